Background: an optimization exercise with open tools, aiming at small area, a short achievable clock period and few clock cycles. Do not read the settings as production practice.
Only simulation tests tie the RTL to the original design; equivalence was not proved.
The runs stand in the order in which they began. Some may have run side by side, so a run need not build on the results above it, and the first need not be the original design.
The series may have gaps, and a smaller design here may also do less where the tests do not look.

==> design.v <==
package tli_pkg;
    localparam int TABLE_DEPTH = 64;
    localparam int ADDR_W      = $clog2(TABLE_DEPTH);
    localparam int DATA_W      = 32;
    localparam int PIU_W       = 7;
    localparam int INDEX_W     = 6;
    localparam int STATUS_W    = 2;
    localparam int PADDR_W     = 3;
    localparam int PDATA_W     = 32;
    localparam int DIV_STAGES  = DATA_W / 2;    
    localparam logic OP_WRITE = 1'b0;
    localparam logic OP_QUERY = 1'b1;
    localparam logic [STATUS_W-1:0] STATUS_OK    = 2'd0;
    localparam logic [STATUS_W-1:0] STATUS_RANGE = 2'd1;
    localparam logic [STATUS_W-1:0] STATUS_SHORT = 2'd2;
endpackage
import tli_pkg::*;
module tli_ram (
    input  logic                                clk,
    input  logic                                wr_en,
    input  logic [tli_pkg::ADDR_W-1:0]          wr_addr,
    input  logic [tli_pkg::DATA_W-1:0]          wr_x,
    input  logic [tli_pkg::DATA_W-1:0]          wr_y,
    input  logic [tli_pkg::DATA_W-1:0]          cmp_e,
    input  logic [tli_pkg::ADDR_W-1:0]          cmp_last,
    output logic [tli_pkg::TABLE_DEPTH-1:1]     cmp_ext,     
    output logic                                cmp_found,   
    output logic                                cmp_range,   
    input  logic [tli_pkg::ADDR_W-1:0]          rd_seg,
    output logic [tli_pkg::DATA_W-1:0]          rd_x0,
    output logic [tli_pkg::DATA_W-1:0]          rd_y0,
    output logic [tli_pkg::DATA_W-1:0]          rd_x1,
    output logic [tli_pkg::DATA_W-1:0]          rd_y1
);
    localparam int HALF = TABLE_DEPTH / 2;
    logic [HALF-1:0][DATA_W-1:0] ex_q, ey_q;    
    logic [HALF-1:0][DATA_W-1:0] ox_q, oy_q;    
    genvar k;
    generate
        for (k = 0; k < HALF; k++) begin : g_row
            always_ff @(posedge clk) begin
                if (wr_en && wr_addr == ADDR_W'(2*k)) begin
                    ex_q[k] <= wr_x;
                    ey_q[k] <= wr_y;
                end
                if (wr_en && wr_addr == ADDR_W'(2*k+1)) begin
                    ox_q[k] <= wr_x;
                    oy_q[k] <= wr_y;
                end
            end
        end
    endgenerate
    logic [TABLE_DEPTH-1:0] lt, le;
    generate
        for (k = 0; k < HALF; k++) begin : g_cmp
            assign lt[2*k]   = (cmp_e <  ex_q[k]);
            assign le[2*k]   = (cmp_e <= ex_q[k]);
            assign lt[2*k+1] = (cmp_e <  ox_q[k]);
            assign le[2*k+1] = (cmp_e <= ox_q[k]);
        end
    endgenerate
    logic [TABLE_DEPTH-1:1] hit;
    generate
        for (k = 1; k < TABLE_DEPTH; k++) begin : g_hit
            assign hit[k]     = !lt[k-1] && le[k] && (ADDR_W'(k) <= cmp_last);
            assign cmp_ext[k] = hit[k] || (ADDR_W'(k) == cmp_last);
        end
    endgenerate
    assign cmp_found = |hit;
    assign cmp_range = lt[0] || !le[cmp_last];
    logic [ADDR_W-2:0] ea, oa;
    logic [ADDR_W-1:0] seg_m1;
    logic [DATA_W-1:0] ex, ey, ox, oy;
    assign seg_m1 = rd_seg - ADDR_W'(1);
    assign ea     = rd_seg[ADDR_W-1:1];
    assign oa     = seg_m1[ADDR_W-1:1];
    assign ex     = ex_q[ea];
    assign ey     = ey_q[ea];
    assign ox     = ox_q[oa];
    assign oy     = oy_q[oa];
    always_comb begin
        if (rd_seg[0]) begin
            rd_x0 = ex;  rd_y0 = ey;  rd_x1 = ox;  rd_y1 = oy;
        end else begin
            rd_x0 = ox;  rd_y0 = oy;  rd_x1 = ex;  rd_y1 = ey;
        end
    end
endmodule
import tli_pkg::*;
module tli_front (
    input  logic                          aclk,
    input  logic                          aresetn,
    input  logic                          psel,
    input  logic                          penable,
    input  logic                          pwrite,
    input  logic [tli_pkg::PADDR_W-1:0]   paddr,
    input  logic [tli_pkg::PDATA_W-1:0]   pwdata,
    output logic [tli_pkg::PDATA_W-1:0]   prdata,
    input  logic                          s_valid,
    input  logic                          s_ready,
    input  logic                          s_operation,
    input  logic [tli_pkg::INDEX_W-1:0]   s_point_index,
    input  logic [tli_pkg::DATA_W-1:0]    s_point_energy,
    input  logic [tli_pkg::DATA_W-1:0]    s_point_mu,
    input  logic [tli_pkg::DATA_W-1:0]    s_query_energy,
    input  logic                          adv,           
    output logic                          acc,           
    output logic                          c_valid,
    output logic                          c_write,
    output logic                          c_short,
    output logic [tli_pkg::ADDR_W-1:0]    c_last,
    output logic [tli_pkg::ADDR_W-1:0]    c_index,
    output logic [tli_pkg::DATA_W-1:0]    c_energy,
    output logic [tli_pkg::DATA_W-1:0]    c_mu
);
    logic [PIU_W-1:0] piu_q;
    logic [PIU_W-1:0] piu_d;
    logic [PIU_W-1:0] prd_q;
    logic             reg_wr;
    logic [PIU_W-1:0] n_eff;
    assign reg_wr = psel && penable && pwrite && !paddr[2];
    assign piu_d  = reg_wr ? pwdata[PIU_W-1:0] : piu_q;
    always_ff @(posedge aclk) begin
        if (!aresetn) begin
            piu_q <= '0;
            prd_q <= '0;
        end else begin
            piu_q <= piu_d;
            prd_q <= paddr[2] ? '0 : piu_d;
        end
    end
    assign prdata = PDATA_W'(prd_q);
    assign n_eff = (piu_q > PIU_W'(TABLE_DEPTH)) ? PIU_W'(TABLE_DEPTH) : piu_q;
    assign acc   = s_valid && s_ready;
    always_ff @(posedge aclk) begin
        if (!aresetn) begin
            c_valid <= 1'b0;
        end else if (adv) begin
            c_valid <= acc;
        end
        if (acc) begin
            c_write  <= (s_operation == OP_WRITE);
            c_short  <= (n_eff < PIU_W'(2));
            c_last   <= ADDR_W'(n_eff - PIU_W'(1));
            c_index  <= s_point_index;
            c_energy <= (s_operation == OP_WRITE) ? s_point_energy : s_query_energy;
            c_mu     <= s_point_mu;
        end
    end
endmodule
import tli_pkg::*;
module tli_div_stage (
    input  logic                        aclk,
    input  logic                        aresetn,
    input  logic                        en,
    input  logic                        i_valid,
    input  logic [2+2+tli_pkg::DATA_W-1:0] i_side,
    input  logic [2*tli_pkg::DATA_W-1:0]   i_z,
    input  logic [tli_pkg::DATA_W-1:0]     i_dx,
    input  logic [tli_pkg::DATA_W+1:0]     i_dx3,
    output logic                        o_valid,
    output logic [2+2+tli_pkg::DATA_W-1:0] o_side,
    output logic [2*tli_pkg::DATA_W-1:0]   o_z,
    output logic [tli_pkg::DATA_W-1:0]     o_dx,
    output logic [tli_pkg::DATA_W+1:0]     o_dx3
);
    logic [DATA_W+1:0] w;
    logic [DATA_W+2:0] t1, t2, t3;
    logic [1:0]        q;
    logic [DATA_W-1:0] r;
    assign w  = i_z[2*DATA_W-1:DATA_W-2];
    assign t1 = {1'b0, w} - {3'b0, i_dx};
    assign t2 = {1'b0, w} - {2'b0, i_dx, 1'b0};
    assign t3 = {1'b0, w} - {1'b0, i_dx3};
    always_comb begin
        if (!t3[DATA_W+2]) begin
            q = 2'd3;  r = t3[DATA_W-1:0];
        end else if (!t2[DATA_W+2]) begin
            q = 2'd2;  r = t2[DATA_W-1:0];
        end else if (!t1[DATA_W+2]) begin
            q = 2'd1;  r = t1[DATA_W-1:0];
        end else begin
            q = 2'd0;  r = w[DATA_W-1:0];
        end
    end
    always_ff @(posedge aclk) begin
        if (!aresetn) begin
            o_valid <= 1'b0;
        end else if (en) begin
            o_valid <= i_valid;
        end
        if (en) begin
            o_side <= i_side;
            o_z    <= {r, i_z[DATA_W-3:0], q};
            o_dx   <= i_dx;
            o_dx3  <= i_dx3;
        end
    end
endmodule
module tli_back (
    input  logic                          aclk,
    input  logic                          aresetn,
    input  logic                          acc,
    input  logic                          acc_write,
    input  logic                          c_valid,
    input  logic                          c_write,
    input  logic                          c_short,
    input  logic [tli_pkg::ADDR_W-1:0]    c_last,
    input  logic [tli_pkg::ADDR_W-1:0]    c_index,
    input  logic [tli_pkg::DATA_W-1:0]    c_energy,
    input  logic [tli_pkg::DATA_W-1:0]    c_mu,
    output logic                          adv,
    output logic                          s_ready,
    output logic                          m_valid,
    input  logic                          m_ready,
    output logic [tli_pkg::DATA_W-1:0]    m_mu_result,
    output logic [tli_pkg::STATUS_W-1:0]  m_status
);
    localparam int SIDE_W = 2 + STATUS_W + DATA_W;    
    logic [TABLE_DEPTH-1:1] ext;
    logic                   found, range_err;
    logic [DATA_W-1:0]      rd_x0, rd_y0, rd_x1, rd_y1;
    logic                   r1_valid, r1_write, r1_short, r1_range, r1_found;
    logic [TABLE_DEPTH-1:1] r1_ext;
    logic [ADDR_W-1:0]      r1_index;
    logic [DATA_W-1:0]      r1_energy, r1_mu;
    logic                   r2_valid, r2_write, r2_found;
    logic [STATUS_W-1:0]    r2_status;
    logic [ADDR_W-1:0]      r2_seg;
    logic [DATA_W-1:0]      r2_energy, r2_mu;
    logic                   r3_valid, r3_zero, r3_found;
    logic [STATUS_W-1:0]    r3_status;
    logic [DATA_W-1:0]      r3_x0, r3_x1, r3_y0, r3_y1, r3_energy;
    logic                   r4_valid, r4_special, r4_neg;
    logic [STATUS_W-1:0]    r4_status;
    logic [DATA_W-1:0]      r4_off, r4_dy, r4_dx, r4_base;
    logic                   r5_valid, r5_special, r5_neg;
    logic [STATUS_W-1:0]    r5_status;
    logic [3:0][DATA_W+7:0] r5_pp;
    logic [DATA_W-1:0]      r5_dx, r5_base;
    logic [DATA_W+1:0]      r5_dx3;
    tli_ram u_table (
        .clk       (aclk),
        .wr_en     (r2_valid && r2_write),
        .wr_addr   (r2_seg),
        .wr_x      (r2_energy),
        .wr_y      (r2_mu),
        .cmp_e     (c_energy),
        .cmp_last  (c_last),
        .cmp_ext   (ext),
        .cmp_found (found),
        .cmp_range (range_err),
        .rd_seg    (r2_seg),
        .rd_x0     (rd_x0),
        .rd_y0     (rd_y0),
        .rd_x1     (rd_x1),
        .rd_y1     (rd_y1)
    );
    always_ff @(posedge aclk) begin
        if (!aresetn) begin
            r1_valid <= 1'b0;
        end else if (adv) begin
            r1_valid <= c_valid;
        end
        if (adv) begin
            r1_write  <= c_write;
            r1_short  <= c_short;
            r1_range  <= range_err;
            r1_found  <= found;
            r1_ext    <= ext;
            r1_index  <= c_index;
            r1_energy <= c_energy;
            r1_mu     <= c_mu;
        end
    end
    logic [7:0]        grp_any;
    logic [2:0]        grp_sel;
    logic [7:0]        grp_bits;
    logic [2:0]        bit_sel;
    logic [63:0]       ext_full;
    assign ext_full = {r1_ext, 1'b0};
    always_comb begin
        for (int g = 0; g < 8; g++) begin
            grp_any[g] = |ext_full[8*g +: 8];
        end
        grp_sel = 3'd7;
        for (int g = 6; g >= 0; g--) begin
            if (grp_any[g]) grp_sel = 3'(g);
        end
        grp_bits = ext_full[8*grp_sel +: 8];
        bit_sel = 3'd7;
        for (int b = 6; b >= 0; b--) begin
            if (grp_bits[b]) bit_sel = 3'(b);
        end
    end
    always_ff @(posedge aclk) begin
        if (!aresetn) begin
            r2_valid <= 1'b0;
        end else if (adv) begin
            r2_valid <= r1_valid;
        end
        if (adv) begin
            r2_write  <= r1_write;
            r2_found  <= r1_found;
            r2_status <= r1_write ? STATUS_OK :
                         r1_short ? STATUS_SHORT :
                         r1_range ? STATUS_RANGE : STATUS_OK;
            r2_seg    <= r1_write ? r1_index : {grp_sel, bit_sel};
            r2_energy <= r1_energy;
            r2_mu     <= r1_mu;
        end
    end
    always_ff @(posedge aclk) begin
        if (!aresetn) begin
            r3_valid <= 1'b0;
        end else if (adv) begin
            r3_valid <= r2_valid;
        end
        if (adv) begin
            r3_zero   <= r2_write || (r2_status != STATUS_OK);
            r3_status <= r2_status;
            r3_found  <= r2_found;
            r3_x0     <= rd_x0;
            r3_x1     <= rd_x1;
            r3_y0     <= rd_y0;
            r3_y1     <= rd_y1;
            r3_energy <= r2_energy;
        end
    end
    logic [DATA_W:0]   dy_up;
    logic [DATA_W-1:0] dy_down;
    logic              neg;
    assign dy_up   = {1'b0, r3_y1} - {1'b0, r3_y0};
    assign dy_down = r3_y0 - r3_y1;
    assign neg     = dy_up[DATA_W];
    always_ff @(posedge aclk) begin
        if (!aresetn) begin
            r4_valid <= 1'b0;
        end else if (adv) begin
            r4_valid <= r3_valid;
        end
        if (adv) begin
            r4_special <= r3_zero || !r3_found || (r3_x1 == r3_x0);
            r4_neg     <= neg;
            r4_status  <= r3_status;
            r4_off     <= r3_energy - r3_x0;
            r4_dy      <= neg ? dy_down : dy_up[DATA_W-1:0];
            r4_dx      <= r3_x1 - r3_x0;
            r4_base    <= r3_zero ? '0 : (r3_found ? r3_y0 : r3_y1);
        end
    end
    always_ff @(posedge aclk) begin
        if (!aresetn) begin
            r5_valid <= 1'b0;
        end else if (adv) begin
            r5_valid <= r4_valid;
        end
        if (adv) begin
            r5_special <= r4_special;
            r5_neg     <= r4_neg;
            r5_status  <= r4_status;
            for (int p = 0; p < 4; p++) begin
                r5_pp[p] <= (DATA_W+8)'(r4_off) * (DATA_W+8)'(r4_dy[8*p +: 8]);
            end
            r5_dx      <= r4_dx;
            r5_dx3     <= {2'b0, r4_dx} + {1'b0, r4_dx, 1'b0};
            r5_base    <= r4_base;
        end
    end
    logic [DIV_STAGES:0]                       d_valid;
    logic [DIV_STAGES:0][SIDE_W-1:0]           d_side;
    logic [DIV_STAGES:0][2*DATA_W-1:0]         d_z;
    logic [DIV_STAGES:0][DATA_W-1:0]           d_dx;
    logic [DIV_STAGES:0][DATA_W+1:0]           d_dx3;
    logic                r6_valid;
    logic [SIDE_W-1:0]   r6_side;
    logic [2*DATA_W-1:0] r6_z;
    logic [DATA_W-1:0]   r6_dx;
    logic [DATA_W+1:0]   r6_dx3;
    always_ff @(posedge aclk) begin
        if (!aresetn) begin
            r6_valid <= 1'b0;
        end else if (adv) begin
            r6_valid <= r5_valid;
        end
        if (adv) begin
            r6_side <= {r5_special, r5_neg, r5_status, r5_base};
            r6_z    <= (2*DATA_W)'(r5_pp[0])
                     + ((2*DATA_W)'(r5_pp[1]) << 8)
                     + ((2*DATA_W)'(r5_pp[2]) << 16)
                     + ((2*DATA_W)'(r5_pp[3]) << 24);
            r6_dx   <= r5_dx;
            r6_dx3  <= r5_dx3;
        end
    end
    assign d_valid[0] = r6_valid;
    assign d_side[0]  = r6_side;
    assign d_z[0]     = r6_z;
    assign d_dx[0]    = r6_dx;
    assign d_dx3[0]   = r6_dx3;
    genvar s;
    generate
        for (s = 0; s < DIV_STAGES; s++) begin : g_div
            tli_div_stage u_stage (
                .aclk    (aclk),
                .aresetn (aresetn),
                .en      (adv),
                .i_valid (d_valid[s]),
                .i_side  (d_side[s]),
                .i_z     (d_z[s]),
                .i_dx    (d_dx[s]),
                .i_dx3   (d_dx3[s]),
                .o_valid (d_valid[s+1]),
                .o_side  (d_side[s+1]),
                .o_z     (d_z[s+1]),
                .o_dx    (d_dx[s+1]),
                .o_dx3   (d_dx3[s+1])
            );
        end
    endgenerate
    logic                f_special, f_neg;
    logic [STATUS_W-1:0] f_status;
    logic [DATA_W-1:0]   f_base, f_quo, f_mu;
    logic                push, pop;
    logic                skid_valid;
    logic [DATA_W-1:0]   skid_mu;
    logic [STATUS_W-1:0] skid_status;
    logic                out_valid;
    logic                skid_valid_d;
    logic [1:0]          cool_q, cool_d;
    assign {f_special, f_neg, f_status, f_base} = d_side[DIV_STAGES];
    assign f_quo = d_z[DIV_STAGES][DATA_W-1:0];
    assign f_mu  = f_special ? f_base : (f_neg ? f_base - f_quo : f_base + f_quo);
    assign adv  = !skid_valid;
    assign push = adv && d_valid[DIV_STAGES];
    assign pop  = out_valid && m_ready;
    always_comb begin
        skid_valid_d = skid_valid;
        if (!out_valid || pop) begin
            skid_valid_d = 1'b0;
        end else if (push) begin
            skid_valid_d = 1'b1;
        end
    end
    always_comb begin
        if (acc && acc_write) begin
            cool_d = 2'd2;
        end else if (adv && cool_q != 2'd0) begin
            cool_d = cool_q - 2'd1;
        end else begin
            cool_d = cool_q;
        end
    end
    always_ff @(posedge aclk) begin
        if (!aresetn) begin
            out_valid  <= 1'b0;
            skid_valid <= 1'b0;
            s_ready    <= 1'b0;
            cool_q     <= 2'd0;
        end else begin
            skid_valid <= skid_valid_d;
            cool_q     <= cool_d;
            s_ready    <= !skid_valid_d && (cool_d == 2'd0);
            if (!out_valid || pop) begin
                out_valid <= skid_valid || push;
            end
        end
        if (!out_valid || pop) begin
            if (skid_valid) begin
                m_mu_result <= skid_mu;
                m_status    <= skid_status;
            end else if (push) begin
                m_mu_result <= f_mu;
                m_status    <= f_status;
            end
        end
        if (push && out_valid && !pop) begin
            skid_mu     <= f_mu;
            skid_status <= f_status;
        end
    end
    assign m_valid = out_valid;
endmodule
import tli_pkg::*;
module table_linear_interpolator_core (
    input  logic                          aclk,
    input  logic                          aresetn,
    input  logic                          psel,
    input  logic                          penable,
    input  logic                          pwrite,
    input  logic [tli_pkg::PADDR_W-1:0]   paddr,
    input  logic [tli_pkg::PDATA_W-1:0]   pwdata,
    output logic [tli_pkg::PDATA_W-1:0]   prdata,
    output logic                          pready,
    input  logic                          s_valid,
    output logic                          s_ready,
    input  logic                          s_operation,
    input  logic [tli_pkg::INDEX_W-1:0]   s_point_index,
    input  logic [tli_pkg::DATA_W-1:0]    s_point_energy,
    input  logic [tli_pkg::DATA_W-1:0]    s_point_mu,
    input  logic [tli_pkg::DATA_W-1:0]    s_query_energy,
    output logic                          m_valid,
    input  logic                          m_ready,
    output logic [tli_pkg::DATA_W-1:0]    m_mu_result,
    output logic [tli_pkg::STATUS_W-1:0]  m_status
);
    logic                          adv;
    logic                          acc;
    logic                          c_valid, c_write, c_short;
    logic [tli_pkg::ADDR_W-1:0]    c_last, c_index;
    logic [tli_pkg::DATA_W-1:0]    c_energy, c_mu;
    assign pready = 1'b1;
    tli_front u_front (
        .aclk           (aclk),
        .aresetn        (aresetn),
        .psel           (psel),
        .penable        (penable),
        .pwrite         (pwrite),
        .paddr          (paddr),
        .pwdata         (pwdata),
        .prdata         (prdata),
        .s_valid        (s_valid),
        .s_ready        (s_ready),
        .s_operation    (s_operation),
        .s_point_index  (s_point_index),
        .s_point_energy (s_point_energy),
        .s_point_mu     (s_point_mu),
        .s_query_energy (s_query_energy),
        .adv            (adv),
        .acc            (acc),
        .c_valid        (c_valid),
        .c_write        (c_write),
        .c_short        (c_short),
        .c_last         (c_last),
        .c_index        (c_index),
        .c_energy       (c_energy),
        .c_mu           (c_mu)
    );
    tli_back u_back (
        .aclk        (aclk),
        .aresetn     (aresetn),
        .acc         (acc),
        .acc_write   (s_operation == tli_pkg::OP_WRITE),
        .c_valid     (c_valid),
        .c_write     (c_write),
        .c_short     (c_short),
        .c_last      (c_last),
        .c_index     (c_index),
        .c_energy    (c_energy),
        .c_mu        (c_mu),
        .adv         (adv),
        .s_ready     (s_ready),
        .m_valid     (m_valid),
        .m_ready     (m_ready),
        .m_mu_result (m_mu_result),
        .m_status    (m_status)
    );
endmodule
==> run.sh <==
#!/bin/bash
# synth_recipe.tcl (not shown) runs the flow's synth.tcl, then flattens the netlist and writes it again
# the make line also repeats each setting of config.mk as NAME=value (left out here)
make -C /OpenROAD-flow-scripts/flow DESIGN_CONFIG=/design/flow/config.mk WORK_HOME=/design/flow/orfs CLKGATE_MAP_FILE= SYNTH_SCRIPT=/design/flow/synth_recipe.tcl finish
==> config.mk <==
export PLATFORM = sky130hd
export DESIGN_NAME = table_linear_interpolator_core
export DESIGN_NICKNAME = table_linear_interpolator_core
export VERILOG_FILES = /design/flow/design.v
export SDC_FILE = /design/flow/constraint.sdc
export NUM_CORES = 4
export LEC_CHECK = 0
export CAP_MARGIN = 20
export CORE_MARGIN = 2
export CORE_UTILIZATION = 45
export SLEW_MARGIN = 20
export SYNTH_MEMORY_MAX_BITS = 8192
==> constraint.sdc <==
create_clock -name core_clock -period 10.0 [get_ports {aclk}]
set_input_delay 2.0000 -clock core_clock [delete_from_list [all_inputs] [get_ports {aclk}]]
set_output_delay 2.0000 -clock core_clock [all_outputs]
set_load 0.01 [all_outputs]
==> notes.md, run 1 <==
Share of cells above drive strength 1: 0.0952
Most frequent cell after synthesis: edfxtp_1
Fin crit share: 0.842
Top cells by count, synth: 7,717 x edfxtp_1, 4,433 x inv_1, 4,122 x ha_1
Clock Latency Late Sink: 1.18 ns
Outcome: complete, no violations
Dpl hpwl: 1,020,000 um
Synth Instances: 36,200
Clk root buf: clkbuf_16
# IOs: 214
Minimum clock period: 8.42 ns
HP Class: flop to flop
FFs w/ async S/R, synth: 0
Post-Syn Area: 0.452 mm^2
Largest stage delay, worst path: 0.72 ns
Starting density of the core: 0.451
Synth Area per Inst: 12.5 um^2
R2R cell count: 30
Row count: 368
CTS sink cnt: 7,759
CORE AREA: 1.00 mm^2
Peak fanout along the critical path: 5
Synth Flop Type: edfxtp_1
Total GRT Usage: 0.271
Crit start category: flop
Largest net degree at the start of global routing: 191
M3 GR Usage: 0.0514
Max-slew violation count: 0
Fillers: 86,100
Critical setup path kind: flop to flop
Grt met2 use: 0.435
Reg area: 0.233 mm^2
Reg clk slew, reported paths: 0.06 ns
Maximum clock frequency: 119 MHz
Post-CTS Hold Fix Bufs: 0
Leading area contributor after synthesis: edfxtp_1
Antenna viol nets, final: 0
Met1 Use GR: 0.363
Unique masters post-synth: 103
Element type at the critical path end: flop
Sequential-to-total area share from yosys stat: 0.515
Vias/cell: 5.88
Multi-input gate area: 0.200 mm^2
Via count: 300,000
Worst-Margin Slew: 1.35 ns
Synth area leaders: edfxtp_1 51%, ha_1 11%, mux4_2 5.8%
Top-area cell type share of the netlist area: 0.513
Max Root-Sink Buffers: 5
Arrival time worst endpoint: 9.22 ns
Max cap viols: 0
Setup repair bufs after CTS: 0
Final net count: 42,000
Die width: 1010 um
Area delta synth->final: 11.1%
Post-CTS Resized: 0
Syn. warnings: 4
CTS buffer count: 856
Top Usage Layer GRT: met2
WL final: 1,410,000 um
Rel. slew slack: 0.0897
GPL Wtd Cong: 0.960
Initial antenna violation count: 130
TNS Setup: 0 ns
Clk_skew: 0.157 ns
Max H-tree Level: 6
DRC violations left: 0
#FFs+latches synth: 7,759
Drt wl/cell: 27.6 um
CP max-delay cell: a221oi_1
First-pass GRT wire length: 2,020,000 um
Total gr overflow: 0
CTS tree: built
WHS Path Cells: 0
Number of synthesized flops with an enable pin: 7,717
Die area: 1.01 mm^2
DR iter-0 viols: 32,400
Die H: 1010 um
Unrepaired setup endpoints after global routing: no
Vias in the first global route: 300,000
Final Hold Viols: 0
Worst EP required: 10.80 ns
Port Buf Inserts: 160
Pre-antenna DRT Iters: 8
# setup viols final: 0
## metrics by stage
stage               cell area (um^2)  std cells  worst slack [ns]  hold slack [ns]   util
floorplan                     452000      36200            0.0362            0.400      -
global placement              473000      49400              1.47            0.400  0.472
detailed placement            473000      49400              1.65            0.405  0.472
CTS                           501000      50900              1.54            0.381  0.500
global route                  502000      51100              1.11            0.391  0.501
finish                        502000      51100              1.58            0.386  0.501
## registers in the layout, summed over array words and instances (netlist names), 34 cells and up
| name | cells |
|---|---|
| u_back.g_div.u_stage.o_dx | 480 |
| u_back.g_div.u_stage.o_dx3 | 495 |
| u_back.u_table.ey_q | 1024 |
| u_back.u_table.oy_q | 1024 |
| u_back.r5_dx3 | 34 |
| u_back.r6_z | 64 |
| u_back.r6_side | 36 |
| u_back.r5_pp | 160 |
| u_back.g_div.u_stage.o_z | 992 |
| u_back.u_table.ox_q | 1024 |
| u_back.u_table.ex_q | 1024 |
| u_back.g_div.u_stage.o_side | 576 |
| u_back.r6_dx3 | 34 |
| u_back.r1_ext | 62 |
## layer usage
metal / share of wire / vias up / wire [um]
li1: - / 136000 / -
met1: 0.41 / 151000 / 573000
met2: 0.46 / 11400 / 645000
met3: 0.085 / 2304 / 119000
met4: 0.050 / 24 / 69800
met5: 0.00011 / - / 154
## final timing paths
kind	startpoint	end	slack (ns)
max	u_back.r5_pp[8]	u_back.r6_z[62]	1.58
min reg2reg	u_back.g_div[9].u_stage.o_z[24]	u_back.g_div[10].u_stage.o_z[26]	0.39
max reg2reg	u_back.r5_pp[8]	u_back.r6_z[62]	1.58
min	u_back.g_div[9].u_stage.o_z[24]	u_back.g_div[10].u_stage.o_z[26]	0.39
## area by class of cell
class,count,share of cell area
Sequential cell,7759,0.463
Multi-Input combinational cell,23100,0.399
Clock buffer,1016,0.0442
Inverter,4437,0.0332
Tap cell,13300,0.0332
Timing Repair Buffer,809,0.0143
Clock inverter,548,0.0121
Antenna cell,135,0.000673
## logic make-up (layout without fill, tap and decap cells)
logic type               count (synthesis)  in the layout  share of synthesized area
multiplexers                          1963           1963                     0.0762
AO/OA/AOI/OAI                         7616           7616                      0.109
adder cells (fa/ha/maj)               4920           4920                      0.149
XOR/XNOR                              1486           1486                     0.0288
other                                    2            161                  0.0000166
flip-flops                            7759           7759                      0.515
buffers and inverters                 5377           6810                     0.0452
AND/OR/NAND/NOR                       7040           7040                     0.0770
## placed cells by master, fill, tap and decap left out, types with 145 or more instances in the layout
master / synthesis / layout
edfxtp_1: 7717 / 7717
inv_1: 4433 / 4431
ha_1: 4122 / 4121
a21oi_1: 2137 / 2128
nand2_1: 1831 / 1829
nor2_1: 1606 / 1539
a21o_1: 1490 / 1489
o21ai_0: 1423 / 1413
mux4_2: 1167 / 1167
xnor2_1: 968 / 962
clkbuf_16: 0 / 862
fa_1: 798 / 798
and2_1: 640 / 640
mux2i_1: 645 / 620
buf_4: 36 / 592
nand4_1: 518 / 518
xor2_1: 518 / 515
nor2b_1: 455 / 455
nand3_1: 451 / 450
nor3_1: 407 / 407
o21a_1: 396 / 394
nand2b_1: 379 / 377
a211oi_1: 353 / 353
o211ai_1: 238 / 238
a31oi_1: 222 / 217
and3_1: 201 / 201
o21bai_1: 195 / 195
clkinv_1: 4 / 172
clkdlybuf4s50_1: 0 / 159
or3_1: 156 / 156
mux2_2: 151 / 151
clkbuf_1: 728 / 151
clkinv_2: 0 / 145
## worst max-delay path: cells and delay by family (launching register included)
family          cells  cell delay [ns]
fa+ha+maj           4             1.39
flops               1             0.37
simple gates        6             0.97
compound gates     17             4.90
xor+xnor            2             0.42
buf+inv             1             0.06
Testbench counts, summed over its fixed seeds: cycles 2,688.
Power of run 1 is not shown: default switching activity piles up to over one toggle a cycle in this logic, so the estimate is an artifact.
==> run 2: changes to the inputs <==
--- a/design.v
+++ b/design.v
@@ -25,3 +25,3 @@
     input  logic [tli_pkg::ADDR_W-1:0]          cmp_last,
-    output logic [tli_pkg::TABLE_DEPTH-1:1]     cmp_ext,     
+    output logic [tli_pkg::ADDR_W-1:0]          cmp_seg,     
     output logic                                cmp_found,   
@@ -52,16 +52,15 @@
     endgenerate
-    logic [TABLE_DEPTH-1:0] lt, le;
+    logic [TABLE_DEPTH-1:0] lt, eq, le;
     generate
         for (k = 0; k < HALF; k++) begin : g_cmp
-            assign lt[2*k]   = (cmp_e <  ex_q[k]);
-            assign le[2*k]   = (cmp_e <= ex_q[k]);
-            assign lt[2*k+1] = (cmp_e <  ox_q[k]);
-            assign le[2*k+1] = (cmp_e <= ox_q[k]);
+            tli_cmp u_cmp_e (.a(cmp_e), .b(ex_q[k]), .lt(lt[2*k]),   .eq(eq[2*k]));
+            tli_cmp u_cmp_o (.a(cmp_e), .b(ox_q[k]), .lt(lt[2*k+1]), .eq(eq[2*k+1]));
         end
     endgenerate
-    logic [TABLE_DEPTH-1:1] hit;
+    assign le = lt | eq;
+    logic [TABLE_DEPTH-1:1] hit, ext;
     generate
         for (k = 1; k < TABLE_DEPTH; k++) begin : g_hit
-            assign hit[k]     = !lt[k-1] && le[k] && (ADDR_W'(k) <= cmp_last);
-            assign cmp_ext[k] = hit[k] || (ADDR_W'(k) == cmp_last);
+            assign hit[k] = !lt[k-1] && le[k] && (ADDR_W'(k) <= cmp_last);
+            assign ext[k] = hit[k] || (ADDR_W'(k) == cmp_last);
         end
@@ -70,2 +69,23 @@
     assign cmp_range = lt[0] || !le[cmp_last];
+    logic [63:0] ext_full;
+    logic [7:0]  grp_any;
+    logic [2:0]  grp_sel;
+    logic [7:0]  grp_bits;
+    logic [2:0]  bit_sel;
+    assign ext_full = {ext, 1'b0};
+    always_comb begin
+        for (int g = 0; g < 8; g++) begin
+            grp_any[g] = |ext_full[8*g +: 8];
+        end
+        grp_sel = 3'd7;
+        for (int g = 6; g >= 0; g--) begin
+            if (grp_any[g]) grp_sel = 3'(g);
+        end
+        grp_bits = ext_full[8*grp_sel +: 8];
+        bit_sel = 3'd7;
+        for (int b = 6; b >= 0; b--) begin
+            if (grp_bits[b]) bit_sel = 3'(b);
+        end
+    end
+    assign cmp_seg = {grp_sel, bit_sel};
     logic [ADDR_W-2:0] ea, oa;
@@ -88,2 +108,37 @@
 endmodule
+module tli_cmp (
+    input  logic [31:0] a,
+    input  logic [31:0] b,
+    output logic        lt,
+    output logic        eq
+);
+    logic [31:0] l0, e0;
+    logic [15:0] l1, e1;
+    logic [7:0]  l2, e2;
+    logic [3:0]  l3, e3;
+    logic [1:0]  l4, e4;
+    assign l0 = ~a & b;
+    assign e0 = ~(a ^ b);
+    genvar i;
+    generate
+        for (i = 0; i < 16; i++) begin : g_l1
+            assign l1[i] = l0[2*i+1] | (e0[2*i+1] & l0[2*i]);
+            assign e1[i] = e0[2*i+1] & e0[2*i];
+        end
+        for (i = 0; i < 8; i++) begin : g_l2
+            assign l2[i] = l1[2*i+1] | (e1[2*i+1] & l1[2*i]);
+            assign e2[i] = e1[2*i+1] & e1[2*i];
+        end
+        for (i = 0; i < 4; i++) begin : g_l3
+            assign l3[i] = l2[2*i+1] | (e2[2*i+1] & l2[2*i]);
+            assign e3[i] = e2[2*i+1] & e2[2*i];
+        end
+        for (i = 0; i < 2; i++) begin : g_l4
+            assign l4[i] = l3[2*i+1] | (e3[2*i+1] & l3[2*i]);
+            assign e4[i] = e3[2*i+1] & e3[2*i];
+        end
+    endgenerate
+    assign lt = l4[1] | (e4[1] & l4[0]);
+    assign eq = e4[1] & e4[0];
+endmodule
 import tli_pkg::*;
@@ -152,35 +207,24 @@
 module tli_div_stage (
-    input  logic                        aclk,
-    input  logic                        aresetn,
-    input  logic                        en,
-    input  logic                        i_valid,
+    input  logic                           aclk,
+    input  logic                           aresetn,
+    input  logic                           en,
+    input  logic                           i_valid,
     input  logic [2+2+tli_pkg::DATA_W-1:0] i_side,
-    input  logic [2*tli_pkg::DATA_W-1:0]   i_z,
+    input  logic [2*tli_pkg::DATA_W:0]     i_z,
     input  logic [tli_pkg::DATA_W-1:0]     i_dx,
-    input  logic [tli_pkg::DATA_W+1:0]     i_dx3,
-    output logic                        o_valid,
+    output logic                           o_valid,
     output logic [2+2+tli_pkg::DATA_W-1:0] o_side,
-    output logic [2*tli_pkg::DATA_W-1:0]   o_z,
-    output logic [tli_pkg::DATA_W-1:0]     o_dx,
-    output logic [tli_pkg::DATA_W+1:0]     o_dx3
+    output logic [2*tli_pkg::DATA_W:0]     o_z,
+    output logic [tli_pkg::DATA_W-1:0]     o_dx
 );
-    logic [DATA_W+1:0] w;
-    logic [DATA_W+2:0] t1, t2, t3;
-    logic [1:0]        q;
-    logic [DATA_W-1:0] r;
-    assign w  = i_z[2*DATA_W-1:DATA_W-2];
-    assign t1 = {1'b0, w} - {3'b0, i_dx};
-    assign t2 = {1'b0, w} - {2'b0, i_dx, 1'b0};
-    assign t3 = {1'b0, w} - {1'b0, i_dx3};
-    always_comb begin
-        if (!t3[DATA_W+2]) begin
-            q = 2'd3;  r = t3[DATA_W-1:0];
-        end else if (!t2[DATA_W+2]) begin
-            q = 2'd2;  r = t2[DATA_W-1:0];
-        end else if (!t1[DATA_W+2]) begin
-            q = 2'd1;  r = t1[DATA_W-1:0];
-        end else begin
-            q = 2'd0;  r = w[DATA_W-1:0];
-        end
-    end
+    logic [DATA_W+1:0] ta, tb, ra, rb, da, db;
+    logic [DATA_W+2:0] sa, sb;
+    assign ta = i_z[2*DATA_W:DATA_W-1];
+    assign da = i_z[2*DATA_W] ? {2'b0, i_dx} : ~{2'b0, i_dx};
+    assign sa = {ta, 1'b1} + {da, !i_z[2*DATA_W]};
+    assign ra = sa[DATA_W+2:1];
+    assign tb = {ra[DATA_W:0], i_z[DATA_W-2]};
+    assign db = ra[DATA_W] ? {2'b0, i_dx} : ~{2'b0, i_dx};
+    assign sb = {tb, 1'b1} + {db, !ra[DATA_W]};
+    assign rb = sb[DATA_W+2:1];
     always_ff @(posedge aclk) begin
@@ -193,5 +237,4 @@
             o_side <= i_side;
-            o_z    <= {r, i_z[DATA_W-3:0], q};
+            o_z    <= {rb[DATA_W:0], i_z[DATA_W-3:0], !ra[DATA_W], !rb[DATA_W]};
             o_dx   <= i_dx;
-            o_dx3  <= i_dx3;
         end
@@ -219,36 +262,35 @@
     localparam int SIDE_W = 2 + STATUS_W + DATA_W;    
-    logic [TABLE_DEPTH-1:1] ext;
+    logic [ADDR_W-1:0]      seg;
     logic                   found, range_err;
     logic [DATA_W-1:0]      rd_x0, rd_y0, rd_x1, rd_y1;
-    logic                   r1_valid, r1_write, r1_short, r1_range, r1_found;
-    logic [TABLE_DEPTH-1:1] r1_ext;
-    logic [ADDR_W-1:0]      r1_index;
+    logic                   r1_valid, r1_write, r1_found;
+    logic [STATUS_W-1:0]    r1_status;
+    logic [ADDR_W-1:0]      r1_seg;
     logic [DATA_W-1:0]      r1_energy, r1_mu;
-    logic                   r2_valid, r2_write, r2_found;
+    logic                   r2_valid, r2_zero, r2_found;
     logic [STATUS_W-1:0]    r2_status;
-    logic [ADDR_W-1:0]      r2_seg;
-    logic [DATA_W-1:0]      r2_energy, r2_mu;
-    logic                   r3_valid, r3_zero, r3_found;
+    logic [DATA_W-1:0]      r2_x0, r2_x1, r2_y0, r2_y1, r2_energy;
+    logic                   r3_valid, r3_special, r3_neg;
     logic [STATUS_W-1:0]    r3_status;
-    logic [DATA_W-1:0]      r3_x0, r3_x1, r3_y0, r3_y1, r3_energy;
-    logic                   r4_valid, r4_special, r4_neg;
-    logic [STATUS_W-1:0]    r4_status;
-    logic [DATA_W-1:0]      r4_off, r4_dy, r4_dx, r4_base;
-    logic                   r5_valid, r5_special, r5_neg;
-    logic [STATUS_W-1:0]    r5_status;
-    logic [3:0][DATA_W+7:0] r5_pp;
-    logic [DATA_W-1:0]      r5_dx, r5_base;
-    logic [DATA_W+1:0]      r5_dx3;
+    logic [DATA_W-1:0]      r3_off, r3_dy, r3_dx, r3_base;
+    logic                   r4_valid;
+    logic [SIDE_W-1:0]      r4_side;
+    logic [3:0][DATA_W+7:0] r4_pp;
+    logic [DATA_W-1:0]      r4_dx;
+    logic                   r5_valid;
+    logic [SIDE_W-1:0]      r5_side;
+    logic [2*DATA_W-1:0]    r5_prod;
+    logic [DATA_W-1:0]      r5_dx;
     tli_ram u_table (
         .clk       (aclk),
-        .wr_en     (r2_valid && r2_write),
-        .wr_addr   (r2_seg),
-        .wr_x      (r2_energy),
-        .wr_y      (r2_mu),
+        .wr_en     (r1_valid && r1_write),
+        .wr_addr   (r1_seg),
+        .wr_x      (r1_energy),
+        .wr_y      (r1_mu),
         .cmp_e     (c_energy),
         .cmp_last  (c_last),
-        .cmp_ext   (ext),
+        .cmp_seg   (seg),
         .cmp_found (found),
         .cmp_range (range_err),
-        .rd_seg    (r2_seg),
+        .rd_seg    (r1_seg),
         .rd_x0     (rd_x0),
@@ -266,7 +308,7 @@
             r1_write  <= c_write;
-            r1_short  <= c_short;
-            r1_range  <= range_err;
             r1_found  <= found;
-            r1_ext    <= ext;
-            r1_index  <= c_index;
+            r1_status <= c_write ? STATUS_OK :
+                         c_short ? STATUS_SHORT :
+                         range_err ? STATUS_RANGE : STATUS_OK;
+            r1_seg    <= c_write ? c_index : seg;
             r1_energy <= c_energy;
@@ -275,22 +317,2 @@
     end
-    logic [7:0]        grp_any;
-    logic [2:0]        grp_sel;
-    logic [7:0]        grp_bits;
-    logic [2:0]        bit_sel;
-    logic [63:0]       ext_full;
-    assign ext_full = {r1_ext, 1'b0};
-    always_comb begin
-        for (int g = 0; g < 8; g++) begin
-            grp_any[g] = |ext_full[8*g +: 8];
-        end
-        grp_sel = 3'd7;
-        for (int g = 6; g >= 0; g--) begin
-            if (grp_any[g]) grp_sel = 3'(g);
-        end
-        grp_bits = ext_full[8*grp_sel +: 8];
-        bit_sel = 3'd7;
-        for (int b = 6; b >= 0; b--) begin
-            if (grp_bits[b]) bit_sel = 3'(b);
-        end
-    end
     always_ff @(posedge aclk) begin
@@ -302,27 +324,10 @@
         if (adv) begin
-            r2_write  <= r1_write;
+            r2_zero   <= r1_write || (r1_status != STATUS_OK);
+            r2_status <= r1_status;
             r2_found  <= r1_found;
-            r2_status <= r1_write ? STATUS_OK :
-                         r1_short ? STATUS_SHORT :
-                         r1_range ? STATUS_RANGE : STATUS_OK;
-            r2_seg    <= r1_write ? r1_index : {grp_sel, bit_sel};
+            r2_x0     <= rd_x0;
+            r2_x1     <= rd_x1;
+            r2_y0     <= rd_y0;
+            r2_y1     <= rd_y1;
             r2_energy <= r1_energy;
-            r2_mu     <= r1_mu;
-        end
-    end
-    always_ff @(posedge aclk) begin
-        if (!aresetn) begin
-            r3_valid <= 1'b0;
-        end else if (adv) begin
-            r3_valid <= r2_valid;
-        end
-        if (adv) begin
-            r3_zero   <= r2_write || (r2_status != STATUS_OK);
-            r3_status <= r2_status;
-            r3_found  <= r2_found;
-            r3_x0     <= rd_x0;
-            r3_x1     <= rd_x1;
-            r3_y0     <= rd_y0;
-            r3_y1     <= rd_y1;
-            r3_energy <= r2_energy;
         end
@@ -332,4 +337,4 @@
     logic              neg;
-    assign dy_up   = {1'b0, r3_y1} - {1'b0, r3_y0};
-    assign dy_down = r3_y0 - r3_y1;
+    assign dy_up   = {1'b0, r2_y1} - {1'b0, r2_y0};
+    assign dy_down = r2_y0 - r2_y1;
     assign neg     = dy_up[DATA_W];
@@ -337,14 +342,14 @@
         if (!aresetn) begin
-            r4_valid <= 1'b0;
+            r3_valid <= 1'b0;
         end else if (adv) begin
-            r4_valid <= r3_valid;
+            r3_valid <= r2_valid;
         end
         if (adv) begin
-            r4_special <= r3_zero || !r3_found || (r3_x1 == r3_x0);
-            r4_neg     <= neg;
-            r4_status  <= r3_status;
-            r4_off     <= r3_energy - r3_x0;
-            r4_dy      <= neg ? dy_down : dy_up[DATA_W-1:0];
-            r4_dx      <= r3_x1 - r3_x0;
-            r4_base    <= r3_zero ? '0 : (r3_found ? r3_y0 : r3_y1);
+            r3_special <= r2_zero || !r2_found || (r2_x1 == r2_x0);
+            r3_neg     <= neg;
+            r3_status  <= r2_status;
+            r3_off     <= r2_energy - r2_x0;
+            r3_dy      <= neg ? dy_down : dy_up[DATA_W-1:0];
+            r3_dx      <= r2_x1 - r2_x0;
+            r3_base    <= r2_zero ? '0 : (r2_found ? r2_y0 : r2_y1);
         end
@@ -353,49 +358,37 @@
         if (!aresetn) begin
-            r5_valid <= 1'b0;
+            r4_valid <= 1'b0;
         end else if (adv) begin
-            r5_valid <= r4_valid;
+            r4_valid <= r3_valid;
         end
         if (adv) begin
-            r5_special <= r4_special;
-            r5_neg     <= r4_neg;
-            r5_status  <= r4_status;
+            r4_side <= {r3_special, r3_neg, r3_status, r3_base};
             for (int p = 0; p < 4; p++) begin
-                r5_pp[p] <= (DATA_W+8)'(r4_off) * (DATA_W+8)'(r4_dy[8*p +: 8]);
+                r4_pp[p] <= (DATA_W+8)'(r3_off) * (DATA_W+8)'(r3_dy[8*p +: 8]);
             end
-            r5_dx      <= r4_dx;
-            r5_dx3     <= {2'b0, r4_dx} + {1'b0, r4_dx, 1'b0};
-            r5_base    <= r4_base;
+            r4_dx   <= r3_dx;
         end
     end
-    logic [DIV_STAGES:0]                       d_valid;
-    logic [DIV_STAGES:0][SIDE_W-1:0]           d_side;
-    logic [DIV_STAGES:0][2*DATA_W-1:0]         d_z;
-    logic [DIV_STAGES:0][DATA_W-1:0]           d_dx;
-    logic [DIV_STAGES:0][DATA_W+1:0]           d_dx3;
-    logic                r6_valid;
-    logic [SIDE_W-1:0]   r6_side;
-    logic [2*DATA_W-1:0] r6_z;
-    logic [DATA_W-1:0]   r6_dx;
-    logic [DATA_W+1:0]   r6_dx3;
     always_ff @(posedge aclk) begin
         if (!aresetn) begin
-            r6_valid <= 1'b0;
+            r5_valid <= 1'b0;
         end else if (adv) begin
-            r6_valid <= r5_valid;
+            r5_valid <= r4_valid;
         end
         if (adv) begin
-            r6_side <= {r5_special, r5_neg, r5_status, r5_base};
-            r6_z    <= (2*DATA_W)'(r5_pp[0])
-                     + ((2*DATA_W)'(r5_pp[1]) << 8)
-                     + ((2*DATA_W)'(r5_pp[2]) << 16)
-                     + ((2*DATA_W)'(r5_pp[3]) << 24);
-            r6_dx   <= r5_dx;
-            r6_dx3  <= r5_dx3;
-        end
-    end
-    assign d_valid[0] = r6_valid;
-    assign d_side[0]  = r6_side;
-    assign d_z[0]     = r6_z;
-    assign d_dx[0]    = r6_dx;
-    assign d_dx3[0]   = r6_dx3;
+            r5_side <= r4_side;
+            r5_prod <= (2*DATA_W)'(r4_pp[0])
+                     + ((2*DATA_W)'(r4_pp[1]) << 8)
+                     + ((2*DATA_W)'(r4_pp[2]) << 16)
+                     + ((2*DATA_W)'(r4_pp[3]) << 24);
+            r5_dx   <= r4_dx;
+        end
+    end
+    logic [DIV_STAGES:0]                d_valid;
+    logic [DIV_STAGES:0][SIDE_W-1:0]    d_side;
+    logic [DIV_STAGES:0][2*DATA_W:0]    d_z;
+    logic [DIV_STAGES:0][DATA_W-1:0]    d_dx;
+    assign d_valid[0] = r5_valid;
+    assign d_side[0]  = r5_side;
+    assign d_z[0]     = {1'b0, r5_prod};
+    assign d_dx[0]    = r5_dx;
     genvar s;
@@ -411,3 +404,2 @@
                 .i_dx    (d_dx[s]),
-                .i_dx3   (d_dx3[s]),
                 .o_valid (d_valid[s+1]),
@@ -415,4 +407,3 @@
                 .o_z     (d_z[s+1]),
-                .o_dx    (d_dx[s+1]),
-                .o_dx3   (d_dx3[s+1])
+                .o_dx    (d_dx[s+1])
             );
@@ -429,6 +420,8 @@
     logic                skid_valid_d;
-    logic [1:0]          cool_q, cool_d;
+    logic                cool_q, cool_d;
     assign {f_special, f_neg, f_status, f_base} = d_side[DIV_STAGES];
     assign f_quo = d_z[DIV_STAGES][DATA_W-1:0];
-    assign f_mu  = f_special ? f_base : (f_neg ? f_base - f_quo : f_base + f_quo);
+    logic [DATA_W:0] f_sum;
+    assign f_sum = {f_base, 1'b1} + {(f_neg ? ~f_quo : f_quo), f_neg};
+    assign f_mu  = f_special ? f_base : f_sum[DATA_W:1];
     assign adv  = !skid_valid;
@@ -446,5 +439,5 @@
         if (acc && acc_write) begin
-            cool_d = 2'd2;
-        end else if (adv && cool_q != 2'd0) begin
-            cool_d = cool_q - 2'd1;
+            cool_d = 1'b1;
+        end else if (adv) begin
+            cool_d = 1'b0;
         end else begin
@@ -458,3 +451,3 @@
             s_ready    <= 1'b0;
-            cool_q     <= 2'd0;
+            cool_q     <= 1'b0;
         end else begin
@@ -462,3 +455,3 @@
             cool_q     <= cool_d;
-            s_ready    <= !skid_valid_d && (cool_d == 2'd0);
+            s_ready    <= !skid_valid_d && !cool_d;
             if (!out_valid || pop) begin
--- a/config.mk
+++ b/config.mk
@@ -7,2 +7,3 @@
 export LEC_CHECK = 0
+export ABC_CLOCK_PERIOD_IN_PS = 3000
 export CAP_MARGIN = 20
==> run 2 against run 1 <==
Still clean. Hold slack got worse by 0.0042 ns. Clock skew fell by 0.037 ns. Synthesized cell count fell by 22%. Design area fell by 13%. Utilization rose by 0.21 points. Worst setup slack got worse by 0.026 ns. Fmax fell by 0.30%. Global-route usage fell by 0.84 points. Sequential share of layout area rose by 2.0 points. First-iteration DRC count fell by 15%. Critical path type unchanged. Largest cell class unchanged. Highest routed layer unchanged.
==> notes.md, run 2 <==
CORE AREA: 0.873 mm^2
Max-slew violation count: 0
Top cells by count, synth: 7,035 x edfxtp_1, 3,561 x ha_1, 1,558 x xnor2_1
Commonest non-fill, non-tap cell in the layout: edfxtp_1
Minimum clock period: 8.44 ns
FFs w/ async S/R, synth: 0
Synth Area per Inst: 14.0 um^2
# IOs: 214
HP Class: flop to flop
Post-CTS Hold Fix Bufs: 0
Starting density of the core: 0.452
Vias in the first global route: 245,000
DRC violations left: 0
Clock Latency Late Sink: 1.20 ns
Share of cells above drive strength 1: 0.112
GPL Wtd Cong: 0.984
Sequential-to-total area share from yosys stat: 0.537
Syn. warnings: 4
Clk_skew: 0.120 ns
Critical setup path kind: flop to flop
WL final: 1,190,000 um
Max Root-Sink Buffers: 4
CTS sink cnt: 7,075
Crit start category: flop
Leading area contributor after synthesis: edfxtp_1
First-pass GRT wire length: 1,710,000 um
Outcome: complete, no violations
Most frequent cell after synthesis: edfxtp_1
Most frequent cells in the layout: 7,035 x edfxtp_1, 3,560 x ha_1, 1,554 x xnor2_1, 1,497 x a21o_1, 1,474 x a21oi_1
Reg clk slew, reported paths: 0.06 ns
Die width: 940 um
Antenna viol nets, final: 0
Reg area: 0.212 mm^2
Final net count: 33,400
Dpl hpwl: 845,000 um
Initial antenna violation count: 97
Port Buf Inserts: 160
TNS Setup: 0 ns
Via count: 248,000
Synth area leaders: edfxtp_1 54%, ha_1 11%, mux4_2 6.7%
Number of synthesized flops with an enable pin: 7,035
Area delta synth->final: 11.3%
Arrival time worst endpoint: 9.31 ns
Largest net degree at the start of global routing: 208
Worst EP required: 10.87 ns
Clk root buf: clkbuf_16
Max H-tree Level: 6
Top-area cell type share of the netlist area: 0.535
Multi-input gate area: 0.176 mm^2
Post-Syn Area: 0.395 mm^2
Total GRT Usage: 0.263
CTS tree: built
Synth Instances: 28,300
Unrepaired setup endpoints after global routing: no
Drt wl/cell: 29.0 um
Peak fanout along the critical path: 12
Synth Flop Type: edfxtp_1
Element type at the critical path end: flop
Final Hold Viols: 0
Pre-antenna DRT Iters: 6
Row count: 343
Unique masters post-synth: 112
Setup repair bufs after CTS: 0
# setup viols final: 0
Max cap viols: 0
DR iter-0 viols: 27,600
Total gr overflow: 0
Worst-Margin Slew: 1.36 ns
Maximum clock frequency: 118 MHz
Rel. slew slack: 0.0839
Post-CTS Resized: 0
Fillers: 74,100
Vias/cell: 6.02
#FFs+latches synth: 7,075
Die area: 0.884 mm^2
Die H: 940 um
CTS buffer count: 758
Fin crit share: 0.844
-- run 2: changes by cell type after synthesis, sizes merged, moves of 218 or more --
cell    change
xor2      +218
nand2     -490
edfxtp    -682
xnor2     +591
inv      -3195
ha        -561
a21oi     -656
nor2      -500
o21ai     -619
-- run 2: path summary, 6_finish.rpt --
kind	start	endpoint	slack [ns]	cells past startpoint
min	u_back.g_div[6].u_stage.o_z[15]	u_back.g_div[7].u_stage.o_z[17]	0.38	0
max reg2reg	u_back.g_div[5].u_stage.o_z[64]	u_back.g_div[6].u_stage.o_z[0]	1.56	25
max	u_back.g_div[5].u_stage.o_z[64]	u_back.g_div[6].u_stage.o_z[0]	1.56	25
min reg2reg	u_back.g_div[6].u_stage.o_z[15]	u_back.g_div[7].u_stage.o_z[17]	0.38	0
-- run 2: worst max-delay path, stage by stage (launching register included) --
cell and delay, ns:
edfxtp_1 0.78, xnor2_1 0.16, ha_1 0.30, nor2b_1 0.14
o21a_1 0.16, o21ai_1 0.10, a211oi_2 0.33, o211ai_1 0.23
a2111oi_2 0.64, o211ai_1 0.26, a31oi_2 0.37, mux2_2 0.54
xnor2_1 0.19, ha_1 0.38, and4_1 0.28, nor2b_1 0.50
nand4_1 0.16, mux2i_1 0.35, a21oi_1 0.16, a211oi_1 0.46
a211oi_1 0.19, nor3_1 0.42, nor3_1 0.15, o31ai_1 0.54
o41ai_1 0.14, or2_1 0.22
-- run 2: cells by family after synthesis --
logic type,after synthesis,share of synthesized area
flops,7075,0.537
compound gates,5399,0.0901
simple gates,5337,0.0680
fa+ha+maj,4314,0.151
xor+xnor,2295,0.0510
buf+inv,2068,0.0200
mux,1762,0.0823
other cells,2,0.0000190
-- run 2: metrics by stage --
stage	instances	instance area (um^2)	hold WS (ns)	utilization	setup slack, ns
6_report	41200	439000	0.382	0.503	1.56
5_1_grt	41200	439000	0.386	0.503	0.817
4_1_cts	41200	439000	0.373	0.503	1.61
3_5_place_dp	39800	413000	0.405	0.474	1.65
3_3_place_gp	39800	413000	0.400	0.474	1.51
2_1_floorplan	28300	395000	0.400	-	1.77
-- run 2: routing by layer --
metal / global-route usage / routed length, um
met1: 0.365 / 501000
met2: 0.404 / 529000
met3: 0.0639 / 114000
met4: 0.0942 / 49800
met5: 0 / 139
-- run 2: cell type report --
class / count / share of cell area
sequential: 7075 / 0.483
multi-input combinational: 19100 / 0.400
clock buffer: 888 / 0.0445
tap: 11600 / 0.0329
timing repair buffer: 765 / 0.0154
clock inverter: 512 / 0.0131
inverter: 1241 / 0.0107
antenna: 48 / 0.000274
Testbench counts for the RTL of run 2, summed over its fixed seeds: cycles 2,656.
Power of run 2 is left out for the same reason.
==> run 3: changes to the inputs <==
--- a/design.v
+++ b/design.v
@@ -9,3 +9,5 @@
     localparam int PDATA_W     = 32;
-    localparam int DIV_STAGES  = DATA_W / 2;    
+    localparam int DIV_STEPS   = 2;               
+    localparam int DIV_STAGES  = (DATA_W + DIV_STEPS - 1) / DIV_STEPS;
+    localparam int REM_W       = DATA_W + 3;      
     localparam logic OP_WRITE = 1'b0;
@@ -25,4 +27,3 @@
     input  logic [tli_pkg::ADDR_W-1:0]          cmp_last,
-    output logic [tli_pkg::ADDR_W-1:0]          cmp_seg,     
-    output logic                                cmp_found,   
+    output logic [tli_pkg::TABLE_DEPTH-1:1]     cmp_hit,     
     output logic                                cmp_range,   
@@ -60,32 +61,8 @@
     assign le = lt | eq;
-    logic [TABLE_DEPTH-1:1] hit, ext;
     generate
         for (k = 1; k < TABLE_DEPTH; k++) begin : g_hit
-            assign hit[k] = !lt[k-1] && le[k] && (ADDR_W'(k) <= cmp_last);
-            assign ext[k] = hit[k] || (ADDR_W'(k) == cmp_last);
+            assign cmp_hit[k] = !lt[k-1] && le[k] && (ADDR_W'(k) <= cmp_last);
         end
     endgenerate
-    assign cmp_found = |hit;
     assign cmp_range = lt[0] || !le[cmp_last];
-    logic [63:0] ext_full;
-    logic [7:0]  grp_any;
-    logic [2:0]  grp_sel;
-    logic [7:0]  grp_bits;
-    logic [2:0]  bit_sel;
-    assign ext_full = {ext, 1'b0};
-    always_comb begin
-        for (int g = 0; g < 8; g++) begin
-            grp_any[g] = |ext_full[8*g +: 8];
-        end
-        grp_sel = 3'd7;
-        for (int g = 6; g >= 0; g--) begin
-            if (grp_any[g]) grp_sel = 3'(g);
-        end
-        grp_bits = ext_full[8*grp_sel +: 8];
-        bit_sel = 3'd7;
-        for (int b = 6; b >= 0; b--) begin
-            if (grp_bits[b]) bit_sel = 3'(b);
-        end
-    end
-    assign cmp_seg = {grp_sel, bit_sel};
     logic [ADDR_W-2:0] ea, oa;
@@ -206,3 +183,5 @@
 import tli_pkg::*;
-module tli_div_stage (
+module tli_div_stage #(
+    parameter int STEPS = tli_pkg::DIV_STEPS
+) (
     input  logic                           aclk,
@@ -212,19 +191,71 @@
     input  logic [2+2+tli_pkg::DATA_W-1:0] i_side,
-    input  logic [2*tli_pkg::DATA_W:0]     i_z,
-    input  logic [tli_pkg::DATA_W-1:0]     i_dx,
+    input  logic [tli_pkg::REM_W-1:0]      i_ws,
+    input  logic [tli_pkg::REM_W-1:0]      i_wc,
+    input  logic [tli_pkg::DATA_W-1:0]     i_nlo,
+    input  logic [tli_pkg::DATA_W-1:0]     i_qp,
+    input  logic [tli_pkg::DATA_W-1:0]     i_qn,
+    input  logic [tli_pkg::DATA_W-1:0]     i_d,
     output logic                           o_valid,
     output logic [2+2+tli_pkg::DATA_W-1:0] o_side,
-    output logic [2*tli_pkg::DATA_W:0]     o_z,
-    output logic [tli_pkg::DATA_W-1:0]     o_dx
+    output logic [tli_pkg::REM_W-1:0]      o_ws,
+    output logic [tli_pkg::REM_W-1:0]      o_wc,
+    output logic [tli_pkg::DATA_W-1:0]     o_nlo,
+    output logic [tli_pkg::DATA_W-1:0]     o_qp,
+    output logic [tli_pkg::DATA_W-1:0]     o_qn,
+    output logic [tli_pkg::DATA_W-1:0]     o_d
 );
-    logic [DATA_W+1:0] ta, tb, ra, rb, da, db;
-    logic [DATA_W+2:0] sa, sb;
-    assign ta = i_z[2*DATA_W:DATA_W-1];
-    assign da = i_z[2*DATA_W] ? {2'b0, i_dx} : ~{2'b0, i_dx};
-    assign sa = {ta, 1'b1} + {da, !i_z[2*DATA_W]};
-    assign ra = sa[DATA_W+2:1];
-    assign tb = {ra[DATA_W:0], i_z[DATA_W-2]};
-    assign db = ra[DATA_W] ? {2'b0, i_dx} : ~{2'b0, i_dx};
-    assign sb = {tb, 1'b1} + {db, !ra[DATA_W]};
-    assign rb = sb[DATA_W+2:1];
+    logic [STEPS:0][REM_W-1:0]  ws, wc;
+    logic [STEPS:0][DATA_W-1:0] nlo, qp, qn;
+    logic [REM_W-1:0]               dpos, dneg;
+    assign dpos = {3'b0, i_d};
+    assign dneg = ~dpos;
+    assign ws[0]  = i_ws;
+    assign wc[0]  = i_wc;
+    assign nlo[0] = i_nlo;
+    assign qp[0]  = i_qp;
+    assign qn[0]  = i_qn;
+    logic [STEPS-1:0]      q_pos, q_neg;
+    logic [STEPS-1:0][2:0] c_pos, c_neg;    
+    genvar t, v;
+    generate
+        for (t = 0; t < STEPS; t++) begin : g_step
+            logic [REM_W-1:0] ys, yc, x;
+            assign ys = {ws[t][REM_W-2:0], 1'b0};
+            assign yc = {wc[t][REM_W-2:0], nlo[t][DATA_W-1]};
+            if (t == 0) begin : g_first
+                tli_srt_sel u_sel (
+                    .s     (ys[REM_W-1:REM_W-4]),
+                    .c     (yc[REM_W-1:REM_W-4]),
+                    .q_pos (q_pos[0]),
+                    .q_neg (q_neg[0])
+                );
+            end else begin : g_next
+                assign q_pos[t] = q_pos[t-1] ? c_pos[t-1][0] :
+                                  q_neg[t-1] ? c_pos[t-1][2] : c_pos[t-1][1];
+                assign q_neg[t] = q_pos[t-1] ? c_neg[t-1][0] :
+                                  q_neg[t-1] ? c_neg[t-1][2] : c_neg[t-1][1];
+            end
+            assign x  = q_pos[t] ? dneg : (q_neg[t] ? dpos : '0);
+            assign ws[t+1]  = ys ^ yc ^ x;
+            assign wc[t+1]  = {((ys & yc) | (ys & x) | (yc & x)), q_pos[t]};
+            assign nlo[t+1] = {nlo[t][DATA_W-2:0], 1'b0};
+            assign qp[t+1]  = {qp[t][DATA_W-2:0], q_pos[t]};
+            assign qn[t+1]  = {qn[t][DATA_W-2:0], q_neg[t]};
+            for (v = 0; v < 3; v++) begin : g_cand
+                logic [REM_W-1:0] xv;
+                logic [3:0]       ns, nc;
+                assign xv = (v == 0) ? dneg : ((v == 2) ? dpos : '0);
+                assign ns = ys[REM_W-2:REM_W-5] ^ yc[REM_W-2:REM_W-5] ^ xv[REM_W-2:REM_W-5];
+                assign nc = (ys[REM_W-3:REM_W-6] & yc[REM_W-3:REM_W-6])
+                          | (ys[REM_W-3:REM_W-6] & xv[REM_W-3:REM_W-6])
+                          | (yc[REM_W-3:REM_W-6] & xv[REM_W-3:REM_W-6]);
+                tli_srt_sel u_sel (
+                    .s     (ns),
+                    .c     (nc),
+                    .q_pos (c_pos[t][v]),
+                    .q_neg (c_neg[t][v])
+                );
+            end
+        end
+    endgenerate
     always_ff @(posedge aclk) begin
@@ -237,4 +268,8 @@
             o_side <= i_side;
-            o_z    <= {rb[DATA_W:0], i_z[DATA_W-3:0], !ra[DATA_W], !rb[DATA_W]};
-            o_dx   <= i_dx;
+            o_ws   <= ws[STEPS];
+            o_wc   <= wc[STEPS];
+            o_nlo  <= nlo[STEPS];
+            o_qp   <= qp[STEPS];
+            o_qn   <= qn[STEPS];
+            o_d    <= i_d;
         end
@@ -262,5 +297,10 @@
     localparam int SIDE_W = 2 + STATUS_W + DATA_W;    
-    logic [ADDR_W-1:0]      seg;
-    logic                   found, range_err;
+    logic [TABLE_DEPTH-1:1] hit;
+    logic                   range_err;
     logic [DATA_W-1:0]      rd_x0, rd_y0, rd_x1, rd_y1;
+    logic                   r0_valid, r0_write, r0_short, r0_range;
+    logic [TABLE_DEPTH-1:1] r0_hit;
+    logic [ADDR_W-1:0]      r0_last;
+    logic [ADDR_W-1:0]      r0_index;
+    logic [DATA_W-1:0]      r0_energy, r0_mu;
     logic                   r1_valid, r1_write, r1_found;
@@ -272,9 +312,10 @@
     logic [DATA_W-1:0]      r2_x0, r2_x1, r2_y0, r2_y1, r2_energy;
-    logic                   r3_valid, r3_special, r3_neg;
-    logic [STATUS_W-1:0]    r3_status;
-    logic [DATA_W-1:0]      r3_off, r3_dy, r3_dx, r3_base;
+    logic                   r3_valid;
+    logic [SIDE_W-1:0]      r3_side;
+    logic [DATA_W-1:0]      r3_off, r3_dy, r3_dx;
+    logic [4:0]             r3_sh;
     logic                   r4_valid;
     logic [SIDE_W-1:0]      r4_side;
-    logic [3:0][DATA_W+7:0] r4_pp;
-    logic [DATA_W-1:0]      r4_dx;
+    logic [2*DATA_W-1:0]    r4_ps, r4_pc;
+    logic [DATA_W-1:0]      r4_d;
     logic                   r5_valid;
@@ -282,3 +323,3 @@
     logic [2*DATA_W-1:0]    r5_prod;
-    logic [DATA_W-1:0]      r5_dx;
+    logic [DATA_W-1:0]      r5_d;
     tli_ram u_table (
@@ -291,4 +332,3 @@
         .cmp_last  (c_last),
-        .cmp_seg   (seg),
-        .cmp_found (found),
+        .cmp_hit   (hit),
         .cmp_range (range_err),
@@ -302,15 +342,61 @@
         if (!aresetn) begin
+            r0_valid <= 1'b0;
+        end else if (adv) begin
+            r0_valid <= c_valid;
+        end
+        if (adv) begin
+            r0_write  <= c_write;
+            r0_short  <= c_short;
+            r0_range  <= range_err;
+            r0_hit    <= hit;
+            r0_last   <= c_last;
+            r0_index  <= c_index;
+            r0_energy <= c_energy;
+            r0_mu     <= c_mu;
+        end
+    end
+    logic [TABLE_DEPTH-1:1] ext;
+    logic        found;
+    logic [63:0] ext_full;
+    logic [7:0]  grp_any;
+    logic [2:0]  grp_sel;
+    logic [7:0]  grp_bits;
+    logic [2:0]  bit_sel;
+    genvar k;
+    generate
+        for (k = 1; k < TABLE_DEPTH; k++) begin : g_ext
+            assign ext[k] = r0_hit[k] || (ADDR_W'(k) == r0_last);
+        end
+    endgenerate
+    assign found    = |r0_hit;
+    assign ext_full = {ext, 1'b0};
+    always_comb begin
+        for (int g = 0; g < 8; g++) begin
+            grp_any[g] = |ext_full[8*g +: 8];
+        end
+        grp_sel = 3'd7;
+        for (int g = 6; g >= 0; g--) begin
+            if (grp_any[g]) grp_sel = 3'(g);
+        end
+        grp_bits = ext_full[8*grp_sel +: 8];
+        bit_sel = 3'd7;
+        for (int b = 6; b >= 0; b--) begin
+            if (grp_bits[b]) bit_sel = 3'(b);
+        end
+    end
+    always_ff @(posedge aclk) begin
+        if (!aresetn) begin
             r1_valid <= 1'b0;
         end else if (adv) begin
-            r1_valid <= c_valid;
+            r1_valid <= r0_valid;
         end
         if (adv) begin
-            r1_write  <= c_write;
+            r1_write  <= r0_write;
             r1_found  <= found;
-            r1_status <= c_write ? STATUS_OK :
-                         c_short ? STATUS_SHORT :
-                         range_err ? STATUS_RANGE : STATUS_OK;
-            r1_seg    <= c_write ? c_index : seg;
-            r1_energy <= c_energy;
-            r1_mu     <= c_mu;
+            r1_status <= r0_write ? STATUS_OK :
+                         r0_short ? STATUS_SHORT :
+                         r0_range ? STATUS_RANGE : STATUS_OK;
+            r1_seg    <= r0_write ? r0_index : {grp_sel, bit_sel};
+            r1_energy <= r0_energy;
+            r1_mu     <= r0_mu;
         end
@@ -335,4 +421,5 @@
     logic [DATA_W:0]   dy_up;
-    logic [DATA_W-1:0] dy_down;
+    logic [DATA_W-1:0] dy_down, dx, off;
     logic              neg;
+    logic [4:0]        sh;
     assign dy_up   = {1'b0, r2_y1} - {1'b0, r2_y0};
@@ -340,2 +427,10 @@
     assign neg     = dy_up[DATA_W];
+    assign dx      = r2_x1 - r2_x0;
+    assign off     = r2_energy - r2_x0;
+    always_comb begin
+        sh = 5'd0;
+        for (int b = 0; b < DATA_W; b++) begin
+            if (dx[b]) sh = 5'(DATA_W - 1 - b);
+        end
+    end
     always_ff @(posedge aclk) begin
@@ -347,11 +442,33 @@
         if (adv) begin
-            r3_special <= r2_zero || !r2_found || (r2_x1 == r2_x0);
-            r3_neg     <= neg;
-            r3_status  <= r2_status;
-            r3_off     <= r2_energy - r2_x0;
-            r3_dy      <= neg ? dy_down : dy_up[DATA_W-1:0];
-            r3_dx      <= r2_x1 - r2_x0;
-            r3_base    <= r2_zero ? '0 : (r2_found ? r2_y0 : r2_y1);
+            r3_side <= {r2_zero || !r2_found || (r2_x1 == r2_x0), neg, r2_status,
+                        r2_zero ? DATA_W'(0) : (r2_found ? r2_y0 : r2_y1)};
+            r3_off  <= off;
+            r3_dy   <= neg ? dy_down : dy_up[DATA_W-1:0];
+            r3_dx   <= dx;
+            r3_sh   <= sh;
         end
     end
+    logic                   rn_valid;
+    logic [SIDE_W-1:0]      rn_side;
+    logic [DATA_W-1:0]      rn_off, rn_dy, rn_d;
+    always_ff @(posedge aclk) begin
+        if (!aresetn) begin
+            rn_valid <= 1'b0;
+        end else if (adv) begin
+            rn_valid <= r3_valid;
+        end
+        if (adv) begin
+            rn_side <= r3_side;
+            rn_off  <= r3_off << r3_sh;
+            rn_dy   <= r3_dy;
+            rn_d    <= r3_dx << r3_sh;
+        end
+    end
+    logic [2*DATA_W-1:0] ps, pc;
+    tli_mul_csa u_mul (
+        .a (rn_off),
+        .b (rn_dy),
+        .s (ps),
+        .c (pc)
+    );
     always_ff @(posedge aclk) begin
@@ -360,10 +477,9 @@
         end else if (adv) begin
-            r4_valid <= r3_valid;
+            r4_valid <= rn_valid;
         end
         if (adv) begin
-            r4_side <= {r3_special, r3_neg, r3_status, r3_base};
-            for (int p = 0; p < 4; p++) begin
-                r4_pp[p] <= (DATA_W+8)'(r3_off) * (DATA_W+8)'(r3_dy[8*p +: 8]);
-            end
-            r4_dx   <= r3_dx;
+            r4_side <= rn_side;
+            r4_ps   <= ps;
+            r4_pc   <= pc;
+            r4_d    <= rn_d;
         end
@@ -378,7 +494,4 @@
             r5_side <= r4_side;
-            r5_prod <= (2*DATA_W)'(r4_pp[0])
-                     + ((2*DATA_W)'(r4_pp[1]) << 8)
-                     + ((2*DATA_W)'(r4_pp[2]) << 16)
-                     + ((2*DATA_W)'(r4_pp[3]) << 24);
-            r5_dx   <= r4_dx;
+            r5_prod <= r4_ps + r4_pc;
+            r5_d    <= r4_d;
         end
@@ -387,8 +500,12 @@
     logic [DIV_STAGES:0][SIDE_W-1:0]    d_side;
-    logic [DIV_STAGES:0][2*DATA_W:0]    d_z;
-    logic [DIV_STAGES:0][DATA_W-1:0]    d_dx;
+    logic [DIV_STAGES:0][REM_W-1:0]     d_ws, d_wc;
+    logic [DIV_STAGES:0][DATA_W-1:0]    d_nlo, d_qp, d_qn, d_d;
     assign d_valid[0] = r5_valid;
     assign d_side[0]  = r5_side;
-    assign d_z[0]     = {1'b0, r5_prod};
-    assign d_dx[0]    = r5_dx;
+    assign d_ws[0]    = {3'b0, r5_prod[2*DATA_W-1:DATA_W]};
+    assign d_wc[0]    = '0;
+    assign d_nlo[0]   = r5_prod[DATA_W-1:0];
+    assign d_qp[0]    = '0;
+    assign d_qn[0]    = '0;
+    assign d_d[0]     = r5_d;
     genvar s;
@@ -396,3 +513,5 @@
         for (s = 0; s < DIV_STAGES; s++) begin : g_div
-            tli_div_stage u_stage (
+            tli_div_stage #(
+                .STEPS ((DATA_W - s*DIV_STEPS < DIV_STEPS) ? DATA_W - s*DIV_STEPS : DIV_STEPS)
+            ) u_stage (
                 .aclk    (aclk),
@@ -402,8 +521,16 @@
                 .i_side  (d_side[s]),
-                .i_z     (d_z[s]),
-                .i_dx    (d_dx[s]),
+                .i_ws    (d_ws[s]),
+                .i_wc    (d_wc[s]),
+                .i_nlo   (d_nlo[s]),
+                .i_qp    (d_qp[s]),
+                .i_qn    (d_qn[s]),
+                .i_d     (d_d[s]),
                 .o_valid (d_valid[s+1]),
                 .o_side  (d_side[s+1]),
-                .o_z     (d_z[s+1]),
-                .o_dx    (d_dx[s+1])
+                .o_ws    (d_ws[s+1]),
+                .o_wc    (d_wc[s+1]),
+                .o_nlo   (d_nlo[s+1]),
+                .o_qp    (d_qp[s+1]),
+                .o_qn    (d_qn[s+1]),
+                .o_d     (d_d[s+1])
             );
@@ -411,5 +538,25 @@
     endgenerate
+    logic                r6_valid;
+    logic [SIDE_W-1:0]   r6_side;
+    logic [DATA_W-1:0]   r6_quo;
+    logic [REM_W-1:0]    w_fin;
+    logic [DATA_W:0]     q_hi, q_lo;
+    assign w_fin = d_ws[DIV_STAGES] + d_wc[DIV_STAGES];
+    assign q_hi  = {d_qp[DIV_STAGES], 1'b1} + {~d_qn[DIV_STAGES], 1'b1};
+    assign q_lo  = {d_qp[DIV_STAGES], 1'b0} + {~d_qn[DIV_STAGES], 1'b0};
+    always_ff @(posedge aclk) begin
+        if (!aresetn) begin
+            r6_valid <= 1'b0;
+        end else if (adv) begin
+            r6_valid <= d_valid[DIV_STAGES];
+        end
+        if (adv) begin
+            r6_side <= d_side[DIV_STAGES];
+            r6_quo  <= w_fin[REM_W-1] ? q_lo[DATA_W:1] : q_hi[DATA_W:1];
+        end
+    end
     logic                f_special, f_neg;
     logic [STATUS_W-1:0] f_status;
-    logic [DATA_W-1:0]   f_base, f_quo, f_mu;
+    logic [DATA_W-1:0]   f_base, f_mu;
+    logic [DATA_W:0]     f_sum;
     logic                push, pop;
@@ -420,10 +567,8 @@
     logic                skid_valid_d;
-    logic                cool_q, cool_d;
-    assign {f_special, f_neg, f_status, f_base} = d_side[DIV_STAGES];
-    assign f_quo = d_z[DIV_STAGES][DATA_W-1:0];
-    logic [DATA_W:0] f_sum;
-    assign f_sum = {f_base, 1'b1} + {(f_neg ? ~f_quo : f_quo), f_neg};
+    logic [1:0]          cool_q, cool_d;
+    assign {f_special, f_neg, f_status, f_base} = r6_side;
+    assign f_sum = {f_base, 1'b1} + {(f_neg ? ~r6_quo : r6_quo), f_neg};
     assign f_mu  = f_special ? f_base : f_sum[DATA_W:1];
     assign adv  = !skid_valid;
-    assign push = adv && d_valid[DIV_STAGES];
+    assign push = adv && r6_valid;
     assign pop  = out_valid && m_ready;
@@ -439,5 +584,5 @@
         if (acc && acc_write) begin
-            cool_d = 1'b1;
-        end else if (adv) begin
-            cool_d = 1'b0;
+            cool_d = 2'd2;
+        end else if (adv && cool_q != 2'd0) begin
+            cool_d = cool_q - 2'd1;
         end else begin
@@ -451,3 +596,3 @@
             s_ready    <= 1'b0;
-            cool_q     <= 1'b0;
+            cool_q     <= 2'd0;
         end else begin
@@ -455,3 +600,3 @@
             cool_q     <= cool_d;
-            s_ready    <= !skid_valid_d && !cool_d;
+            s_ready    <= !skid_valid_d && (cool_d == 2'd0);
             if (!out_valid || pop) begin
@@ -476,2 +621,165 @@
 endmodule
+module tli_srt_sel (
+    input  logic [3:0] s,
+    input  logic [3:0] c,
+    output logic       q_pos,
+    output logic       q_neg
+);
+    assign q_pos = (s[3] && s[2] && !c[3] && c[2])
+        || (!s[3] && !s[2] && !c[3] && !c[2])
+        || (s[3] && !s[2] && c[3] && !c[2])
+        || (!s[3] && s[2] && c[3] && c[2])
+        || (!s[3] && !s[0] && !c[3] && !c[2] && !c[1])
+        || (s[3] && !s[1] && c[3] && !c[2] && !c[0])
+        || (s[3] && !s[2] && !s[1] && c[3] && !c[1])
+        || (s[3] && s[2] && s[1] && !c[3] && c[1])
+        || (!s[3] && s[1] && c[3] && c[2] && c[1])
+        || (!s[3] && !s[2] && !s[1] && !s[0] && !c[3])
+        || (!s[3] && s[2] && s[1] && c[3] && c[1])
+        || (s[3] && s[1] && !c[3] && c[2] && c[1])
+        || (s[3] && !s[0] && c[3] && !c[2] && !c[1])
+        || (!s[3] && !s[2] && !c[3] && !c[1] && !c[0])
+        || (!s[3] && !s[1] && !c[3] && !c[2] && !c[0])
+        || (s[3] && !s[2] && !s[1] && !s[0] && c[3])
+        || (s[3] && !s[2] && !s[0] && c[3] && !c[1])
+        || (s[3] && s[2] && s[0] && !c[3] && c[1] && c[0])
+        || (!s[3] && !c[3] && !c[2] && !c[1] && !c[0])
+        || (!s[3] && s[0] && c[3] && c[2] && c[1] && c[0])
+        || (s[3] && c[3] && !c[2] && !c[1] && !c[0])
+        || (!s[3] && !s[1] && !c[3] && !c[2] && !c[1])
+        || (s[3] && !s[1] && c[3] && !c[2] && !c[1])
+        || (s[3] && s[2] && s[1] && s[0] && !c[3] && c[0])
+        || (!s[3] && s[1] && s[0] && c[3] && c[2] && c[0])
+        || (!s[3] && s[2] && s[0] && c[3] && c[1] && c[0])
+        || (!s[3] && !s[2] && !s[1] && !c[3] && !c[0])
+        || (s[3] && s[0] && !c[3] && c[2] && c[1] && c[0])
+        || (s[3] && !s[2] && !s[1] && c[3] && !c[0])
+        || (!s[3] && !s[2] && !s[0] && !c[3] && !c[1])
+        || (s[3] && s[1] && s[0] && !c[3] && c[2] && c[0])
+        || (!s[3] && s[2] && s[1] && s[0] && c[3] && c[0])
+        || (!s[3] && !s[1] && !s[0] && !c[3] && !c[2])
+        || (s[3] && !s[2] && c[3] && !c[1] && !c[0])
+        || (!s[3] && !s[2] && !s[1] && !c[3] && !c[1])
+        || (s[3] && !s[1] && !s[0] && c[3] && !c[2]);
+    assign q_neg = (!s[3] && s[2] && !c[3] && c[2])
+        || (s[3] && !s[2] && !c[3] && !c[2])
+        || (s[3] && s[2] && c[3] && c[2])
+        || (!s[3] && !s[2] && c[3] && !c[2])
+        || (!s[3] && s[1] && !c[3] && c[2] && c[1])
+        || (s[3] && !s[1] && !c[3] && !c[2] && !c[1])
+        || (!s[3] && !s[1] && c[3] && !c[2] && !c[1])
+        || (s[3] && s[1] && c[3] && c[2] && c[1])
+        || (s[3] && s[2] && s[1] && c[3] && c[1])
+        || (!s[3] && !s[2] && !s[1] && c[3] && !c[1])
+        || (s[3] && !s[2] && !s[1] && !c[3] && !c[1])
+        || (!s[3] && s[2] && s[1] && !c[3] && c[1])
+        || (!s[3] && s[1] && s[0] && !c[3] && c[2] && c[0])
+        || (!s[3] && s[2] && s[1] && s[0] && !c[3] && c[0])
+        || (s[3] && s[0] && c[3] && c[2] && c[1] && c[0])
+        || (s[3] && !s[0] && !c[3] && !c[2] && !c[1] && !c[0])
+        || (s[3] && !s[2] && !s[1] && !s[0] && !c[3] && !c[0])
+        || (s[3] && s[2] && s[1] && s[0] && c[3] && c[0])
+        || (!s[3] && !s[0] && c[3] && !c[2] && !c[1] && !c[0])
+        || (!s[3] && !s[2] && !s[1] && !s[0] && c[3] && !c[0])
+        || (s[3] && s[1] && s[0] && c[3] && c[2] && c[0])
+        || (s[3] && !s[2] && !s[0] && !c[3] && !c[1] && !c[0])
+        || (!s[3] && s[2] && s[0] && !c[3] && c[1] && c[0])
+        || (!s[3] && !s[2] && !s[0] && c[3] && !c[1] && !c[0])
+        || (s[3] && s[2] && s[0] && c[3] && c[1] && c[0])
+        || (!s[3] && s[0] && !c[3] && c[2] && c[1] && c[0])
+        || (!s[3] && !s[1] && !s[0] && c[3] && !c[2] && !c[0])
+        || (s[3] && !s[1] && !s[0] && !c[3] && !c[2] && !c[0]);
+endmodule
+module tli_mul_csa (
+    input  logic [31:0] a,
+    input  logic [31:0] b,
+    output logic [63:0] s,
+    output logic [63:0] c
+);
+    logic [31:0][63:0] pp;
+    genvar i;
+    generate
+        for (i = 0; i < 32; i++) begin : g_pp
+            assign pp[i] = {32'b0, a & {32{b[i]}}} << i;
+        end
+    endgenerate
+    logic [21:0][63:0] l1;
+    logic [14:0][63:0] l2;
+    logic [9:0][63:0] l3;
+    logic [6:0][63:0] l4;
+    logic [4:0][63:0] l5;
+    logic [3:0][63:0] l6;
+    logic [2:0][63:0] l7;
+    logic [1:0][63:0] l8;
+    assign l1[0] = pp[0] ^ pp[1] ^ pp[2];
+    assign l1[1] = ((pp[0] & pp[1]) | (pp[0] & pp[2]) | (pp[1] & pp[2])) << 1;
+    assign l1[2] = pp[3] ^ pp[4] ^ pp[5];
+    assign l1[3] = ((pp[3] & pp[4]) | (pp[3] & pp[5]) | (pp[4] & pp[5])) << 1;
+    assign l1[4] = pp[6] ^ pp[7] ^ pp[8];
+    assign l1[5] = ((pp[6] & pp[7]) | (pp[6] & pp[8]) | (pp[7] & pp[8])) << 1;
+    assign l1[6] = pp[9] ^ pp[10] ^ pp[11];
+    assign l1[7] = ((pp[9] & pp[10]) | (pp[9] & pp[11]) | (pp[10] & pp[11])) << 1;
+    assign l1[8] = pp[12] ^ pp[13] ^ pp[14];
+    assign l1[9] = ((pp[12] & pp[13]) | (pp[12] & pp[14]) | (pp[13] & pp[14])) << 1;
+    assign l1[10] = pp[15] ^ pp[16] ^ pp[17];
+    assign l1[11] = ((pp[15] & pp[16]) | (pp[15] & pp[17]) | (pp[16] & pp[17])) << 1;
+    assign l1[12] = pp[18] ^ pp[19] ^ pp[20];
+    assign l1[13] = ((pp[18] & pp[19]) | (pp[18] & pp[20]) | (pp[19] & pp[20])) << 1;
+    assign l1[14] = pp[21] ^ pp[22] ^ pp[23];
+    assign l1[15] = ((pp[21] & pp[22]) | (pp[21] & pp[23]) | (pp[22] & pp[23])) << 1;
+    assign l1[16] = pp[24] ^ pp[25] ^ pp[26];
+    assign l1[17] = ((pp[24] & pp[25]) | (pp[24] & pp[26]) | (pp[25] & pp[26])) << 1;
+    assign l1[18] = pp[27] ^ pp[28] ^ pp[29];
+    assign l1[19] = ((pp[27] & pp[28]) | (pp[27] & pp[29]) | (pp[28] & pp[29])) << 1;
+    assign l1[20] = pp[30];
+    assign l1[21] = pp[31];
+    assign l2[0] = l1[0] ^ l1[1] ^ l1[2];
+    assign l2[1] = ((l1[0] & l1[1]) | (l1[0] & l1[2]) | (l1[1] & l1[2])) << 1;
+    assign l2[2] = l1[3] ^ l1[4] ^ l1[5];
+    assign l2[3] = ((l1[3] & l1[4]) | (l1[3] & l1[5]) | (l1[4] & l1[5])) << 1;
+    assign l2[4] = l1[6] ^ l1[7] ^ l1[8];
+    assign l2[5] = ((l1[6] & l1[7]) | (l1[6] & l1[8]) | (l1[7] & l1[8])) << 1;
+    assign l2[6] = l1[9] ^ l1[10] ^ l1[11];
+    assign l2[7] = ((l1[9] & l1[10]) | (l1[9] & l1[11]) | (l1[10] & l1[11])) << 1;
+    assign l2[8] = l1[12] ^ l1[13] ^ l1[14];
+    assign l2[9] = ((l1[12] & l1[13]) | (l1[12] & l1[14]) | (l1[13] & l1[14])) << 1;
+    assign l2[10] = l1[15] ^ l1[16] ^ l1[17];
+    assign l2[11] = ((l1[15] & l1[16]) | (l1[15] & l1[17]) | (l1[16] & l1[17])) << 1;
+    assign l2[12] = l1[18] ^ l1[19] ^ l1[20];
+    assign l2[13] = ((l1[18] & l1[19]) | (l1[18] & l1[20]) | (l1[19] & l1[20])) << 1;
+    assign l2[14] = l1[21];
+    assign l3[0] = l2[0] ^ l2[1] ^ l2[2];
+    assign l3[1] = ((l2[0] & l2[1]) | (l2[0] & l2[2]) | (l2[1] & l2[2])) << 1;
+    assign l3[2] = l2[3] ^ l2[4] ^ l2[5];
+    assign l3[3] = ((l2[3] & l2[4]) | (l2[3] & l2[5]) | (l2[4] & l2[5])) << 1;
+    assign l3[4] = l2[6] ^ l2[7] ^ l2[8];
+    assign l3[5] = ((l2[6] & l2[7]) | (l2[6] & l2[8]) | (l2[7] & l2[8])) << 1;
+    assign l3[6] = l2[9] ^ l2[10] ^ l2[11];
+    assign l3[7] = ((l2[9] & l2[10]) | (l2[9] & l2[11]) | (l2[10] & l2[11])) << 1;
+    assign l3[8] = l2[12] ^ l2[13] ^ l2[14];
+    assign l3[9] = ((l2[12] & l2[13]) | (l2[12] & l2[14]) | (l2[13] & l2[14])) << 1;
+    assign l4[0] = l3[0] ^ l3[1] ^ l3[2];
+    assign l4[1] = ((l3[0] & l3[1]) | (l3[0] & l3[2]) | (l3[1] & l3[2])) << 1;
+    assign l4[2] = l3[3] ^ l3[4] ^ l3[5];
+    assign l4[3] = ((l3[3] & l3[4]) | (l3[3] & l3[5]) | (l3[4] & l3[5])) << 1;
+    assign l4[4] = l3[6] ^ l3[7] ^ l3[8];
+    assign l4[5] = ((l3[6] & l3[7]) | (l3[6] & l3[8]) | (l3[7] & l3[8])) << 1;
+    assign l4[6] = l3[9];
+    assign l5[0] = l4[0] ^ l4[1] ^ l4[2];
+    assign l5[1] = ((l4[0] & l4[1]) | (l4[0] & l4[2]) | (l4[1] & l4[2])) << 1;
+    assign l5[2] = l4[3] ^ l4[4] ^ l4[5];
+    assign l5[3] = ((l4[3] & l4[4]) | (l4[3] & l4[5]) | (l4[4] & l4[5])) << 1;
+    assign l5[4] = l4[6];
+    assign l6[0] = l5[0] ^ l5[1] ^ l5[2];
+    assign l6[1] = ((l5[0] & l5[1]) | (l5[0] & l5[2]) | (l5[1] & l5[2])) << 1;
+    assign l6[2] = l5[3];
+    assign l6[3] = l5[4];
+    assign l7[0] = l6[0] ^ l6[1] ^ l6[2];
+    assign l7[1] = ((l6[0] & l6[1]) | (l6[0] & l6[2]) | (l6[1] & l6[2])) << 1;
+    assign l7[2] = l6[3];
+    assign l8[0] = l7[0] ^ l7[1] ^ l7[2];
+    assign l8[1] = ((l7[0] & l7[1]) | (l7[0] & l7[2]) | (l7[1] & l7[2])) << 1;
+    assign s = l8[0];
+    assign c = l8[1];
+endmodule
 import tli_pkg::*;
==> run 3 against run 2 <==
The layout now fails its checks (antenna violations). Register-to-register slack gained 2.5 ns. Fmax grew 42%. Die area grew 8.1%. Non-clock buffer count grew 9. Routed wire length grew 2.1%. Cell count grew 1.7%. Critical endpoint is now u_back.r4_ps[40]. Highest routed layer unchanged. Flip-flop and latch count grew 1128. First-iteration DRC count grew 4.0%. Global-route usage shrank 1.1 points.
==> notes.md, run 3 <==
First-pass GRT wire length: 1,760,000 um
CORE AREA: 0.945 mm^2
DR iter-0 viols: 28,700
Non-Filler Instances: 41,900
Syn. warnings: 4
Die area: 0.956 mm^2
Final net count: 33,400
Commonest non-fill, non-tap cell in the layout: edfxtp_1
Most frequent cell after synthesis: edfxtp_1
FFs w/ async S/R, synth: 0
Area delta synth->final: 10.9%
Die width: 978 um
Clk_skew: 0.128 ns
Minimum clock period: 5.93 ns
Share of cells above drive strength 1: 0.119
Unrepaired setup endpoints after global routing: no
Largest net degree at the start of global routing: 190
Antenna viol nets, final: 1
Drt wl/cell: 29.1 um
Worst-Margin Slew: 1.28 ns
Crit start category: flop
Critical setup path kind: flop to flop
Unique masters post-synth: 124
Initial antenna violation count: 66
Worst EP required: 10.86 ns
CTS sink cnt: 8,203
Vias in the first global route: 252,000
Most frequent cells in the layout: 8,159 x edfxtp_1, 2,645 x ha_1, 1,952 x fa_1, 1,611 x a21oi_1, 1,530 x inv_1
Die H: 978 um
Pre-antenna DRT Iters: 9
Post-Syn Area: 0.426 mm^2
Synth Instances: 28,200
Starting density of the core: 0.451
WL final: 1,220,000 um
Cells after DPL: 40,300
Synth Area per Inst: 15.1 um^2
Leading area contributor after synthesis: edfxtp_1
Post-CTS Resized: 0
# IOs: 214
Arrival time worst endpoint: 6.78 ns
Total gr overflow: 0
Vias/cell: 5.99
CTS tree: built
CTS buffer count: 873
HP Class: flop to flop
Clk root buf: clkbuf_16
Post-CTS Hold Fix Bufs: 0
Peak fanout along the critical path: 27
Rel. slew slack: 0.140
Max Root-Sink Buffers: 5
Dpl hpwl: 849,000 um
#FFs+latches synth: 8,203
DRC violations left: 0
GPL Wtd Cong: 0.944
Final Hold Viols: 0
Top-area cell type share of the netlist area: 0.574
Max H-tree Level: 6
Number of synthesized flops with an enable pin: 8,159
Setup repair bufs after CTS: 0
Port Buf Inserts: 160
Top cells by count, synth: 8,159 x edfxtp_1, 2,646 x ha_1, 1,952 x fa_1
Max cap viols: 0
# setup viols final: 0
Sequential-to-total area share from yosys stat: 0.577
Via count: 251,000
Fin crit share: 0.593
Reg clk slew, reported paths: 0.06 ns
Synth Flop Type: edfxtp_1
Clock Latency Late Sink: 1.18 ns
SO Viols: antenna violations
Element type at the critical path end: flop
Post-layout util: 0.501
Row count: 357
Max-slew violation count: 0
Synth area leaders: edfxtp_1 57%, fa_1 9.2%, ha_1 7.8%
Maximum clock frequency: 169 MHz
Outcome: complete, but fails checks
Total GRT Usage: 0.252
==> run 3: cell count changes after synthesis, moves of 287 or more <==
cell      previous run  this run
ha_1              3561      2646
fa_1               752      1952
xor2_1             736       128
clkbuf_1           604       908
and2_1             545       832
edfxtp_1          7035      8159
a21o_1            1497       930
xnor2_1           1558       196
inv_1             1238      1563
==> run 3: cell families after synthesis <==
| family | share of synthesized area |
|---|---|
| buffers and inverters | 0.0249 |
| adder cells (fa/ha/maj) | 0.170 |
| flip-flops | 0.577 |
| AND/OR/NAND/NOR | 0.0606 |
| other | 0.0000176 |
| XOR/XNOR | 0.00684 |
| AO/OA/AOI/OAI | 0.0720 |
| multiplexers | 0.0888 |
==> run 3: final cells by class <==
| type | count | area, um^2 |
|---|---|---|
| Multi-Input combinational cell | 17200 | 171000 |
| Timing Repair Buffer | 774 | 6900 |
| Fill cell | 78400 | 472000 |
| Clock inverter | 470 | 4440 |
| Inverter | 1575 | 5950 |
| Sequential cell | 8203 | 246000 |
| Antenna cell | 30 | 75.1 |
| Clock buffer | 1083 | 22900 |
| Tap cell | 12600 | 15700 |
==> run 3: through the flow <==
step           setup WS [ns]  area [um^2]   TNS, ns  hold WS, ns
4_1_cts                 4.08       473000         0        0.326
5_1_grt                 3.77       473000         0        0.339
3_3_place_gp            4.05       445000         0        0.400
6_report                4.07       473000         0        0.325
2_1_floorplan          -1.10       427000  -1627.41        0.400
3_5_place_dp            4.09       445000         0        0.405
==> run 3: final timing paths <==
path / startpoint / to / slack [ns] / cells past startpoint
worst max-delay path: u_back.rn_off[25] / u_back.r4_ps[40] / 4.07 / 14
worst min-delay path: u_back.g_div[9].u_stage.o_side[8] / u_back.g_div[10].u_stage.o_side[8] / 0.33 / 0
worst max register to register: u_back.rn_off[25] / u_back.r4_ps[40] / 4.07 / 14
worst min register to register: u_back.g_div[9].u_stage.o_side[8] / u_back.g_div[10].u_stage.o_side[8] / 0.33 / 0
==> run 3: worst max-delay path: stages, from the launching register on <==
cell and delay, ns:
edfxtp_1 0.66, buf_4 0.51, and2_1 0.23, fa_1 0.42
fa_1 0.52, inv_1 0.05, fa_1 0.53, inv_1 0.05
fa_1 0.49, inv_1 0.05, fa_1 0.48, fa_1 0.52
fa_1 0.56, inv_1 0.06, fa_1 0.50
==> run 3: layer usage <==
layer,global-route usage,wire [um]
met5,0,73
met4,0.0982,54500
met3,0.0402,91400
met2,0.403,571000
met1,0.349,503000
Testbench counts for the RTL of run 3, summed over its fixed seeds: cycles 2,752.
Power of run 3 is left out for the same reason.

[afterwards: timing with drivers on the ports]
No port has a modelled driver above. Below, the same layouts with a new extraction and two added sets of constraints. Step 1: set_driving_cell puts a clkbuf_16 on aclk and a buf_2 on each other input, an assumption about the parent block. Step 2, shift: input delay + t, output delay - t, t = (earliest + latest rising clock arrival at the registers) / 2. This alone moves slack from input paths to output paths. a / b / c = ideal / step 1 / step 2; a / b = the first two.
run	t (ns)	setup WS [ns]	worst slew at a driven data input, ns
run 1	1.256	1.582 / 1.582 / 1.582	0.07
run 2	1.276	1.557 / 1.557 / 1.557	0.18
run 3	1.279	4.075 / 4.075 / 4.075	0.08
